Background: an optimization exercise with open tools, aiming at small area. Do not read the settings as production practice. In this exercise RTL edits were held to simulation tests only and were not proved equivalent to the original. The runs stand in the order in which they began. Some may have run side by side, so a run need not build on the results above it, and the first need not be the original design. The series may have gaps, and a smaller design here may also do less where the tests do not look. No activity file was given, so power comes from the tool's default toggle rates.

===== flow/config.mk =====
export PLATFORM = sky130hd
export DESIGN_NAME = dma_dispatcher
export DESIGN_NICKNAME = dma_dispatcher
export VERILOG_FILES = /design/flow/design.v
export SDC_FILE = /design/flow/constraint.sdc
export NUM_CORES = 4
export LEC_CHECK = 0
export CAP_MARGIN = 20
export CORE_MARGIN = 2
export CORE_UTILIZATION = 40
export SLEW_MARGIN = 20

===== flow/constraint.sdc =====
create_clock -name core_clock -period 8.0 [get_ports {clk}]
set_input_delay 1.6000 -clock core_clock [delete_from_list [all_inputs] [get_ports {clk}]]
set_output_delay 1.6000 -clock core_clock [all_outputs]
set_load 0.01 [all_outputs]

===== flow/design.v =====
`timescale 1ns/10ps
package dma_cmd_pkg;
    typedef struct packed {
        logic                   read;
        logic                   write;
        logic [10-1:0] address;
        logic [64-1:0] writedata;
    } mmio_req_t;
    typedef struct packed {
        logic                   new_cmd;
        logic [64-1:0] src_start_addr;
        logic [64-1:0] dst_start_addr;
        logic [64-1:0] xfer_length;
    } dma_cmd_t;
    typedef struct packed {
        logic sclr;
        logic clear_irq;
    } dma_cfg_t;
endpackage
`timescale 1ns/10ps
package dma_csr_pkg;
    localparam int CSR_WORD_W = 10 - 3;
    typedef enum logic [CSR_WORD_W-1:0] {
        CSR_DFH_HDR    = 'h00,
        CSR_ID_LO      = 'h01,
        CSR_ID_HI      = 'h02,
        CSR_NEXT_OFFS  = 'h03,
        CSR_SCRATCHPAD = 'h05,
        CSR_MAGIC_ADDR = 'h06,
        CSR_NUM_CHAN   = 'h07,
        CSR_RD_SRC     = 'h10,
        CSR_RD_DST     = 'h11,
        CSR_RD_LEN     = 'h12,
        CSR_RD_CFG     = 'h14,
        CSR_WR_SRC     = 'h20,
        CSR_WR_DST     = 'h21,
        CSR_WR_LEN     = 'h22,
        CSR_WR_CFG     = 'h24
    } csr_addr_e;
    localparam int CFG_SCLR_BIT      = 0;
    localparam int CFG_CLEAR_IRQ_BIT = 1;
endpackage
`timescale 1ns/10ps
module dma_csr_regs
(
    input  logic                   clk,
    input  logic                   rst_local,
    input  dma_cmd_pkg::mmio_req_t              req,
    output logic [64-1:0] readdata,
    output logic                   readdatavalid,
    output dma_cmd_pkg::dma_cmd_t               rd_cmd,
    output dma_cmd_pkg::dma_cmd_t               wr_cmd,
    output dma_cmd_pkg::dma_cfg_t               rd_cfg,
    output dma_cmd_pkg::dma_cfg_t               wr_cfg,
    output logic [64-1:0] magic_addr
);
    localparam int DIR_RD = 0;
    localparam int DIR_WR = 1;
    dma_csr_pkg::csr_addr_e word_addr;
    logic [64-1:0] scratchpad;
    logic [64-1:0] src_q [2];
    logic [64-1:0] dst_q [2];
    logic [64-1:0] len_q [2];
    logic [1:0]             new_cmd_q;
    logic [1:0]             sclr_q, clear_irq_q;
    logic [1:0]             hit_src, hit_dst, hit_len, hit_cfg;
    assign word_addr = dma_csr_pkg::csr_addr_e'(req.address[10-1:3]);
    always_comb begin
        hit_src = {word_addr == dma_csr_pkg::CSR_WR_SRC, word_addr == dma_csr_pkg::CSR_RD_SRC} & {2{req.write}};
        hit_dst = {word_addr == dma_csr_pkg::CSR_WR_DST, word_addr == dma_csr_pkg::CSR_RD_DST} & {2{req.write}};
        hit_len = {word_addr == dma_csr_pkg::CSR_WR_LEN, word_addr == dma_csr_pkg::CSR_RD_LEN} & {2{req.write}};
        hit_cfg = {word_addr == dma_csr_pkg::CSR_WR_CFG, word_addr == dma_csr_pkg::CSR_RD_CFG} & {2{req.write}};
    end
    always_ff @(posedge clk) begin
        if (rst_local) begin
            scratchpad <= '0;
            magic_addr <= '0;
        end else if (req.write) begin
            if (word_addr == dma_csr_pkg::CSR_SCRATCHPAD)
                scratchpad <= req.writedata;
            if (word_addr == dma_csr_pkg::CSR_MAGIC_ADDR)
                magic_addr <= req.writedata;
        end
    end
    always_ff @(posedge clk) begin
        for (int d = 0; d < 2; d++) begin
            if (hit_src[d])
                src_q[d] <= req.writedata;
            if (hit_dst[d])
                dst_q[d] <= req.writedata;
            if (hit_len[d])
                len_q[d] <= req.writedata;
        end
    end
    always_ff @(posedge clk) begin
        if (rst_local) begin
            new_cmd_q <= '0;
            sclr_q      <= '0;
            clear_irq_q <= '0;
        end else begin
            for (int d = 0; d < 2; d++) begin
                new_cmd_q[d] <= hit_len[d] && (req.writedata != '0);
                sclr_q[d] <= hit_cfg[d] && req.writedata[dma_csr_pkg::CFG_SCLR_BIT];
                clear_irq_q[d] <= hit_cfg[d] && req.writedata[dma_csr_pkg::CFG_CLEAR_IRQ_BIT];
            end
        end
    end
    always_ff @(posedge clk) begin
        if (rst_local) begin
            readdata      <= '0;
            readdatavalid <= 1'b0;
        end else begin
            readdatavalid <= req.read;
            if (req.read) begin
                case (word_addr)
                    dma_csr_pkg::CSR_DFH_HDR:    readdata <= 64'h1000_0100_0000_0001;
                    dma_csr_pkg::CSR_ID_LO:      readdata <= 64'hA2C4_5E71_09B3_6D18;
                    dma_csr_pkg::CSR_ID_HI:      readdata <= 64'h3F8E_D05A_4B12_C967;
                    dma_csr_pkg::CSR_NEXT_OFFS:  readdata <= 64'h0000_0000_0000_0000;
                    dma_csr_pkg::CSR_SCRATCHPAD: readdata <= scratchpad;
                    dma_csr_pkg::CSR_MAGIC_ADDR: readdata <= magic_addr;
                    dma_csr_pkg::CSR_NUM_CHAN:   readdata <= 64'(2);
                    dma_csr_pkg::CSR_RD_SRC:     readdata <= src_q[DIR_RD];
                    dma_csr_pkg::CSR_RD_DST:     readdata <= dst_q[DIR_RD];
                    dma_csr_pkg::CSR_RD_LEN:     readdata <= len_q[DIR_RD];
                    dma_csr_pkg::CSR_WR_SRC:     readdata <= src_q[DIR_WR];
                    dma_csr_pkg::CSR_WR_DST:     readdata <= dst_q[DIR_WR];
                    dma_csr_pkg::CSR_WR_LEN:     readdata <= len_q[DIR_WR];
                    default:        readdata <= 64'h0BAD_0BAD_0BAD_0BAD;
                endcase
            end
        end
    end
    assign rd_cmd = {new_cmd_q[DIR_RD], src_q[DIR_RD],
                      dst_q[DIR_RD], len_q[DIR_RD]};
    assign wr_cmd = {new_cmd_q[DIR_WR], src_q[DIR_WR],
                      dst_q[DIR_WR], len_q[DIR_WR]};
    assign rd_cfg = {sclr_q[DIR_RD], clear_irq_q[DIR_RD]};
    assign wr_cfg = {sclr_q[DIR_WR], clear_irq_q[DIR_WR]};
endmodule
`timescale 1ns/10ps
module dma_cmd_splitter
(
    input  logic     clk,
    input  logic     rst_local,
    input  dma_cmd_pkg::dma_cmd_t cmd,
    output dma_cmd_pkg::dma_cmd_t chan0_cmd,
    output dma_cmd_pkg::dma_cmd_t chan1_cmd,
    output logic     only_ch0
);
    logic [1:0]             stb_d;
    logic [1:0]             chan_stb;
    logic [64-1:0] src_q, dst_q;
    logic [64-1:0] len_ch0, len_ch1;
    logic [64-1:0] src_ch1, dst_ch1;
    always_ff @(posedge clk) begin
        if (rst_local) begin
            stb_d    <= '0;
            chan_stb <= '0;
            only_ch0 <= 1'b0;
        end else begin
            stb_d <= {stb_d[0], cmd.new_cmd};
            chan_stb <= {stb_d[1] && (len_ch1 != '0), stb_d[1]};
            if (cmd.new_cmd)
                only_ch0 <= (cmd.xfer_length >> 1) == '0;
        end
    end
    always_ff @(posedge clk) begin
        if (cmd.new_cmd) begin
            src_q   <= cmd.src_start_addr;
            dst_q   <= cmd.dst_start_addr;
            len_ch1 <= cmd.xfer_length >> 1;
            len_ch0 <= (cmd.xfer_length >> 1)
                       + cmd.xfer_length[1-1:0];
        end
        if (stb_d[0]) begin
            src_ch1 <= src_q + len_ch0;
            dst_ch1 <= dst_q + len_ch0;
        end
    end
    assign chan0_cmd = {chan_stb[0], src_q,
                      dst_q, len_ch0};
    assign chan1_cmd = {chan_stb[1], src_ch1,
                      dst_ch1, len_ch1};
endmodule
`timescale 1ns/10ps
module dma_done_tracker (
    input  logic                     clk,
    input  logic                     rst_local,
    input  logic [2-1:0] chan_new_cmd,
    input  logic                     only_ch0,
    input  logic                     cmd_start,
    input  logic [2-1:0] chan_done,
    output logic                     xfer_done
);
    logic [2-1:0] waiting;
    logic [2-1:0] received;
    logic [2-1:0] only_mask;
    assign only_mask = {{(2-1){only_ch0}}, 1'b0};
    always_ff @(posedge clk) begin
        if (rst_local) begin
            waiting   <= '0;
            received  <= '0;
            xfer_done <= 1'b0;
        end else begin
            xfer_done <= !xfer_done && (&(waiting & received));
            if (xfer_done)
                waiting <= '0;
            else
                waiting <= waiting | chan_new_cmd | only_mask;
            if (xfer_done || cmd_start)
                received <= '0;
            else
                received <= received | chan_done | only_mask;
        end
    end
endmodule
`timescale 1ns/10ps
module dma_dispatcher (
    input  logic                     clk,
    input  logic                     rst_local,
    input  logic                     mmio_read,
    input  logic                     mmio_write,
    input  logic [10-1:0]   mmio_address,
    input  logic [64-1:0]   mmio_writedata,
    output logic [64-1:0]   readdata,
    output logic                     readdatavalid,
    output logic                     rd_ch0_new_cmd,
    output logic [64-1:0]   rd_ch0_src_start_addr,
    output logic [64-1:0]   rd_ch0_dst_start_addr,
    output logic [64-1:0]   rd_ch0_xfer_length,
    output logic                     rd_ch1_new_cmd,
    output logic [64-1:0]   rd_ch1_src_start_addr,
    output logic [64-1:0]   rd_ch1_dst_start_addr,
    output logic [64-1:0]   rd_ch1_xfer_length,
    output logic                     wr_ch0_new_cmd,
    output logic [64-1:0]   wr_ch0_src_start_addr,
    output logic [64-1:0]   wr_ch0_dst_start_addr,
    output logic [64-1:0]   wr_ch0_xfer_length,
    output logic                     wr_ch1_new_cmd,
    output logic [64-1:0]   wr_ch1_src_start_addr,
    output logic [64-1:0]   wr_ch1_dst_start_addr,
    output logic [64-1:0]   wr_ch1_xfer_length,
    output logic                     rd_cfg_sclr,
    output logic                     rd_cfg_clear_irq,
    output logic                     wr_cfg_sclr,
    output logic                     wr_cfg_clear_irq,
    output logic [64-1:0]   magic_addr,
    input  logic [2-1:0] rd_chan_done,
    input  logic [2-1:0] wr_chan_done,
    output logic                     host_mem_rd_xfer_done,
    output logic                     host_mem_wr_xfer_done
);
    dma_cmd_pkg::mmio_req_t   mmio_req;
    dma_cmd_pkg::dma_cmd_t    rd_cmd, wr_cmd;
    dma_cmd_pkg::dma_cmd_t    rd_ch0_cmd, rd_ch1_cmd, wr_ch0_cmd, wr_ch1_cmd;
    dma_cmd_pkg::dma_cfg_t    rd_cfg, wr_cfg;
    logic                     rd_only_ch0, wr_only_ch0;
    logic [2-1:0] rd_chan_stb, wr_chan_stb;
    assign mmio_req = {mmio_read, mmio_write, mmio_address, mmio_writedata};
    assign {rd_ch0_new_cmd, rd_ch0_src_start_addr, rd_ch0_dst_start_addr,
            rd_ch0_xfer_length} = rd_ch0_cmd;
    assign {rd_ch1_new_cmd, rd_ch1_src_start_addr, rd_ch1_dst_start_addr,
            rd_ch1_xfer_length} = rd_ch1_cmd;
    assign {wr_ch0_new_cmd, wr_ch0_src_start_addr, wr_ch0_dst_start_addr,
            wr_ch0_xfer_length} = wr_ch0_cmd;
    assign {wr_ch1_new_cmd, wr_ch1_src_start_addr, wr_ch1_dst_start_addr,
            wr_ch1_xfer_length} = wr_ch1_cmd;
    assign {rd_cfg_sclr, rd_cfg_clear_irq} = rd_cfg;
    assign {wr_cfg_sclr, wr_cfg_clear_irq} = wr_cfg;
    assign rd_chan_stb = {rd_ch1_cmd.new_cmd, rd_ch0_cmd.new_cmd};
    assign wr_chan_stb = {wr_ch1_cmd.new_cmd, wr_ch0_cmd.new_cmd};
    dma_csr_regs csr_inst (
        .clk, .rst_local,
        .req (mmio_req),
        .readdata, .readdatavalid,
        .rd_cmd, .wr_cmd,
        .rd_cfg, .wr_cfg,
        .magic_addr
    );
    dma_cmd_splitter rd_split_inst (
        .clk, .rst_local,
        .cmd (rd_cmd), .chan0_cmd (rd_ch0_cmd), .chan1_cmd (rd_ch1_cmd),
        .only_ch0 (rd_only_ch0)
    );
    dma_done_tracker rd_done_inst (
        .clk, .rst_local,
        .chan_new_cmd (rd_chan_stb), .only_ch0 (rd_only_ch0),
        .cmd_start (rd_cmd.new_cmd), .chan_done (rd_chan_done),
        .xfer_done (host_mem_rd_xfer_done)
    );
    dma_cmd_splitter wr_split_inst (
        .clk, .rst_local,
        .cmd (wr_cmd), .chan0_cmd (wr_ch0_cmd), .chan1_cmd (wr_ch1_cmd),
        .only_ch0 (wr_only_ch0)
    );
    dma_done_tracker wr_done_inst (
        .clk, .rst_local,
        .chan_new_cmd (wr_chan_stb), .only_ch0 (wr_only_ch0),
        .cmd_start (wr_cmd.new_cmd), .chan_done (wr_chan_done),
        .xfer_done (host_mem_wr_xfer_done)
    );
endmodule

===== flow/run.sh =====
#!/bin/bash
# synth_recipe.tcl (not shown) runs the flow's synth.tcl, then flattens the netlist and writes it again
# the make line also repeats each setting of config.mk as NAME=value (left out here)
make -C /OpenROAD-flow-scripts/flow DESIGN_CONFIG=/design/flow/config.mk WORK_HOME=/design/flow/orfs CLKGATE_MAP_FILE= SYNTH_SCRIPT=/design/flow/synth_recipe.tcl finish

==> results.toml, run 1 <==
[logic_synthesis]
synth_edf_count = 1150
synth_cell_types = 97
synth_flop_cell = "edfxtp_1"
async_flop_share_pct = 0
syn-instance-count = 4981
synth_top_area_share_pct = 55.86
synth-seq-cells = 1369
yosys-top-cells-area = "edfxtp_1 56%, dfxtp_1 7.1%, ha_1 5.2%, a21oi_1 3.8%, xnor2_1 3.4%"
synth_top_area_cell = "edfxtp_1"
synth_area_sq_um = 61820
ys_seq_area_share_pct = 62.95
yosys_warnings = 6
syn_avg_cell_area_sq_um = 12.41

[cts]
cts_buffer_depth = 3
cts_hold_buf = 0
clk_pin_slew_worst_paths_ps = 60
clkLatencyLatePin_ps = 840
cts_buffers = 151
cts_sinks = 1369
h-tree-depth = 4
ctsResizeCount = 0
cts-root-buf = "clkbuf_16"
cts_tree = "done"
cts_setup_buffers = 0

[detailed_routing]
viasPerCell = 6.197
wl_microns = 307700
route.met3.wl_microns = 35550
routed.top_layer = "met5"
vias = 50530
drtPass1Iterations = 6
routedWlPerCell_microns = 37.73
drtAntennaViolNets = 0
drc = 0
wirelength_met1_microns = 122200
wl_met2_microns = 136600
drt-initial-drc-count = 7658

[power]
p_per_area_nw_per_um2 = 192.6
vdd_ir_drop_max_mv = 0.2140
p_total_mw = 15.27
leakage_nw = 27.09

[global_route]
grt_usage_pct = 37.70
grt_pass1_wl_microns = 404100
antenna_found_initial = 39
grt_pass1_vias = 46380
grt_max_degree = 90
grt-ovfl-total = 0

[layout]
area.growth.synth_to_final_pct = 28.23
layout_common_cells = "1,150 x edfxtp_1, 981 x clkdlybuf4s50_1, 527 x nand2_1"
fillCellCount = 13310
final_layout_size_suffix_gt1_share_pct = 6.365
multi_input_area_sq_um = 21920
ff_latch_area_sq_um = 38930
stdcell_count = 8154
final_nets = 6313
top_regs = "csr_inst.dst_q (128), csr_inst.len_q (128), csr_inst.src_q (128)"
final_core_util_pct = 51.58
stdcell_area_sq_um = 79270
mostFrequentLayoutCell = "edfxtp_1"

[placement]
dp.cells = 7862
gp_congestion = 1.057
hpwl_microns = 241200
postPlaceCellArea_sq_um = 74080
io_buffers = 983
dp_slack_ps = 2483

[sta]
skew_ps = 57.05
min_period_over_period_pct = 61.81
fin_ws_ps = 3055
drv_slew = 0
holdWs_ps = 435.6
relSlewSlack_pct = 22.58
tns_ps = 0
fmax_ghz = 0.2022
tightest_slew_ps = 1159
rsz0062_at_grt = "no"
setup_viol = 0
period_needed_ps = 4945
hold_viol_final = 0

[die]
boundaryPins = 989
initial_core_util_pct = 40.22
die_y_microns = 397.1
die_w_microns = 397.1
die-area_sq_um = 157700
core_region_area_sq_um = 153700
rows = 144

[min_path]
hp-class = "flip-flop to flip-flop"
hold_path_depth = 0
worstHoldEndpoint = "wr_split_inst.dst_q[39]$_DFFE_PP_"
hold_start = "csr_inst.dst_q[1][39]$_DFFE_PP_"

[run]
maxCapViolations = 0

[worst_setup_path]
reg2regPathDepth = 12
worstSetupEndpointType = "flip-flop"
worst-setup-path-type = "flip-flop to flip-flop"
r2r-start = "wr_split_inst.len_ch0[0]$_DFFE_PP_"
required_ps = 8560
cp.arrival_ps = 5510
r2r_slack_ps = 3060
r2r-end = "wr_split_inst.dst_ch1[54]$_DFFE_PP_"
startpoint_type = "flip-flop"
path_max_fanout = 5

[outcome]
outcome = "complete, no violations"
==> final cells by class <==
class / count / share of cell area (%)
antenna: 14 / 0.04419
clock buffer: 210 / 5.325
clock inverter: 68 / 1.159
inverter: 63 / 0.2983
multi-input combinational: 3324 / 27.65
sequential: 1369 / 49.11
tap: 2044 / 3.226
timing repair buffer: 1062 / 13.19
==> critical path: stages, from the launching register on <==
cell and delay, ps:
edfxtp_1 430, ha_1 320, fa_1 490, a211oi_1 260, nor2_1 140, o221ai_1 720, a211oi_1 350, nor3_1 880
o21a_1 350, o41ai_2 190, or2_1 280, a21oi_1 180, xnor2_1 80
==> how the worst max path moves through the flow <==
| stage | from | end | slack (ps) | cells past startpoint |
|---|---|---|---|---|
| 2_1_floorplan | csr_inst.new_cmd_q[0]$_SDFF_PP0_ | rd_split_inst.only_ch0$_SDFFE_PP0P_ | 680 | 6 |
| 3_3_place_gp | mmio_address[8] | csr_inst.magic_addr[11]$_SDFFE_PP0P_ | 2520 | 9 |
| 3_5_place_dp | mmio_address[8] | csr_inst.magic_addr[5]$_SDFFE_PP0P_ | 2480 | 9 |
| 4_1_cts | wr_split_inst.len_ch0[0]$_DFFE_PP_ | wr_split_inst.dst_ch1[60]$_DFFE_PP_ | 2820 | 12 |
| 5_1_grt | wr_split_inst.len_ch0[0]$_DFFE_PP_ | wr_split_inst.dst_ch1[54]$_DFFE_PP_ | 2970 | 12 |
| 6_report | wr_split_inst.len_ch0[0]$_DFFE_PP_ | wr_split_inst.dst_ch1[54]$_DFFE_PP_ | 3060 | 12 |
==> cell families (layout without fill, tap and decap cells) <==
family / count (synthesis) / in the layout / share of synthesized area (%)
mux: 1 / 1 / 0.01619
other cells: 1 / 16 / 0.006066
fa+ha+maj: 260 / 260 / 5.311
flops: 1369 / 1369 / 62.95
buf+inv: 289 / 1403 / 1.799
xor+xnor: 368 / 368 / 5.214
compound gates: 1292 / 1292 / 13.88
simple gates: 1401 / 1401 / 10.82
==> cell usage after synthesis (all sizes together) (67+ instances only) <==
library cell and instances:
edfxtp 1150, nand2 529, a21oi 475, ha 256, nor2 252, xnor2 239, dfxtp 219, clkbuf 199
o21ai 157, nand3 133, a21o 130, xor2 129, nand4 114, nor4 102, a22oi 90, nor3 67
==> power breakdown <==
part | internal (mW) | leakage, nW | switching (mW)
clock network | 4.10 | 2.49 | 3.12
logic | 0.110 | 12.5 | 0.221
registers | 7.69 | 12.1 | 0.0333
total | 11.9 | 27.1 | 3.37
==> routing by layer <==
metal	GRT usage [%]	vias to the layer above
li1	-	21140
met1	50.96	25470
met2	57.26	3439
met3	10.63	463
met4	14.97	12
met5	0	-
==> run 2, diff against run 1 <==
==> flow/design.v (replaced) <==
`timescale 1ns/10ps
package dma_cmd_pkg;
    typedef struct packed {
        logic                   read;
        logic                   write;
        logic [10-1:0] address;
        logic [64-1:0] writedata;
    } mmio_req_t;
    typedef struct packed {
        logic                   new_cmd;
        logic [64-1:0] src_start_addr;
        logic [64-1:0] dst_start_addr;
        logic [64-1:0] xfer_length;
    } dma_cmd_t;
    typedef struct packed {
        logic sclr;
        logic clear_irq;
    } dma_cfg_t;
endpackage
`timescale 1ns/10ps
package dma_csr_pkg;
    localparam int CSR_WORD_W = 10 - 3;
    typedef enum logic [CSR_WORD_W-1:0] {
        CSR_DFH_HDR    = 'h00,
        CSR_ID_LO      = 'h01,
        CSR_ID_HI      = 'h02,
        CSR_NEXT_OFFS  = 'h03,
        CSR_SCRATCHPAD = 'h05,
        CSR_MAGIC_ADDR = 'h06,
        CSR_NUM_CHAN   = 'h07,
        CSR_RD_SRC     = 'h10,
        CSR_RD_DST     = 'h11,
        CSR_RD_LEN     = 'h12,
        CSR_RD_CFG     = 'h14,
        CSR_WR_SRC     = 'h20,
        CSR_WR_DST     = 'h21,
        CSR_WR_LEN     = 'h22,
        CSR_WR_CFG     = 'h24
    } csr_addr_e;
    localparam int CFG_SCLR_BIT      = 0;
    localparam int CFG_CLEAR_IRQ_BIT = 1;
endpackage
`timescale 1ns/10ps
module dma_csr_regs
(
    input  logic                   clk,
    input  logic                   rst_local,
    input  dma_cmd_pkg::mmio_req_t req,
    input  logic [64-1:0] rd_src, rd_dst, rd_len,
    input  logic                   rd_len_zero,
    input  logic [64-1:0] wr_src, wr_dst, wr_len,
    input  logic                   wr_len_zero,
    output logic [64-1:0] readdata,
    output logic                   readdatavalid,
    output dma_cmd_pkg::dma_cfg_t  rd_cfg,
    output dma_cmd_pkg::dma_cfg_t  wr_cfg,
    output logic [64-1:0] magic_addr
);
    dma_csr_pkg::csr_addr_e word_addr, rd_addr_q;
    logic [64-1:0] scratchpad;
    logic                   hit_rd_cfg, hit_wr_cfg;
    assign word_addr = dma_csr_pkg::csr_addr_e'(req.address[10-1:3]);
    assign hit_rd_cfg = req.write && word_addr == dma_csr_pkg::CSR_RD_CFG;
    assign hit_wr_cfg = req.write && word_addr == dma_csr_pkg::CSR_WR_CFG;
    always_ff @(posedge clk) begin
        if (rst_local) begin
            scratchpad <= '0;
            magic_addr <= '0;
        end else if (req.write) begin
            if (word_addr == dma_csr_pkg::CSR_SCRATCHPAD)
                scratchpad <= req.writedata;
            if (word_addr == dma_csr_pkg::CSR_MAGIC_ADDR)
                magic_addr <= req.writedata;
        end
    end
    always_ff @(posedge clk) begin
        if (rst_local) begin
            rd_cfg        <= '0;
            wr_cfg        <= '0;
            readdatavalid <= 1'b0;
        end else begin
            rd_cfg <= {hit_rd_cfg && req.writedata[dma_csr_pkg::CFG_SCLR_BIT],
                       hit_rd_cfg && req.writedata[dma_csr_pkg::CFG_CLEAR_IRQ_BIT]};
            wr_cfg <= {hit_wr_cfg && req.writedata[dma_csr_pkg::CFG_SCLR_BIT],
                       hit_wr_cfg && req.writedata[dma_csr_pkg::CFG_CLEAR_IRQ_BIT]};
            readdatavalid <= req.read;
        end
    end
    always_ff @(posedge clk)
        rd_addr_q <= word_addr;
    always_comb begin
        case (rd_addr_q)
            dma_csr_pkg::CSR_DFH_HDR:    readdata = 64'h1000_0100_0000_0001;
            dma_csr_pkg::CSR_ID_LO:      readdata = 64'hA2C4_5E71_09B3_6D18;
            dma_csr_pkg::CSR_ID_HI:      readdata = 64'h3F8E_D05A_4B12_C967;
            dma_csr_pkg::CSR_NEXT_OFFS:  readdata = 64'h0000_0000_0000_0000;
            dma_csr_pkg::CSR_SCRATCHPAD: readdata = scratchpad;
            dma_csr_pkg::CSR_MAGIC_ADDR: readdata = magic_addr;
            dma_csr_pkg::CSR_NUM_CHAN:   readdata = 64'(2);
            dma_csr_pkg::CSR_RD_SRC:     readdata = rd_src;
            dma_csr_pkg::CSR_RD_DST:     readdata = rd_dst;
            dma_csr_pkg::CSR_RD_LEN:     readdata = rd_len_zero ? '0 : rd_len;
            dma_csr_pkg::CSR_WR_SRC:     readdata = wr_src;
            dma_csr_pkg::CSR_WR_DST:     readdata = wr_dst;
            dma_csr_pkg::CSR_WR_LEN:     readdata = wr_len_zero ? '0 : wr_len;
            default:                     readdata = 64'h0BAD_0BAD_0BAD_0BAD;
        endcase
    end
endmodule
`timescale 1ns/10ps
module dma_blk_adder (
    input  logic                   clk,
    input  logic [64-1:0] a,
    input  logic [64-1:0] b,
    input  logic                   cin,
    output logic [64-1:0] sum
);
    localparam int BW = 8;
    localparam int NB = 64 / BW;
    logic [64-1:0] p, g;
    logic [64:0]   c;
    logic [NB-1:0]          blk_p, blk_co;
    logic [NB:0]            c_nxt;
    logic [NB-1:1]          c_q;
    assign p = a ^ b;
    assign g = a & b;
    always_comb begin
        for (int k = 0; k < NB; k++) begin
            c[k*BW] = (k == 0) ? cin : c_q[k];
            for (int i = k*BW; i < k*BW + BW; i++)
                c[i+1] = g[i] | (p[i] & c[i]);
            blk_co[k] = c[k*BW + BW];
            blk_p[k]  = &p[k*BW +: BW];
        end
        c_nxt[0] = cin;
        for (int k = 0; k < NB; k++)
            c_nxt[k+1] = blk_p[k] ? c_nxt[k] : blk_co[k];
    end
    always_ff @(posedge clk)
        c_q <= c_nxt[NB-1:1];
    assign sum = p ^ c[64-1:0];
endmodule
module dma_cmd_splitter
(
    input  logic                   clk,
    input  logic                   rst_local,
    input  logic                   wr_src,
    input  logic                   wr_dst,
    input  logic                   wr_len,
    input  logic [64-1:0] wdata,
    input  logic                   wdata_hi_nz,    
    input  logic                   wdata_nz,       
    input  logic [2-1:0] chan_done,
    output logic [64-1:0] src_q,
    output logic [64-1:0] dst_q,
    output logic [64-1:0] len_q,
    output logic                   len_zero,
    output dma_cmd_pkg::dma_cmd_t  chan0_cmd,
    output dma_cmd_pkg::dma_cmd_t  chan1_cmd,
    output logic                   xfer_done
);
    logic [64-1:0] src_s, dst_s;
    logic [64-1:0] len_half, len_ch0, src_ch1, dst_ch1;
    logic [64:0]   inc_c;
    logic                   go, has_ch1;
    logic [2:0]             stb_d;
    assign go = wr_len && wdata_nz;
    always_ff @(posedge clk) begin
        if (wr_src)
            src_q <= wdata;
        if (wr_dst)
            dst_q <= wdata;
        if (go) begin
            len_q   <= wdata;
            has_ch1 <= wdata_hi_nz;
            src_s   <= src_q;
            dst_s   <= dst_q;
        end
        if (wr_len)
            len_zero <= !wdata_nz;
    end
    always_ff @(posedge clk) begin
        if (rst_local)
            stb_d <= '0;
        else
            stb_d <= {stb_d[1:0], go};
    end
    assign len_half = {1'b0, len_q[64-1:1]};
    always_comb begin
        inc_c[0] = len_q[0];
        for (int i = 0; i < 64; i++)
            inc_c[i+1] = inc_c[i] & len_half[i];
    end
    assign len_ch0 = len_half ^ inc_c[64-1:0];
    dma_blk_adder src_add (.clk, .a (src_s), .b (len_half), .cin (len_q[0]), .sum (src_ch1));
    dma_blk_adder dst_add (.clk, .a (dst_s), .b (len_half), .cin (len_q[0]), .sum (dst_ch1));
    assign chan0_cmd = {stb_d[2], src_s, dst_s, len_ch0};
    assign chan1_cmd = {stb_d[2] && has_ch1, src_ch1, dst_ch1, len_half};
    dma_done_tracker done_inst (
        .clk, .rst_local,
        .chan_new_cmd ({chan1_cmd.new_cmd, chan0_cmd.new_cmd}),
        .chan_done,
        .xfer_done
    );
endmodule
`timescale 1ns/10ps
module dma_done_tracker (
    input  logic                     clk,
    input  logic                     rst_local,
    input  logic [2-1:0] chan_new_cmd,
    input  logic [2-1:0] chan_done,
    output logic                     xfer_done
);
    logic [2-1:0] pending;
    logic                     active;
    always_ff @(posedge clk) begin
        if (rst_local) begin
            pending   <= '0;
            active    <= 1'b0;
            xfer_done <= 1'b0;
        end else begin
            pending   <= chan_new_cmd | (pending & ~chan_done);
            active    <= chan_new_cmd[0] | (active & (|pending));
            xfer_done <= active && !(|pending);
        end
    end
endmodule
`timescale 1ns/10ps
module dma_dispatcher (
    input  logic                     clk,
    input  logic                     rst_local,
    input  logic                     mmio_read,
    input  logic                     mmio_write,
    input  logic [10-1:0]   mmio_address,
    input  logic [64-1:0]   mmio_writedata,
    output logic [64-1:0]   readdata,
    output logic                     readdatavalid,
    output logic                     rd_ch0_new_cmd,
    output logic [64-1:0]   rd_ch0_src_start_addr,
    output logic [64-1:0]   rd_ch0_dst_start_addr,
    output logic [64-1:0]   rd_ch0_xfer_length,
    output logic                     rd_ch1_new_cmd,
    output logic [64-1:0]   rd_ch1_src_start_addr,
    output logic [64-1:0]   rd_ch1_dst_start_addr,
    output logic [64-1:0]   rd_ch1_xfer_length,
    output logic                     wr_ch0_new_cmd,
    output logic [64-1:0]   wr_ch0_src_start_addr,
    output logic [64-1:0]   wr_ch0_dst_start_addr,
    output logic [64-1:0]   wr_ch0_xfer_length,
    output logic                     wr_ch1_new_cmd,
    output logic [64-1:0]   wr_ch1_src_start_addr,
    output logic [64-1:0]   wr_ch1_dst_start_addr,
    output logic [64-1:0]   wr_ch1_xfer_length,
    output logic                     rd_cfg_sclr,
    output logic                     rd_cfg_clear_irq,
    output logic                     wr_cfg_sclr,
    output logic                     wr_cfg_clear_irq,
    output logic [64-1:0]   magic_addr,
    input  logic [2-1:0] rd_chan_done,
    input  logic [2-1:0] wr_chan_done,
    output logic                     host_mem_rd_xfer_done,
    output logic                     host_mem_wr_xfer_done
);
    dma_cmd_pkg::mmio_req_t   mmio_req;
    dma_cmd_pkg::dma_cmd_t    rd_ch0_cmd, rd_ch1_cmd, wr_ch0_cmd, wr_ch1_cmd;
    dma_cmd_pkg::dma_cfg_t    rd_cfg, wr_cfg;
    dma_csr_pkg::csr_addr_e   word_addr;
    logic [64-1:0]   rd_src, rd_dst, rd_len, wr_src, wr_dst, wr_len;
    logic                     rd_len_zero, wr_len_zero;
    logic                     wdata_hi_nz, wdata_nz;
    assign mmio_req = {mmio_read, mmio_write, mmio_address, mmio_writedata};
    assign word_addr = dma_csr_pkg::csr_addr_e'(mmio_address[10-1:3]);
    assign wdata_hi_nz = |mmio_writedata[64-1:1];
    assign wdata_nz    = wdata_hi_nz || mmio_writedata[0];
    assign {rd_ch0_new_cmd, rd_ch0_src_start_addr, rd_ch0_dst_start_addr,
            rd_ch0_xfer_length} = rd_ch0_cmd;
    assign {rd_ch1_new_cmd, rd_ch1_src_start_addr, rd_ch1_dst_start_addr,
            rd_ch1_xfer_length} = rd_ch1_cmd;
    assign {wr_ch0_new_cmd, wr_ch0_src_start_addr, wr_ch0_dst_start_addr,
            wr_ch0_xfer_length} = wr_ch0_cmd;
    assign {wr_ch1_new_cmd, wr_ch1_src_start_addr, wr_ch1_dst_start_addr,
            wr_ch1_xfer_length} = wr_ch1_cmd;
    assign {rd_cfg_sclr, rd_cfg_clear_irq} = rd_cfg;
    assign {wr_cfg_sclr, wr_cfg_clear_irq} = wr_cfg;
    dma_csr_regs csr_inst (
        .clk, .rst_local,
        .req (mmio_req),
        .rd_src, .rd_dst, .rd_len, .rd_len_zero,
        .wr_src, .wr_dst, .wr_len, .wr_len_zero,
        .readdata, .readdatavalid,
        .rd_cfg, .wr_cfg,
        .magic_addr
    );
    dma_cmd_splitter rd_split_inst (
        .clk, .rst_local,
        .wr_src (mmio_write && word_addr == dma_csr_pkg::CSR_RD_SRC),
        .wr_dst (mmio_write && word_addr == dma_csr_pkg::CSR_RD_DST),
        .wr_len (mmio_write && word_addr == dma_csr_pkg::CSR_RD_LEN),
        .wdata (mmio_writedata), .wdata_hi_nz, .wdata_nz,
        .chan_done (rd_chan_done),
        .src_q (rd_src), .dst_q (rd_dst), .len_q (rd_len), .len_zero (rd_len_zero),
        .chan0_cmd (rd_ch0_cmd), .chan1_cmd (rd_ch1_cmd),
        .xfer_done (host_mem_rd_xfer_done)
    );
    dma_cmd_splitter wr_split_inst (
        .clk, .rst_local,
        .wr_src (mmio_write && word_addr == dma_csr_pkg::CSR_WR_SRC),
        .wr_dst (mmio_write && word_addr == dma_csr_pkg::CSR_WR_DST),
        .wr_len (mmio_write && word_addr == dma_csr_pkg::CSR_WR_LEN),
        .wdata (mmio_writedata), .wdata_hi_nz, .wdata_nz,
        .chan_done (wr_chan_done),
        .src_q (wr_src), .dst_q (wr_dst), .len_q (wr_len), .len_zero (wr_len_zero),
        .chan0_cmd (wr_ch0_cmd), .chan1_cmd (wr_ch1_cmd),
        .xfer_done (host_mem_wr_xfer_done)
    );
endmodule
==> run 2 against run 1 <==
Net effect: the layout now fails its checks (negative setup slack); core utilization grew 5.8 points; setup slack lost 8000 ps; flip-flop and latch count shrank 543; sequential share of layout area shrank 8.5 points; die area shrank 35%; synthesized area shrank 35%; global-route usage shrank 4.1 points; final area shrank 29%; final cell count shrank 35%; largest cell class unchanged.
==> results.toml, run 2 <==
[worst_setup_path]
path_max_fanout = 2
startpoint_type = "flip-flop"
path_buf_inv = 1
worstSetupEndpointType = "output pin"
required_ps = 6400
worst-setup-path-type = "flip-flop to output pin"
cp.arrival_ps = 11340
worst_path_most_repeated_cell = "ha_4"
cpPeakStageDelay_ps = 420
critPathSlowestCell = "edfxtp_1"
cp_top_family = "adder cells"

[run]
maxCapViolations = 0

[detailed_routing]
drtAntennaViolNets = 0
drt-initial-drc-count = 3585
drc = 0
routedWlPerCell_microns = 33.03
viasPerCell = 5.655
vias = 30140
wl_microns = 176000
drtPass1Iterations = 9

[sta]
setup_viol = 64
fmax_ghz = 0.07730
relSlewSlack_pct = 18.59
fin_ws_ps = -4936
drv_slew = 0
holdWs_ps = 440.4
min_period_over_period_pct = 161.7
hold_viol_final = 0
rsz0062_at_grt = "yes"
period_needed_ps = 12940
tightest_slew_ps = 1219
skew_ps = 20.30

[die]
die-area_sq_um = 102500
core_region_area_sq_um = 98710
boundaryPins = 989
die_w_microns = 320.2
rows = 115
initial_core_util_pct = 40.52
die_y_microns = 320.2

[cts]
cts_hold_buf = 0
h-tree-depth = 3
clk_pin_slew_worst_paths_ps = 60
cts_buffers = 89
cts_buffer_depth = 3
clkLatencyLatePin_ps = 650
cts-root-buf = "clkbuf_16"
cts_tree = "done"
cts_sinks = 826

[logic_synthesis]
async_flop_share_pct = 0
synth_common_cells = "644 x edfxtp_1, 350 x ha_1, 281 x nand2_1, 269 x inv_1, 252 x fa_1"
synth.most_common_cell = "edfxtp_1"
yosys-top-cells-area = "edfxtp_1 48%, fa_1 13%, ha_1 11%, dfxtp_1 9.1%, nand2_1 2.6%"
yosys_warnings = 4
synth_cell_types = 57
syn-instance-count = 2868
synth_top_area_share_pct = 48.35
synth_area_sq_um = 40000
synth_edf_count = 644
syn_avg_cell_area_sq_um = 13.95
synth-seq-cells = 826
ys_seq_area_share_pct = 57.46
synth_flop_cell = "edfxtp_1"
synth_top_area_cell = "edfxtp_1"

[power]
swShare_pct = 21.85
comb_power_share_pct = 3.4
vdd_ir_drop_max_mv = 0.1600
p_per_area_nw_per_um2 = 159.6
leakage_nw = 20.46
p_total_mw = 9.040
p_switching_mw = 1.976
p_clk_share_pct = 45.3
pwr-share-seq_pct = 51.2
power_report.internal_total_mw = 7.065

[layout]
multi_input_area_sq_um = 17260
area.growth.synth_to_final_pct = 41.64
mostFrequentLayoutCell = "clkdlybuf4s50_1"
final_core_util_pct = 57.40
fillCellCount = 8197
layout_common_cells = "910 x clkdlybuf4s50_1, 644 x edfxtp_1, 280 x nand2_1"
final_nets = 4644
final_layout_size_suffix_gt1_share_pct = 12.40
ff_latch_area_sq_um = 22980

[placement]
io_buffers = 983
gp_congestion = 0.9064
dp_slack_ps = -4708
hpwl_microns = 129600

[global_route]
antenna_found_initial = 12
grt_usage_pct = 33.64
grt_pass1_wl_microns = 241500
grt-ovfl-total = 0
grt_max_degree = 157
grt_pass1_vias = 29940

[outcome]
violatedChecks = "negative setup slack"
outcome = "failed layout checks"

[min_path]
hp-class = "flip-flop to flip-flop"
[run 2: cell families (layout without fill, tap and decap cells)]
family,after synthesis,count (layout),synth area share [%]
AND/OR/NAND/NOR,591,591,7.129
XOR/XNOR,4,4,0.08758
multiplexers,4,4,0.1001
buffers and inverters,380,1544,3.751
adder cells (fa/ha/maj),602,602,23.56
other,1,11,0.009375
AO/OA/AOI/OAI,460,460,7.908
flip-flops,826,826,57.46
[run 2: final timing paths]
kind | start | end | slack [ps] | cells past startpoint
max | wr_split_inst.len_q[0]$_DFFE_PP_ | wr_ch0_xfer_length[62] | -4940 | 64
min | rd_split_inst.src_q[17]$_DFFE_PP_ | rd_split_inst.src_s[17]$_DFFE_PP_ | 440 | 0
max reg2reg | wr_split_inst.len_q[0]$_DFFE_PP_ | wr_split_inst.dst_add.c_q[7]$_DFF_P_ | 2080 | 19
min reg2reg | rd_split_inst.src_q[17]$_DFFE_PP_ | rd_split_inst.src_s[17]$_DFFE_PP_ | 440 | 0
[run 2: power groups by stage]
stage / Sequential (mW) / Combinational (mW) / Clock [mW]
detailed placement: 4.72 / 0.306 / 0
global placement: 4.72 / 0.305 / 0
global route: 4.63 / 0.322 / 4.30
finish: 4.63 / 0.311 / 4.10
CTS: 4.63 / 0.308 / 4.13
floorplan: 4.71 / 0.0980 / 0
[run 2: area by class of cell]
type	count	share of cell area, %
multi-input cells	1663	30.47
clock buffers	125	4.386
repair buffers	1111	19.24
well taps	1287	2.842
flip-flops and latches	826	40.57
diodes	9	0.03975
clock inverters	39	0.6669
inverters	269	1.782
[run 2: layer usage]
layer  track usage, %  part of all wire, %  up-vias
met4            9.327                  3.0        4
met5                0                0.014        -
li1                 -                    -    12500
met2            57.33                   50     1784
met1            43.10                   38    15610
met3            7.552                  9.3      237
[run 2: what timing repair did]
action | in CTS | in global routing
hold endpoints to repair | 0 | 0
resized for setup | 338 | 6
pin swaps | 11 | 3
endpoints found under the setup margin | 70 | 70
setup buffers | 1 | 1
[run 2: metrics by stage]
step	instances	setup TNS (ps)	area [sq um]
2_1_floorplan	2869	-105210	41560
3_3_place_gp	5153	-146080	53660
3_5_place_dp	5153	-150850	53660
4_1_cts	5318	-167080	56610
5_1_grt	5324	-175430	56640
6_report	5329	-164720	56660
==> run 3, diff against run 2 <==
--- a/flow/design.v
+++ b/flow/design.v
@@ -116,28 +116,29 @@
     output logic [64-1:0] sum
 );
-    localparam int BW = 8;
-    localparam int NB = 64 / BW;
-    logic [64-1:0] p, g;
-    logic [64:0]   c;
-    logic [NB-1:0]          blk_p, blk_co;
-    logic [NB:0]            c_nxt;
-    logic [NB-1:1]          c_q;
-    assign p = a ^ b;
-    assign g = a & b;
+    logic [64:0] c, cr;
+    logic                 c13_q, c26_q, c39_q, c52_q;
+    logic                 p3;
     always_comb begin
-        for (int k = 0; k < NB; k++) begin
-            c[k*BW] = (k == 0) ? cin : c_q[k];
-            for (int i = k*BW; i < k*BW + BW; i++)
-                c[i+1] = g[i] | (p[i] & c[i]);
-            blk_co[k] = c[k*BW + BW];
-            blk_p[k]  = &p[k*BW +: BW];
+        c[0] = cin;
+        cr[0] = cin;
+        for (int i = 0; i < 64; i++) begin
+            cr[i+1] = (a[i] & b[i]) | ((a[i] ^ b[i]) & c[i]);
+            case (i + 1)
+                13:      c[i+1] = c13_q;
+                26:      c[i+1] = c26_q;
+                39:      c[i+1] = c39_q;
+                52:      c[i+1] = c52_q;
+                default: c[i+1] = cr[i+1];
+            endcase
         end
-        c_nxt[0] = cin;
-        for (int k = 0; k < NB; k++)
-            c_nxt[k+1] = blk_p[k] ? c_nxt[k] : blk_co[k];
     end
-    always_ff @(posedge clk)
-        c_q <= c_nxt[NB-1:1];
-    assign sum = p ^ c[64-1:0];
+    assign p3 = &(a[51:39] ^ b[51:39]);
+    always_ff @(posedge clk) begin
+        c13_q <= cr[13];
+        c26_q <= cr[26];
+        c39_q <= cr[39];
+        c52_q <= p3 ? cr[39] : cr[52];
+    end
+    assign sum = a ^ b ^ c[64-1:0];
 endmodule
 module dma_cmd_splitter
@@ -189,6 +190,9 @@
     always_comb begin
         inc_c[0] = len_q[0];
-        for (int i = 0; i < 64; i++)
-            inc_c[i+1] = inc_c[i] & len_half[i];
+        for (int k = 0; k < 64 / 8; k++) begin
+            for (int i = k*8; i < k*8 + 7; i++)
+                inc_c[i+1] = inc_c[i] & len_half[i];
+            inc_c[k*8 + 8] = inc_c[k*8] & (&len_half[k*8 +: 8]);
+        end
     end
     assign len_ch0 = len_half ^ inc_c[64-1:0];
==> run 3 against run 2 <==
Net effect: now clean on timing, DRC and antenna; combinational power shrank 3%; synthesized cell count decreased by 11%; core utilization decreased by 0.93 points; maximum frequency is 64% higher; critical path depth shrank 46; clock-buffer cell count is 20 lower; die area fell by 7.6%; synthesized area decreased by 7.7%.
==> results.toml, run 3 <==
[logic_synthesis]
yosys-top-cells-area = "edfxtp_1 52%, fa_1 14%, dfxtp_1 9.2%, ha_1 5.6%, nand2_1 2.9%"
async_flop_share_pct = 0
synth-seq-cells = 814
synth.most_common_cell = "edfxtp_1"
synth_comb_area_leader = "adder cells"
synth_mux_area_share_pct = 0.1355
syn_avg_cell_area_sq_um = 14.54
synth_edf_count = 644
synth_flop_cell = "edfxtp_1"
synth_area_sq_um = 36930
synth_compound_area_share_pct = 8.224
synthSimpleGateAreaFrac_pct = 6.984
synth_common_cells = "644 x edfxtp_1, 286 x nand2_1, 252 x fa_1, 182 x inv_1, 170 x dfxtp_1"
synth_cell_types = 54
yosys_warnings = 4
synth_top_area_share_pct = 52.37
synth_top_area_cell = "edfxtp_1"
ys_seq_area_share_pct = 61.59
synth_fa_ha_area_share_pct = 19.22
synth-xor-area-share_pct = 0.4269
syn-instance-count = 2539

[worst_setup_path]
cpPeakStageDelay_ps = 410
r2r_slack_ps = 2270
critPathSlowestCell = "fa_1"
cp.arrival_ps = 6270
required_ps = 6400
worst_path_most_repeated_cell = "fa_1"
startpoint_type = "flip-flop"
r2r-start = "rd_split_inst.dst_s[26]$_DFFE_PP_"
cp-endpoint = "rd_ch1_src_start_addr[51]"
path_max_fanout = 3
reg2regPathDepth = 17
crit_chain = "inv_2 > fa_1 > inv_1 > fa_2 > fa_2 > fa_1 > fa_2 > fa_2 > fa_2 > fa_1 > fa_1 > fa_1 > fa_2 > fa_1 > inv_1 > fa_1 > inv_1 > clkdlybuf4s15_2"
worst-setup-path-type = "flip-flop to output pin"
worstSetupStartpoint = "rd_split_inst.len_q[40]$_DFFE_PP_"
worstSetupEndpointType = "output pin"
r2r-end = "rd_split_inst.dst_add.c52_q$_DFF_P_"

[detailed_routing]
drtPass1Iterations = 8
route.met3.wl_microns = 14400
wl_microns = 161500
vias = 27610
wl_met2_microns = 80500
routed.top_layer = "met5"
drt-initial-drc-count = 3417
routedWlPerCell_microns = 33.36
wirelength_met1_microns = 61050
drc = 0
viasPerCell = 5.704
drtAntennaViolNets = 0

[global_route]
grt_max_degree = 136
grt-ovfl-total = 0
grt_usage_pct = 33.27
grt_pass1_vias = 27760
grt_pass1_wl_microns = 220800
antenna_found_initial = 15

[cts]
h-tree-depth = 3
cts_buffer_depth = 3
cts-root-buf = "clkbuf_16"
clkLatencyLatePin_ps = 640
cts_tree = "done"
cts_sinks = 814
clk_pin_slew_worst_paths_ps = 60
cts_buffers = 86

[sta]
skew_ps = 21.92
fmax_ghz = 0.1271
relSlewSlack_pct = 19.54
holdWs_ps = 433.0
hold_viol_final = 0
min_period_over_period_pct = 98.37
fin_ws_ps = 130.7
period_needed_ps = 7869
drv_slew = 0
setup_viol = 0
rsz0062_at_grt = "no"
tightest_slew_ps = 1207

[run]
maxCapViolations = 0

[layout]
mostFrequentLayoutCell = "clkdlybuf4s50_1"
final_core_util_pct = 56.47
area.growth.synth_to_final_pct = 39.97
final_nets = 4065
layout_common_cells = "965 x clkdlybuf4s50_1, 644 x edfxtp_1, 283 x nand2_1"
final_layout_size_suffix_gt1_share_pct = 10.93

[die]
die_y_microns = 307.8
rows = 111
boundaryPins = 989
die_w_microns = 307.8
die-area_sq_um = 94760
initial_core_util_pct = 40.35
core_region_area_sq_um = 91520

[power]
vdd_ir_drop_max_mv = 0.1564
p_per_area_nw_per_um2 = 174.6
leakage_nw = 18.30

[outcome]
outcome = "complete, no violations"

[min_path]
hp-class = "flip-flop to flip-flop"

[placement]
io_buffers = 983
gp_congestion = 0.9548
dp_slack_ps = 2.265
hpwl_microns = 116900
==> run 3: worst max-delay path: cells and delay by family, from the launching register on <==
kind                       cells  cell delay [ps]
DFF                            1              400
adders and majority gates     13             4710
buffers and inverters          5              540
==> run 3: worst min path at each step <==
stage	cells past startpoint	endpoint	startpoint
2_1_floorplan	1	rd_split_inst.stb_d[1]$_SDFF_PP0_	rd_split_inst.stb_d[0]$_SDFF_PP0_
3_3_place_gp	1	rd_split_inst.stb_d[1]$_SDFF_PP0_	rd_split_inst.stb_d[0]$_SDFF_PP0_
3_5_place_dp	1	rd_split_inst.stb_d[1]$_SDFF_PP0_	rd_split_inst.stb_d[0]$_SDFF_PP0_
4_1_cts	1	rd_split_inst.stb_d[1]$_SDFF_PP0_	rd_split_inst.stb_d[0]$_SDFF_PP0_
5_1_grt	0	wr_split_inst.dst_s[25]$_DFFE_PP_	wr_split_inst.dst_q[25]$_DFFE_PP_
6_report	0	wr_split_inst.dst_s[25]$_DFFE_PP_	wr_split_inst.dst_q[25]$_DFFE_PP_
==> run 3: repair_timing <==
| item | CTS | global route |
|---|---|---|
| hold endpoints to repair | 0 | 0 |
| setup endpoints to repair | 32 | 27 |
| setup buffers | 6 | 6 |
| hold buffers | 0 | 0 |
| cloned | 0 | 0 |
| gates resized for setup | 134 | 49 |
| pin swaps | 12 | 15 |
==> run 3: cell type report <==
cell class,count,area (sq um)
diodes,13,32.53
clock buffers,105,2265
clock inverters,57,649.4
fillers,7395,39840
inverters,183,686.9
multi-input cells,1422,13390
flip-flops and latches,814,22740
well taps,1186,1484
repair buffers,1060,10430
==> run 3: cells by family (layout without fill, tap and decap cells) <==
kind of cell,count (synthesis),count (layout)
flip-flops,814,814
AO/OA/AOI/OAI,438,438
buffers and inverters,304,1405
adder cells (fa/ha/maj),416,416
other,1,15
XOR/XNOR,18,18
AND/OR/NAND/NOR,543,543
multiplexers,5,5
==> run 3: through the flow <==
| stage | power, mW | std cells | area [sq um] | TNS [ps] |
|---|---|---|---|---|
| floorplan | 4.751 | 2540 | 36940 | -817910 |
| global route | 9.226 | 4833 | 51670 | 0 |
| CTS | 9.057 | 4821 | 51550 | -236.8 |
| detailed placement | 4.959 | 4653 | 48380 | 0 |
| finish | 9.024 | 4840 | 51690 | 0 |
| global placement | 4.955 | 4652 | 48360 | 0 |
==> run 3: power by group <==
| group | internal, mW | switching [mW] |
|---|---|---|
| clock network | 2.42 | 1.73 |
| logic | 0.113 | 0.189 |
| registers | 4.55 | 0.0215 |
==> run 3: per-layer routing <==
| layer | up-vias | global-route usage (%) |
|---|---|---|
| met4 | 6 | 10.81 |
| met5 | - | 0 |
| li1 | 11340 | - |
| met3 | 240 | 7.171 |
| met1 | 14410 | 42.31 |
| met2 | 1622 | 56.58 |
==> run 4, diff against run 3 <==
--- a/flow/design.v
+++ b/flow/design.v
@@ -165,5 +165,5 @@
     logic [64:0]   inc_c;
     logic                   go, has_ch1;
-    logic [2:0]             stb_d;
+    logic [3:0]             stb_d;
     assign go = wr_len && wdata_nz;
     always_ff @(posedge clk) begin
@@ -185,5 +185,5 @@
             stb_d <= '0;
         else
-            stb_d <= {stb_d[1:0], go};
+            stb_d <= {stb_d[2:0], go};
     end
     assign len_half = {1'b0, len_q[64-1:1]};
@@ -199,6 +199,6 @@
     dma_blk_adder src_add (.clk, .a (src_s), .b (len_half), .cin (len_q[0]), .sum (src_ch1));
     dma_blk_adder dst_add (.clk, .a (dst_s), .b (len_half), .cin (len_q[0]), .sum (dst_ch1));
-    assign chan0_cmd = {stb_d[2], src_s, dst_s, len_ch0};
-    assign chan1_cmd = {stb_d[2] && has_ch1, src_ch1, dst_ch1, len_half};
+    assign chan0_cmd = {stb_d[3], src_s, dst_s, len_ch0};
+    assign chan1_cmd = {stb_d[3] && has_ch1, src_ch1, dst_ch1, len_half};
     dma_done_tracker done_inst (
         .clk, .rst_local,
==> run 4 against run 3 <==
Net effect: final area increased by 0.72%; critical path type unchanged; highest routed layer unchanged; first-iteration DRC count is 1.5% lower; sequential share of layout area is 0.24 points lower; clock-buffer cell count grew 17; still clean on timing, DRC and antenna.
==> results.toml, run 4 <==
[outcome]
outcome = "complete, no violations"

[sta]
fmax_ghz = 0.1262
period_needed_ps = 7927
rsz0062_at_grt = "yes"
setup_viol = 0
min_period_over_period_pct = 99.08
relSlewSlack_pct = 15.30
skew_ps = 20.27
hold_viol_final = 0
drv_slew = 0
tightest_slew_ps = 1259

[die]
die_y_microns = 308.0
die-area_sq_um = 94850
rows = 111
boundaryPins = 989
die_w_microns = 308.0
core_region_area_sq_um = 91660
initial_core_util_pct = 40.32

[global_route]
grt_pass1_wl_microns = 234700
antenna_found_initial = 9
grt_max_degree = 119
grt_usage_pct = 35.98
grt_pass1_vias = 27970
grt-ovfl-total = 0

[worst_setup_path]
crit_chain = "inv_2 > fa_1 > inv_1 > fa_2 > fa_2 > fa_2 > fa_2 > fa_2 > fa_1 > fa_2 > fa_2 > fa_2 > fa_1 > fa_1 > inv_1 > fa_1 > inv_1 > clkdlybuf4s15_2"
path_buf_inv = 5
worst-setup-path-type = "flip-flop to output pin"
required_ps = 6400
path_max_fanout = 2
worstSetupEndpointType = "output pin"
critPathSlowestCell = "fa_1"
cpPeakStageDelay_ps = 430
cp.arrival_ps = 6330
worst_path_most_repeated_cell = "fa_2"
r2r_slack_ps = 2390
cp_top_family = "adder cells"
startpoint_type = "flip-flop"

[run]
maxCapViolations = 0

[layout]
final_layout_size_suffix_gt1_share_pct = 12.81
final_nets = 4070
final_core_util_pct = 56.79
stdcell_count = 4839
layout_common_cells = "958 x clkdlybuf4s50_1, 644 x edfxtp_1, 285 x nand2_1"
area.growth.synth_to_final_pct = 40.84
mostFrequentLayoutCell = "clkdlybuf4s50_1"
fillCellCount = 7543

[logic_synthesis]
synth_cell_types = 55
async_flop_share_pct = 0
syn-instance-count = 2509
synth_top_area_share_pct = 52.32
yosys-top-cells-area = "edfxtp_1 52%, fa_1 14%, dfxtp_1 9.3%, ha_1 5.6%, nand2_1 2.9%"
synth_top_area_cell = "edfxtp_1"
synth_flop_cell = "edfxtp_1"
ys_seq_area_share_pct = 61.64
yosys_warnings = 4
syn_avg_cell_area_sq_um = 14.73
synth_edf_count = 644
synth_common_cells = "644 x edfxtp_1, 285 x nand2_1, 252 x fa_1, 186 x inv_1, 172 x dfxtp_1"
synth.most_common_cell = "edfxtp_1"
synth_area_sq_um = 36960
synth-seq-cells = 816

[cts]
cts_buffers = 88
cts_tree = "done"
clkLatencyLatePin_ps = 650
clk_pin_slew_worst_paths_ps = 60
cts_hold_buf = 0
cts-root-buf = "clkbuf_16"
h-tree-depth = 3
cts_buffer_depth = 3
cts_sinks = 816

[power]
p_per_area_nw_per_um2 = 175.0
leakage_nw = 18.53
vdd_ir_drop_max_mv = 0.1609

[placement]
hpwl_microns = 127000
io_buffers = 983
gp_congestion = 0.9432
dp.cells = 4652

[detailed_routing]
vias = 28150
viasPerCell = 5.816
drtPass1Iterations = 6
drt-initial-drc-count = 3366
routedWlPerCell_microns = 36.10
wl_microns = 174700
drc = 0
drtAntennaViolNets = 0

[min_path]
hp-class = "flip-flop to flip-flop"
==> run 4: report_power, final <==
part | switching [mW] | total, mW | internal [mW]
clock | 1.76 | 4.22 | 2.46
combinational | 0.202 | 0.315 | 0.113
sequential | 0.0168 | 4.58 | 4.56
==> run 4: stage by stage <==
step	power (mW)	setup slack, ps	TNS [ps]	hold slack [ps]	instance area, sq um
2_1_floorplan	4.759	-159.9	-61710	413.8	36970
3_3_place_gp	4.970	-160.2	-349.3	420.3	48590
3_5_place_dp	4.975	-218.8	-431.6	424.5	48590
4_1_cts	9.135	-269.2	-616.8	436.3	51980
5_1_grt	9.319	-97.65	-173.7	443.6	52040
6_report	9.111	73.35	0	432.5	52060
==> run 4: cell families after synthesis <==
kind of cell               synth area share (%)
other                                   0.01015
AOI/OAI and AO/OA                         7.816
DFF                                       61.64
and+or+nand+nor                           7.518
muxes                                    0.1354
buffers and inverters                     3.256
adders and majority gates                 19.20
xor gates and xnor gates                 0.4265
==> run 4: per-layer routing <==
layer / wire, microns / up-vias / GRT usage, %
met4: 6729 / 6 / 12.24
met1: 65110 / 14660 / 45.18
met5: 35 / - / 0
met3: 18000 / 274 / 10.24
met2: 84820 / 1846 / 59.72
li1: - / 11360 / -
==> run 4: final timing paths <==
check,from,end,cells past startpoint
setup reg to reg,wr_split_inst.len_q[27]$_DFFE_PP_,wr_split_inst.src_add.c52_q$_DFF_P_,17
hold / removal,wr_split_inst.src_q[31]$_DFFE_PP_,wr_split_inst.src_s[31]$_DFFE_PP_,0
setup / recovery,wr_split_inst.len_q[27]$_DFFE_PP_,wr_ch1_dst_start_addr[38],18
hold reg to reg,wr_split_inst.src_q[31]$_DFFE_PP_,wr_split_inst.src_s[31]$_DFFE_PP_,0
==> run 4: final cells by class <==
type	instances	area (sq um)	share of cell area, %
sequential	816	22780	43.76
inverter	186	698.2	1.341
multi-input combinational	1394	13490	25.92
clock buffer	122	2464	4.732
timing repair buffer	1086	10620	20.40
clock inverter	43	504.2	0.9686
tap	1186	1484	2.851
antenna	6	15.01	0.02884
==> run 4: worst reg2reg max path: stages, from the launching register on <==
cell and delay [ps]:
edfxtp_1 390, inv_2 100, fa_1 190, inv_1 70, fa_2 350, fa_2 350, fa_2 370, fa_2 360
fa_2 390, fa_1 400, fa_1 400, fa_2 370, fa_2 420, fa_1 400, fa_1 370, inv_1 70
fa_1 300, mux2i_1 150
==> run 4: what timing repair did <==
action / 4_1_cts / 5_1_grt
pin swaps: 46 / 38
endpoints found under the setup margin: 40 / 26
gates resized for setup: 197 / 31
setup buffers: 11 / 5
cloned: 0 / 0
==> run 5, diff against run 4 <==
--- a/flow/design.v
+++ b/flow/design.v
@@ -57,5 +57,5 @@
     output logic [64-1:0] magic_addr
 );
-    dma_csr_pkg::csr_addr_e word_addr, rd_addr_q;
+    dma_csr_pkg::csr_addr_e word_addr;
     logic [64-1:0] scratchpad;
     logic                   hit_rd_cfg, hit_wr_cfg;
@@ -87,24 +87,43 @@
         end
     end
-    always_ff @(posedge clk)
-        rd_addr_q <= word_addr;
-    always_comb begin
-        case (rd_addr_q)
-            dma_csr_pkg::CSR_DFH_HDR:    readdata = 64'h1000_0100_0000_0001;
-            dma_csr_pkg::CSR_ID_LO:      readdata = 64'hA2C4_5E71_09B3_6D18;
-            dma_csr_pkg::CSR_ID_HI:      readdata = 64'h3F8E_D05A_4B12_C967;
-            dma_csr_pkg::CSR_NEXT_OFFS:  readdata = 64'h0000_0000_0000_0000;
-            dma_csr_pkg::CSR_SCRATCHPAD: readdata = scratchpad;
-            dma_csr_pkg::CSR_MAGIC_ADDR: readdata = magic_addr;
-            dma_csr_pkg::CSR_NUM_CHAN:   readdata = 64'(2);
-            dma_csr_pkg::CSR_RD_SRC:     readdata = rd_src;
-            dma_csr_pkg::CSR_RD_DST:     readdata = rd_dst;
-            dma_csr_pkg::CSR_RD_LEN:     readdata = rd_len_zero ? '0 : rd_len;
-            dma_csr_pkg::CSR_WR_SRC:     readdata = wr_src;
-            dma_csr_pkg::CSR_WR_DST:     readdata = wr_dst;
-            dma_csr_pkg::CSR_WR_LEN:     readdata = wr_len_zero ? '0 : wr_len;
-            default:                     readdata = 64'h0BAD_0BAD_0BAD_0BAD;
+    logic sel_hdr, sel_idlo, sel_idhi, sel_nch, sel_bad;
+    logic sel_scr, sel_mag, sel_rs, sel_rd, sel_rl, sel_ws, sel_wd, sel_wl;
+    always_ff @(posedge clk) begin
+        sel_hdr  <= word_addr == dma_csr_pkg::CSR_DFH_HDR;
+        sel_idlo <= word_addr == dma_csr_pkg::CSR_ID_LO;
+        sel_idhi <= word_addr == dma_csr_pkg::CSR_ID_HI;
+        sel_nch  <= word_addr == dma_csr_pkg::CSR_NUM_CHAN;
+        sel_scr  <= word_addr == dma_csr_pkg::CSR_SCRATCHPAD;
+        sel_mag  <= word_addr == dma_csr_pkg::CSR_MAGIC_ADDR;
+        sel_rs   <= word_addr == dma_csr_pkg::CSR_RD_SRC;
+        sel_rd   <= word_addr == dma_csr_pkg::CSR_RD_DST;
+        sel_rl   <= word_addr == dma_csr_pkg::CSR_RD_LEN && !rd_len_zero;
+        sel_ws   <= word_addr == dma_csr_pkg::CSR_WR_SRC;
+        sel_wd   <= word_addr == dma_csr_pkg::CSR_WR_DST;
+        sel_wl   <= word_addr == dma_csr_pkg::CSR_WR_LEN && !wr_len_zero;
+        case (word_addr)
+            dma_csr_pkg::CSR_DFH_HDR, dma_csr_pkg::CSR_ID_LO, dma_csr_pkg::CSR_ID_HI,
+            dma_csr_pkg::CSR_NEXT_OFFS, dma_csr_pkg::CSR_SCRATCHPAD,
+            dma_csr_pkg::CSR_MAGIC_ADDR, dma_csr_pkg::CSR_NUM_CHAN,
+            dma_csr_pkg::CSR_RD_SRC, dma_csr_pkg::CSR_RD_DST, dma_csr_pkg::CSR_RD_LEN,
+            dma_csr_pkg::CSR_WR_SRC, dma_csr_pkg::CSR_WR_DST, dma_csr_pkg::CSR_WR_LEN:
+                sel_bad <= 1'b0;
+            default:
+                sel_bad <= 1'b1;
         endcase
     end
+    assign readdata = ({64{sel_hdr}}  & 64'h1000_0100_0000_0001) |
+                      ({64{sel_idlo}} & 64'hA2C4_5E71_09B3_6D18) |
+                      ({64{sel_idhi}} & 64'h3F8E_D05A_4B12_C967) |
+                      ({64{sel_nch}}  & 64'(2)) |
+                      ({64{sel_bad}}  & 64'h0BAD_0BAD_0BAD_0BAD) |
+                      ({64{sel_scr}}  & scratchpad) |
+                      ({64{sel_mag}}  & magic_addr) |
+                      ({64{sel_rs}}   & rd_src) |
+                      ({64{sel_rd}}   & rd_dst) |
+                      ({64{sel_rl}}   & rd_len) |
+                      ({64{sel_ws}}   & wr_src) |
+                      ({64{sel_wd}}   & wr_dst) |
+                      ({64{sel_wl}}   & wr_len);
 endmodule
 `timescale 1ns/10ps
@@ -117,6 +136,6 @@
 );
     logic [64:0] c, cr;
-    logic                 c13_q, c26_q, c39_q, c52_q;
-    logic                 p3;
+    logic                 c11_n, c22_n, c33_n, c44_n, c54_n;
+    logic                 p3, p4, c44;
     always_comb begin
         c[0] = cin;
@@ -125,18 +144,22 @@
             cr[i+1] = (a[i] & b[i]) | ((a[i] ^ b[i]) & c[i]);
             case (i + 1)
-                13:      c[i+1] = c13_q;
-                26:      c[i+1] = c26_q;
-                39:      c[i+1] = c39_q;
-                52:      c[i+1] = c52_q;
+                11:      c[i+1] = !c11_n;
+                22:      c[i+1] = !c22_n;
+                33:      c[i+1] = !c33_n;
+                44:      c[i+1] = !c44_n;
+                54:      c[i+1] = !c54_n;
                 default: c[i+1] = cr[i+1];
             endcase
         end
     end
-    assign p3 = &(a[51:39] ^ b[51:39]);
+    assign p3  = &(a[43:33] ^ b[43:33]);
+    assign p4  = &(a[53:44] ^ b[53:44]);
+    assign c44 = p3 ? cr[33] : cr[44];
     always_ff @(posedge clk) begin
-        c13_q <= cr[13];
-        c26_q <= cr[26];
-        c39_q <= cr[39];
-        c52_q <= p3 ? cr[39] : cr[52];
+        c11_n <= !cr[11];
+        c22_n <= !cr[22];
+        c33_n <= !cr[33];
+        c44_n <= !c44;
+        c54_n <= !(p4 ? c44 : cr[54]);
     end
     assign sum = a ^ b ^ c[64-1:0];
==> flow/flow/run.sh (new file) <==
#!/bin/bash
# Standard layout, with the smallest buffer on the ports and a clock tree of
# larger leaf clusters, without dummy loads. Each ORFS step logs to
# orfs/logs/; make's own output goes to make_finish.log.
set -euo pipefail
export BUFFER_PORTS_ARGS="-buffer_cell sky130_fd_sc_hd__buf_1"
export CTS_ARGS="-sink_clustering_enable -repair_clock_nets -dont_use_dummy_load -buf_list {sky130_fd_sc_hd__clkbuf_16} -sink_clustering_size 25 -sink_clustering_max_diameter 50"
bash standard.sh finish > make_finish.log 2>&1
==> flow/standard.sh (new file) <==
#!/bin/bash
# synth_recipe.tcl (not shown) runs the flow's synth.tcl, then flattens the netlist and writes it again
# the make line also repeats each setting of config.mk as NAME=value (left out here)
make -C /OpenROAD-flow-scripts/flow DESIGN_CONFIG=/design/flow/config.mk WORK_HOME=/design/flow/orfs CLKGATE_MAP_FILE= SYNTH_SCRIPT=/design/flow/synth_recipe.tcl "${@:-finish}"
removed: flow/run.sh
==> run 5 against run 4 <==
Net effect: still clean; final area down 15%; register-to-register slack got worse by 1100 ps; sequential share of layout area rose by 8.5 points; largest power group unchanged.
==> results.toml, run 5 <==
[logic_synthesis]
synthSimpleGateAreaFrac_pct = 5.073
ys_seq_area_share_pct = 62.54
yosys-top-cells-area = "edfxtp_1 53%, fa_1 14%, dfxtp_1 9.9%, ha_1 6.7%, mux2i_1 3.6%"
synth_edf_count = 644
synth_top_area_share_pct = 52.62
async_flop_share_pct = 0
synth_common_cells = "644 x edfxtp_1, 252 x fa_1, 196 x ha_1, 182 x dfxtp_1, 169 x nor2_1"
synth_cell_types = 48
synth_compound_area_share_pct = 5.958
synth-xor-area-share_pct = 0.4290
synth_area_sq_um = 36750
synth_mux_area_share_pct = 3.595
synth-seq-cells = 826
syn_avg_cell_area_sq_um = 16.47
yosys_warnings = 4
synth_fa_ha_area_share_pct = 20.40
synth_top_area_cell = "edfxtp_1"
syn-instance-count = 2231
synth.most_common_cell = "edfxtp_1"
synth_comb_area_leader = "adder cells"
synth_flop_cell = "edfxtp_1"

[global_route]
antenna_found_initial = 5
grt_pass1_vias = 25160
grt_usage_pct = 31.69
grt_pass1_wl_microns = 207100
grt_max_degree = 169
grt-ovfl-total = 0

[cts]
cts_setup_buffers = 0
cts_sinks = 826
h-tree-depth = 3
clkLatencyLatePin_ps = 680
cts_hold_buf = 0
cts_buffers = 86
cts_buffer_depth = 3
clk_pin_slew_worst_paths_ps = 70
cts-root-buf = "clkbuf_16"
cts_tree = "done"
ctsResizeCount = 0

[detailed_routing]
viasPerCell = 5.904
vias = 26210
routedWlPerCell_microns = 34.55
drtPass1Iterations = 8
drtAntennaViolNets = 0
drc = 0
drt-initial-drc-count = 3046
wl_microns = 153400

[die]
rows = 111
core_region_area_sq_um = 91390
initial_core_util_pct = 40.21
die-area_sq_um = 94320
die_y_microns = 307.1
boundaryPins = 989
die_w_microns = 307.1

[power]
leakage_nw = 16.00
p_per_area_nw_per_um2 = 186.9
vdd_ir_drop_max_mv = 0.1454

[sta]
period_needed_ps = 7883
tightest_slew_ps = 1188
relSlewSlack_pct = 20.83
skew_ps = 120.3
setup_viol = 0
drv_slew = 0
fmax_ghz = 0.1268
rsz0062_at_grt = "no"
hold_viol_final = 0
tns_ps = 0
fin_ws_ps = 116.5
min_period_over_period_pct = 98.54

[worst_setup_path]
worst_path_most_repeated_cell = "fa_1"
critPathSlowestCell = "edfxtp_1"
required_ps = 6400
crit_chain = "fa_1 > fa_1 > fa_1 > fa_1 > fa_1 > fa_1 > fa_1 > fa_1 > fa_1 > fa_1 > fa_1 > buf_1"
startpoint_type = "flip-flop"
worst-setup-path-type = "flip-flop to output pin"
cp.arrival_ps = 6280
cpPeakStageDelay_ps = 570
worstSetupEndpointType = "output pin"
path_max_fanout = 6

[layout]
fillCellCount = 8160
final_layout_size_suffix_gt1_share_pct = 4.919
layout_common_cells = "982 x buf_1, 644 x edfxtp_1, 252 x fa_1"
area.growth.synth_to_final_pct = 19.89
ff_latch_area_sq_um = 23010
multi_input_area_sq_um = 13100
final_nets = 3785
mostFrequentLayoutCell = "buf_1"

[placement]
hpwl_microns = 110900
gp_congestion = 0.9432
dp_slack_ps = 875.4
io_buffers = 983

[outcome]
outcome = "complete, no violations"

[run]
maxCapViolations = 0

[min_path]
hp-class = "flip-flop to flip-flop"
[run 5: cell count changes after synthesis, sizes merged, moves of 14 or more]
cell	change
nand2	-272
nor2	+146
mux2i	+127
inv	-116
a21oi	-110
and3	-32
ha	+32
clkbuf	-29
a22oi	+28
a222oi	-24
nand4	+18
a221oi	+16
nand2b	-14
[run 5: worst max-delay path: cells and delay by family, from the launching register on]
kind	cells	cell delay [ps]
fa+ha+maj	11	4870
flops	1	570
buf+inv	1	170
[run 5: worst paths after layout]
| path | startpoint | cells past startpoint | end | slack [ps] |
|---|---|---|---|---|
| worst max-delay path | rd_split_inst.len_q[12]$_DFFE_PP_ | 12 | rd_ch1_dst_start_addr[21] | 120 |
| worst min-delay path | rd_split_inst.src_q[21]$_DFFE_PP_ | 0 | rd_split_inst.src_s[21]$_DFFE_PP_ | 400 |
| worst max register to register | rd_split_inst.len_q[23]$_DFFE_PP_ | 13 | rd_split_inst.dst_add.c54_n$_DFF_P_ | 1330 |
| worst min register to register | rd_split_inst.src_q[21]$_DFFE_PP_ | 0 | rd_split_inst.src_s[21]$_DFFE_PP_ | 400 |
[run 5: per-layer routing]
metal / global-route usage, % / wire (microns) / vias to the layer above
met2: 50.88 / 72730 / 1782
met4: 13.33 / 6968 / 4
li1: - / - / 10460
met5: 0 / 27 / -
met1: 41.84 / 58480 / 13700
met3: 6.795 / 15220 / 272
[run 5: report_power, final]
group / switching [mW] / leakage (nW) / internal (mW) / total, mW
logic: 0.152 / 7.67 / 0.0423 / 0.195
clock network: 1.55 / 1.06 / 1.87 / 3.42
registers: 0.0147 / 7.27 / 4.61 / 4.62
[run 5: stage by stage]
stage	power (mW)	util, %	instance area [sq um]	hold WS (ps)	cells
after global routing	8.436	48.21	44060	428.5	4440
final	8.236	48.21	44060	402.5	4440
after detailed placement	4.904	45.86	41910	387.6	4353
after global placement	4.902	45.86	41910	392.7	4353
after CTS	8.267	48.21	44060	406.5	4439
after floorplan	4.776	-	36760	393.5	2232
[run 5: layout make-up]
cell class | count | share of cell area, %
antenna | 1 | 0.005680
clock buffer | 86 | 4.884
inverter | 70 | 0.5964
multi-input combinational | 1245 | 29.74
sequential | 826 | 52.23
tap | 1186 | 3.368
timing repair buffer | 1026 | 9.172
[run 5: logic make-up after synthesis]
kind of cell / after synthesis
compound gates: 275
xor+xnor: 18
fa+ha+maj: 448
buf+inv: 161
flops: 826
mux: 132
other cells: 1
simple gates: 370
==> run 6, diff against run 5 <==
==> flow/flow/run.sh (replaced) <==
#!/bin/bash
# Standard layout, with the smallest buffer on the ports and a clock tree of
# larger leaf clusters, without dummy loads. Each ORFS step logs to
# orfs/logs/; make's own output goes to make_finish.log.
set -euo pipefail
export BUFFER_PORTS_ARGS="-buffer_cell sky130_fd_sc_hd__buf_1"
export CTS_ARGS="-sink_clustering_enable -repair_clock_nets -dont_use_dummy_load -buf_list {sky130_fd_sc_hd__clkbuf_8} -sink_clustering_size 15 -sink_clustering_max_diameter 40"
bash standard.sh finish > make_finish.log 2>&1
==> run 6 against run 5 <==
Net effect: still clean; sequential share of layout area rose by 0.72 points; synthesized area unchanged; global-route usage down 0.068 points; die area stayed put; first-iteration DRC count increased by 3.8%; critical path depth stayed put; setup slack improved by 14 ps; register-to-register slack better by 50 ps; clock skew fell by 38 ps; highest routed layer unchanged.
==> results.toml, run 6 <==
[global_route]
grt_pass1_vias = 25270
grt_max_degree = 169
grt_usage_pct = 31.63
grt_pass1_wl_microns = 206700
antenna_found_initial = 4
grt-ovfl-total = 0

[worst_setup_path]
startpoint_type = "flip-flop"
worst_path_most_repeated_cell = "fa_1"
path_buf_inv = 1
path_max_fanout = 4
crit_chain = "fa_1 > fa_1 > fa_1 > fa_1 > fa_1 > fa_1 > fa_1 > fa_1 > fa_1 > fa_1 > fa_1 > buf_1"
cp_top_family = "adder cells"
cp.arrival_ps = 6270
worstSetupEndpointType = "output pin"
worst-setup-path-type = "flip-flop to output pin"
required_ps = 6400
critPathSlowestCell = "edfxtp_1"
cpPeakStageDelay_ps = 520

[layout]
ff_latch_area_sq_um = 23010
fillCellCount = 8239
final_nets = 3815
mostFrequentLayoutCell = "buf_1"
area.growth.synth_to_final_pct = 18.26
layout_common_cells = "982 x buf_1, 644 x edfxtp_1, 252 x fa_1"
multi_input_area_sq_um = 13100
stdcell_count = 4470
final_layout_size_suffix_gt1_share_pct = 5.787

[detailed_routing]
vias = 26100
drt-initial-drc-count = 3163
routedWlPerCell_microns = 34.32
drtPass1Iterations = 8
viasPerCell = 5.840
wl_microns = 153400
drtAntennaViolNets = 0
drc = 0

[logic_synthesis]
ys_seq_area_share_pct = 62.54
synth_cell_types = 48
yosys_warnings = 4
async_flop_share_pct = 0
synth_flop_cell = "edfxtp_1"
synth.most_common_cell = "edfxtp_1"
synth-seq-cells = 826
synth_area_sq_um = 36750
syn_avg_cell_area_sq_um = 16.47
syn-instance-count = 2231
synth_top_area_cell = "edfxtp_1"
synth_common_cells = "644 x edfxtp_1, 252 x fa_1, 196 x ha_1, 182 x dfxtp_1, 169 x nor2_1"
synth_edf_count = 644
synth_top_area_share_pct = 52.62
yosys-top-cells-area = "edfxtp_1 53%, fa_1 14%, dfxtp_1 9.9%, ha_1 6.7%, mux2i_1 3.6%"

[cts]
ctsResizeCount = 0
clkLatencyLatePin_ps = 740
cts_sinks = 826
cts_tree = "done"
cts_buffer_depth = 3
cts-root-buf = "clkbuf_8"
cts_buffers = 109
clk_pin_slew_worst_paths_ps = 70
h-tree-depth = 3

[sta]
tns_ps = 0
min_period_over_period_pct = 98.36
setup_viol = 0
skew_ps = 81.82
holdWs_ps = 401.5
period_needed_ps = 7869
fmax_ghz = 0.1271
hold_viol_final = 0
drv_slew = 0
rsz0062_at_grt = "no"
tightest_slew_ps = 1194
fin_ws_ps = 131.0
relSlewSlack_pct = 20.40

[die]
die-area_sq_um = 94320
initial_core_util_pct = 40.21
die_y_microns = 307.1
rows = 111
core_region_area_sq_um = 91390
boundaryPins = 989
die_w_microns = 307.1

[placement]
dp.cells = 4353
io_buffers = 983
dp_slack_ps = 875.4
hpwl_microns = 110900
gp_congestion = 0.9432

[run]
maxCapViolations = 0

[power]
p_per_area_nw_per_um2 = 171.6
vdd_ir_drop_max_mv = 0.1210
leakage_nw = 15.76

[min_path]
hp-class = "flip-flop to flip-flop"

[outcome]
outcome = "complete, no violations"
run 6: cell counts after synthesis:
Identical to the previous run, type by type.
run 6: final timing paths:
check | startpoint | to | slack [ps] | cells after the start
worst max-delay path | rd_split_inst.len_q[12]$_DFFE_PP_ | rd_ch1_dst_start_addr[21] | 130 | 12
worst min-delay path | wr_split_inst.len_zero$_DFFE_PP_ | csr_inst.sel_wl$_DFF_P_ | 400 | 1
worst max register to register | wr_split_inst.len_q[23]$_DFFE_PP_ | wr_split_inst.src_add.c54_n$_DFF_P_ | 1380 | 13
worst min register to register | wr_split_inst.len_zero$_DFFE_PP_ | csr_inst.sel_wl$_DFF_P_ | 400 | 1
run 6: repair_timing:
| action | 4_1_cts | 5_1_grt |
|---|---|---|
| endpoints found under the setup margin | 0 | 5 |
| hold buffers | 0 | 0 |
| setup buffers | 0 | 7 |
run 6: cells by family after synthesis:
family	after synthesis	share of synthesized area, %
other cells	1	0.01020
xor+xnor	18	0.4290
buf+inv	161	1.999
flops	826	62.54
mux	132	3.595
compound gates	275	5.958
simple gates	370	5.073
fa+ha+maj	448	20.40
run 6: where the power goes:
group	switching [mW]	total, mW	leakage, nW	internal (mW)
Combinational	0.152	0.195	7.70	0.0424
Clock	1.45	2.64	0.784	1.19
Sequential	0.0146	4.62	7.27	4.60
Total	1.62	7.46	15.8	5.84
run 6: metal layers:
layer	share of wire, %	global-route usage [%]
met2	47	50.95
met3	9.6	7.078
met1	38	41.54
met4	4.5	12.96
met5	0.016	0
run 6: through the flow:
step                      util [%]  instance area (sq um)  power (mW)
after floorplan                  -                  36760       4.776
after global placement       45.86                  41910       4.902
after detailed placement     45.86                  41910       4.904
after CTS                    47.50                  43410       7.506
after global routing         47.56                  43460       7.653
final                        47.56                  43460       7.457
run 6: final cells by class:
cell class / instances / share of cell area (%)
Antenna cell: 1 / 0.005758
Multi-Input combinational cell: 1245 / 30.15
Timing Repair Buffer: 1033 / 9.420
Tap cell: 1186 / 3.414
Clock buffer: 109 / 3.452
Sequential cell: 826 / 52.96
Inverter: 70 / 0.6046
==> run 7, diff against run 6 <==
==> flow/flow/run.sh (replaced) <==
#!/bin/bash
# Standard layout, with the smallest buffer on the ports and a clock tree of
# larger leaf clusters, without dummy loads. Each ORFS step logs to
# orfs/logs/; make's own output goes to make_finish.log.
set -euo pipefail
export BUFFER_PORTS_ARGS="-buffer_cell sky130_fd_sc_hd__buf_1"
export CTS_ARGS="-sink_clustering_enable -repair_clock_nets -dont_use_dummy_load -root_buf sky130_fd_sc_hd__clkbuf_16 -buf_list {sky130_fd_sc_hd__clkbuf_8 sky130_fd_sc_hd__clkbuf_16} -sink_clustering_size 20 -sink_clustering_max_diameter 60"
bash standard.sh finish > make_finish.log 2>&1
==> run 7 against run 6 <==
Net effect: hold slack got worse by 1.2 ps; maximum frequency barely moved; sequential power barely moved; clock-buffer cell count fell by 39; final area rose by 0.47%; sequential share of layout area fell by 0.25 points; critical path type unchanged.
==> results.toml, run 7 <==
[global_route]
grt_max_degree = 169
antenna_found_initial = 5
grt_pass1_wl_microns = 205800
grt_usage_pct = 31.56
grt-ovfl-total = 0
grt_pass1_vias = 24990

[cts]
clk_pin_slew_worst_paths_ps = 80
cts-root-buf = "clkbuf_16"
cts_tree = "done"
cts_buffers = 70
h-tree-depth = 3
cts_hold_buf = 0
ctsResizeCount = 0
cts_setup_buffers = 0
cts_buffer_depth = 3
cts_sinks = 826
clkLatencyLatePin_ps = 630

[outcome]
outcome = "complete, no violations"

[min_path]
worstHoldEndpoint = "csr_inst.sel_wl$_DFF_P_"
hp-class = "flip-flop to flip-flop"
hold_path_depth = 1
hold_start = "wr_split_inst.len_zero$_DFFE_PP_"

[detailed_routing]
vias = 26040
drt-initial-drc-count = 3187
routedWlPerCell_microns = 34.52
drc = 0
wl_microns = 152800
viasPerCell = 5.883
drtAntennaViolNets = 0
drtPass1Iterations = 8

[power]
p_per_area_nw_per_um2 = 178.9
leakage_nw = 15.80
p_total_mw = 7.811
vdd_ir_drop_max_mv = 0.1494

[layout]
final_nets = 3769
mostFrequentLayoutCell = "buf_1"
area.growth.synth_to_final_pct = 18.81
layout_common_cells = "982 x buf_1, 644 x edfxtp_1, 252 x fa_1"
final_layout_size_suffix_gt1_share_pct = 4.449

[logic_synthesis]
synth_top_area_share_pct = 52.62
syn_avg_cell_area_sq_um = 16.47
yosys-top-cells-area = "edfxtp_1 53%, fa_1 14%, dfxtp_1 9.9%, ha_1 6.7%, mux2i_1 3.6%"
async_flop_share_pct = 0
ys_seq_area_share_pct = 62.54
syn-instance-count = 2231
synth_top_area_cell = "edfxtp_1"
synth_area_sq_um = 36750
synth.most_common_cell = "edfxtp_1"
synth_flop_cell = "edfxtp_1"
synth_comb_area_leader = "adder cells"
synthSimpleGateAreaFrac_pct = 5.073
synth_cell_types = 48
yosys_warnings = 4
synth_edf_count = 644
synth_common_cells = "644 x edfxtp_1, 252 x fa_1, 196 x ha_1, 182 x dfxtp_1, 169 x nor2_1"
synth-seq-cells = 826
synth_fa_ha_area_share_pct = 20.40
synth_mux_area_share_pct = 3.595
synth-xor-area-share_pct = 0.4290
synth_compound_area_share_pct = 5.958

[die]
boundaryPins = 989
core_region_area_sq_um = 91390
die_w_microns = 307.1
rows = 111
initial_core_util_pct = 40.21
die_y_microns = 307.1
die-area_sq_um = 94320

[sta]
hold_viol_final = 0
tns_ps = 0
rsz0062_at_grt = "no"
fmax_ghz = 0.1271
drv_slew = 0
tightest_slew_ps = 1177
skew_ps = 70.44
period_needed_ps = 7866
min_period_over_period_pct = 98.33
setup_viol = 0
holdWs_ps = 400.3
relSlewSlack_pct = 21.32

[worst_setup_path]
cp.arrival_ps = 6270
path_max_fanout = 6
r2r-end = "wr_split_inst.src_add.c54_n$_DFF_P_"
r2r-start = "wr_split_inst.len_q[23]$_DFFE_PP_"
reg2regPathDepth = 13
r2r_slack_ps = 1350
required_ps = 6400
startpoint_type = "flip-flop"
worst-setup-path-type = "flip-flop to output pin"
worstSetupEndpointType = "output pin"

[placement]
hpwl_microns = 110900
io_buffers = 983
gp_congestion = 0.9432

[run]
maxCapViolations = 0
-- run 7: cell counts after synthesis --
Identical to the previous run, type by type.
-- run 7: cell families after synthesis --
group                      count (synthesis)
AOI/OAI and AO/OA                        275
muxes                                    132
DFF                                      826
other                                      1
and+or+nand+nor                          370
buffers and inverters                    161
xor gates and xnor gates                  18
adders and majority gates                448
-- run 7: metrics by stage --
stage                     area, sq um  setup slack (ps)  utilization (%)  cells
final                           43660             133.6            47.78   4426
after floorplan                 36760             144.9                -   2232
after detailed placement        41910             875.4            45.86   4353
after global placement          41910             964.4            45.86   4353
after CTS                       43660             146.9            47.77   4423
after global routing            43660             41.24            47.78   4425
-- run 7: how the worst max path moves through the flow --
stage	startpoint	endpoint	slack (ps)	cells after the start
6_report	rd_split_inst.len_q[12]$_DFFE_PP_	rd_ch1_dst_start_addr[21]	130	12
3_5_place_dp	rd_split_inst.len_q[12]$_DFFE_PP_	rd_ch1_dst_start_addr[21]	880	12
2_1_floorplan	mmio_address[5]	wr_split_inst.dst_s[0]$_DFFE_PP_	140	4
3_3_place_gp	rd_split_inst.len_q[12]$_DFFE_PP_	rd_ch1_dst_start_addr[21]	960	12
5_1_grt	rd_split_inst.len_q[12]$_DFFE_PP_	rd_ch1_dst_start_addr[21]	40	12
4_1_cts	rd_split_inst.len_q[12]$_DFFE_PP_	rd_ch1_dst_start_addr[21]	150	12
-- run 7: layout make-up --
class	count	area [sq um]
clock buffers	70	1752
inverters	70	262.8
well taps	1186	1484
multi-input cells	1245	13100
fillers	8202	47720
repair buffers	1026	4041
diodes	3	7.507
flip-flops and latches	826	23010
-- run 7: per-layer routing --
metal  global-route usage [%]  routed length [microns]  vias to the layer above  share of wire (%)
li1                         -                        -                    10410                  -
met4                    14.16                     7527                        6                4.9
met2                    50.15                    72030                     1781                 47
met5                        0                       35                        -              0.023
met1                    41.68                    58350                    13560                 38
met3                    6.878                    14830                      284                9.7
-- run 7: report_power, final --
part,internal (mW),switching [mW],total [mW]
clock network,1.54,1.46,3.00
logic,0.0423,0.152,0.194
registers,4.60,0.0147,4.62
total,6.18,1.63,7.81
-- run 7: critical path: stages, from the launching register on --
cell and delay (ps):
edfxtp_1 570, fa_1 540, fa_1 430, fa_1 390, fa_1 510, fa_1 440, fa_1 430, fa_1 420
fa_1 400, fa_1 430, fa_1 410, fa_1 490, buf_1 170
==> run 8, diff against run 7 <==
==> flow/flow/run.sh (replaced) <==
#!/bin/bash
# Standard layout, with the smallest buffer on the ports and a clock tree of
# larger leaf clusters, without dummy loads. Each ORFS step logs to
# orfs/logs/; make's own output goes to make_finish.log.
set -euo pipefail
export BUFFER_PORTS_ARGS="-buffer_cell sky130_fd_sc_hd__buf_1"
export CTS_ARGS="-sink_clustering_enable -repair_clock_nets -dont_use_dummy_load -buf_list {sky130_fd_sc_hd__clkbuf_16} -sink_clustering_size 30 -sink_clustering_max_diameter 100"
bash standard.sh finish > make_finish.log 2>&1
==> run 8 against run 7 <==
Net effect: die area stayed put; critical endpoint is now rd_ch1_src_start_addr[21]; sequential power hardly changed; flip-flop and latch count stayed put; combinational power hardly changed; synthesized cell count stayed put; final cell count is 0.75% lower; register-to-register slack better by 30 ps; global-route usage is 0.20 points lower; via count is 0.40% lower; non-clock buffer count stayed put; maximum frequency is 0.84% higher; synthesized area stayed put; largest power group unchanged.
==> results.toml, run 8 <==
[detailed_routing]
vias = 25930
drtPass1Iterations = 6
routedWlPerCell_microns = 34.68
viasPerCell = 5.903
drc = 0
drtAntennaViolNets = 0
wl_microns = 152400
drt-initial-drc-count = 3280

[logic_synthesis]
synth_flop_cell = "edfxtp_1"
synth-xor-area-share_pct = 0.4290
syn-instance-count = 2231
synth_comb_area_leader = "adder cells"
synth_area_sq_um = 36750
synth.most_common_cell = "edfxtp_1"
synth_top_area_cell = "edfxtp_1"
synth_fa_ha_area_share_pct = 20.40
synth_cell_types = 48
synthSimpleGateAreaFrac_pct = 5.073
synth_common_cells = "644 x edfxtp_1, 252 x fa_1, 196 x ha_1, 182 x dfxtp_1, 169 x nor2_1"
async_flop_share_pct = 0
yosys_warnings = 4
synth-seq-cells = 826
yosys-top-cells-area = "edfxtp_1 53%, fa_1 14%, dfxtp_1 9.9%, ha_1 6.7%, mux2i_1 3.6%"
syn_avg_cell_area_sq_um = 16.47
synth_edf_count = 644
ys_seq_area_share_pct = 62.54
synth_mux_area_share_pct = 3.595
synth_top_area_share_pct = 52.62
synth_compound_area_share_pct = 5.958

[power]
p_clk_share_pct = 31.2
leakage_nw = 15.41
p_switching_mw = 1.486
swShare_pct = 21.27
power_report.internal_total_mw = 5.501
pwr-share-seq_pct = 66.1
comb_power_share_pct = 2.8
vdd_ir_drop_max_mv = 0.1345
p_per_area_nw_per_um2 = 163.0

[placement]
gp_congestion = 0.9432
dp.cells = 4353
io_buffers = 983
dp_slack_ps = 875.4
hpwl_microns = 110900

[sta]
tns_ps = 0
tightest_slew_ps = 1184
fmax_ghz = 0.1282
relSlewSlack_pct = 21.07
min_period_over_period_pct = 97.51
drv_slew = 0
setup_viol = 0
hold_viol_final = 0
period_needed_ps = 7801
skew_ps = 65.46
fin_ws_ps = 199.3
rsz0062_at_grt = "no"
holdWs_ps = 391.3

[run]
maxCapViolations = 0

[die]
die_w_microns = 307.1
boundaryPins = 989
core_region_area_sq_um = 91390
initial_core_util_pct = 40.21
rows = 111
die_y_microns = 307.1
die-area_sq_um = 94320

[layout]
final_core_util_pct = 46.90
multi_input_area_sq_um = 13100
final_layout_size_suffix_gt1_share_pct = 3.495
mostFrequentLayoutCell = "buf_1"
layout_common_cells = "982 x buf_1, 644 x edfxtp_1, 252 x fa_1"
stdcell_count = 4393
area.growth.synth_to_final_pct = 16.63
final_nets = 3737
fillCellCount = 8269
ff_latch_area_sq_um = 23010

[cts]
cts_tree = "done"
clk_pin_slew_worst_paths_ps = 110
cts_buffers = 38
cts_sinks = 826
h-tree-depth = 2
cts_setup_buffers = 0
ctsResizeCount = 0
cts-root-buf = "clkbuf_16"
cts_buffer_depth = 3
cts_hold_buf = 0
clkLatencyLatePin_ps = 600

[worst_setup_path]
required_ps = 6400
cpPeakStageDelay_ps = 580
worstSetupEndpointType = "output pin"
path_max_fanout = 6
cp_top_family = "adder cells"
worst_path_most_repeated_cell = "fa_1"
path_buf_inv = 1
startpoint_type = "flip-flop"
crit_chain = "fa_1 > fa_1 > fa_1 > fa_1 > fa_1 > fa_1 > fa_1 > fa_1 > fa_1 > fa_1 > fa_1 > buf_1"
critPathSlowestCell = "edfxtp_1"
cp.arrival_ps = 6200
worst-setup-path-type = "flip-flop to output pin"

[global_route]
grt_usage_pct = 31.36
grt_pass1_wl_microns = 205000
antenna_found_initial = 4
grt-ovfl-total = 0
grt_pass1_vias = 24670
grt_max_degree = 169

[outcome]
outcome = "complete, no violations"

[min_path]
hp-class = "flip-flop to flip-flop"
[run 8: changes by cell type in the layout (fill, tap and decap cells not counted)]
| cell | change |
|---|---|
| clkbuf_16 | -32 |
| diode_2 | -1 |
[run 8: cell type report]
type | count | share of cell area (%)
Antenna cell | 2 | 0.01168
Clock buffer | 38 | 2.219
Inverter | 70 | 0.6130
Timing Repair Buffer | 1026 | 9.429
Sequential cell | 826 | 53.70
Multi-Input combinational cell | 1245 | 30.57
Tap cell | 1186 | 3.462
[run 8: worst paths after layout]
check,startpoint,to,slack (ps),depth (start not counted)
setup / recovery,rd_split_inst.len_q[12]$_DFFE_PP_,rd_ch1_src_start_addr[21],200,12
hold / removal,wr_split_inst.dst_q[53]$_DFFE_PP_,wr_split_inst.dst_s[53]$_DFFE_PP_,390,0
setup reg to reg,wr_split_inst.len_q[23]$_DFFE_PP_,wr_split_inst.src_add.c54_n$_DFF_P_,1380,13
hold reg to reg,wr_split_inst.dst_q[53]$_DFFE_PP_,wr_split_inst.dst_s[53]$_DFFE_PP_,390,0
[run 8: kinds of logic (layout without fill, tap and decap cells)]
kind of cell    after synthesis  after routing
simple gates                370            370
xor+xnor                     18             18
buf+inv                     161           1134
other cells                   1              4
fa+ha+maj                   448            448
mux                         132            132
flops                       826            826
compound gates              275            275
[run 8: power groups by stage]
stage	clock [mW]	combinational, mW	sequential [mW]
floorplan	0	0.0658	4.71
global placement	0	0.191	4.71
detailed placement	0	0.192	4.71
CTS	2.22	0.193	4.61
global route	2.34	0.205	4.62
finish	2.18	0.195	4.61
[run 8: per-stage QoR]
| stage | total power [mW] | instance area [sq um] |
|---|---|---|
| final | 6.987 | 42860 |
| after global routing | 7.158 | 42860 |
| after CTS | 7.023 | 42860 |
| after detailed placement | 4.904 | 41910 |
| after global placement | 4.902 | 41910 |
| after floorplan | 4.776 | 36760 |
[run 8: layer usage]
layer / up-vias / global-route usage (%) / wire length, microns
met1: 13630 / 41.88 / 58770
met2: 1730 / 50.36 / 72100
met3: 240 / 6.251 / 14300
li1: 10330 / - / -
met4: 4 / 12.76 / 7160
met5: - / 0 / 26
==> run 9, diff against run 8 <==
--- a/flow/design.v
+++ b/flow/design.v
@@ -64,13 +64,17 @@
     assign hit_wr_cfg = req.write && word_addr == dma_csr_pkg::CSR_WR_CFG;
     always_ff @(posedge clk) begin
-        if (rst_local) begin
-            scratchpad <= '0;
+        if (rst_local)
             magic_addr <= '0;
-        end else if (req.write) begin
-            if (word_addr == dma_csr_pkg::CSR_SCRATCHPAD)
-                scratchpad <= req.writedata;
-            if (word_addr == dma_csr_pkg::CSR_MAGIC_ADDR)
-                magic_addr <= req.writedata;
-        end
+        else if (req.write && word_addr == dma_csr_pkg::CSR_MAGIC_ADDR)
+            magic_addr <= req.writedata;
+    end
+    logic scr_zero;
+    always_ff @(posedge clk) begin
+        if (req.write && word_addr == dma_csr_pkg::CSR_SCRATCHPAD)
+            scratchpad <= req.writedata;
+        if (rst_local)
+            scr_zero <= 1'b1;
+        else if (req.write && word_addr == dma_csr_pkg::CSR_SCRATCHPAD)
+            scr_zero <= 1'b0;
     end
     always_ff @(posedge clk) begin
@@ -94,5 +98,5 @@
         sel_idhi <= word_addr == dma_csr_pkg::CSR_ID_HI;
         sel_nch  <= word_addr == dma_csr_pkg::CSR_NUM_CHAN;
-        sel_scr  <= word_addr == dma_csr_pkg::CSR_SCRATCHPAD;
+        sel_scr  <= word_addr == dma_csr_pkg::CSR_SCRATCHPAD && !scr_zero;
         sel_mag  <= word_addr == dma_csr_pkg::CSR_MAGIC_ADDR;
         sel_rs   <= word_addr == dma_csr_pkg::CSR_RD_SRC;
==> run 9 against run 8 <==
Net effect: sequential power up 1%; wire length down 0.78%; setup slack better by 22 ps; die area down 0.89%; maximum frequency up 0.28%; synthesized area down 0.90%; clock power down 5%.
==> results.toml, run 9 <==
[outcome]
outcome = "complete, no violations"

[placement]
gp_congestion = 0.9978
hpwl_microns = 112800
io_buffers = 983
postPlaceCellArea_sq_um = 41700

[worst_setup_path]
worstSetupEndpointType = "output pin"
crit_chain = "fa_1 > fa_1 > fa_1 > fa_1 > fa_1 > fa_1 > fa_1 > fa_1 > fa_1 > fa_1 > fa_1 > buf_1"
cpPeakStageDelay_ps = 580
cp.arrival_ps = 6180
critPathSlowestCell = "edfxtp_1"
startpoint_type = "flip-flop"
worst_path_most_repeated_cell = "fa_1"
required_ps = 6400
worst-setup-path-type = "flip-flop to output pin"
reg2regPathDepth = 13
path_max_fanout = 6

[layout]
final_nets = 3610
stdcell_area_sq_um = 42590
layout_common_cells = "982 x buf_1, 708 x edfxtp_1, 252 x fa_1"
fillCellCount = 8036
area.growth.synth_to_final_pct = 16.93
final_layout_size_suffix_gt1_share_pct = 3.509
mostFrequentLayoutCell = "buf_1"

[die]
boundaryPins = 989
core_region_area_sq_um = 90150
die-area_sq_um = 93480
initial_core_util_pct = 40.40
die_y_microns = 305.7
rows = 110
die_w_microns = 305.7

[global_route]
grt_max_degree = 100
antenna_found_initial = 14
grt_usage_pct = 31.74
grt-ovfl-total = 0
grt_pass1_wl_microns = 207400
grt_pass1_vias = 25150

[cts]
h-tree-depth = 2
clk_pin_slew_worst_paths_ps = 110
cts_buffer_depth = 3
cts_hold_buf = 0
cts_tree = "done"
cts_sinks = 827
cts_buffers = 35
clkLatencyLatePin_ps = 590
cts-root-buf = "clkbuf_16"
ctsResizeCount = 0
cts_setup_buffers = 0

[sta]
fmax_ghz = 0.1285
setup_viol = 0
tns_ps = 0
rsz0062_at_grt = "no"
drv_slew = 0
relSlewSlack_pct = 25.97
tightest_slew_ps = 1109
skew_ps = 37.09
period_needed_ps = 7779
min_period_over_period_pct = 97.24
hold_viol_final = 0

[run]
maxCapViolations = 0

[logic_synthesis]
synthSimpleGateAreaFrac_pct = 4.446
synth_fa_ha_area_share_pct = 20.59
synth_edf_count = 708
synth_compound_area_share_pct = 5.985
synth.most_common_cell = "edfxtp_1"
async_flop_share_pct = 0
synth_area_sq_um = 36420
synth_top_area_cell = "edfxtp_1"
synth_mux_area_share_pct = 1.869
synth_comb_area_leader = "adder cells"
synth_cell_types = 47
ys_seq_area_share_pct = 64.92
synth_flop_cell = "edfxtp_1"
syn_avg_cell_area_sq_um = 17.39
synth-seq-cells = 827
yosys_warnings = 4
syn-instance-count = 2094
yosys-top-cells-area = "edfxtp_1 58%, fa_1 14%, ha_1 6.7%, dfxtp_1 6.5%, a22oi_1 2.0%"
synth_top_area_share_pct = 58.38
synth_common_cells = "708 x edfxtp_1, 252 x fa_1, 196 x ha_1, 119 x dfxtp_1, 105 x nor2_1"
synth-xor-area-share_pct = 0.4569

[detailed_routing]
drc = 0
vias = 25090
drt-initial-drc-count = 2885
drtAntennaViolNets = 0
routedWlPerCell_microns = 35.51
viasPerCell = 5.893
wl_microns = 151200
drtPass1Iterations = 6

[power]
vdd_ir_drop_max_mv = 0.1445
leakage_nw = 14.68
p_per_area_nw_per_um2 = 162.5

[min_path]
hp-class = "flip-flop to flip-flop"
hold_path_depth = 1
[run 9: cell type report]
type	instances	area (sq um)	share of cell area [%]
repair buffers	1026	4061	9.537
multi-input cells	1119	12230	28.72
diodes	3	7.507	0.01763
flip-flops and latches	827	23680	55.59
well taps	1176	1471	3.455
inverters	71	266.5	0.6258
clock buffers	35	875.8	2.057
[run 9: final timing paths]
path	end	slack, ps	from
min	csr_inst.sel_rl$_DFF_P_	410	rd_split_inst.len_zero$_DFFE_PP_
max	rd_ch1_dst_start_addr[32]	220	rd_split_inst.len_q[23]$_DFFE_PP_
max reg2reg	wr_split_inst.dst_add.c54_n$_DFF_P_	1580	wr_split_inst.len_q[23]$_DFFE_PP_
min reg2reg	csr_inst.sel_rl$_DFF_P_	410	rd_split_inst.len_zero$_DFFE_PP_
[run 9: worst max-delay path, delay by kind of cell, from the launching register on]
family | cells | cell delay (ps)
buffers and inverters | 1 | 160
flip-flops | 1 | 580
adder cells (fa/ha/maj) | 11 | 4860
[run 9: power breakdown]
part | switching [mW] | internal, mW | leakage [nW]
registers | 0.0158 | 4.65 | 7.34
clock network | 1.27 | 0.795 | 0.431
logic | 0.145 | 0.0409 | 6.91
[run 9: stage by stage]
step,hold WS (ps),setup slack [ps],cells,power (mW),utilization (%)
floorplan,393.5,45.01,2095,4.826,-
global placement,393.1,944.9,4217,4.949,46.21
detailed placement,389.1,904.3,4219,4.953,46.26
CTS,406.8,223.9,4254,6.957,47.23
global route,421.1,89.11,4256,7.115,47.24
finish,408.7,220.9,4257,6.922,47.24
[run 9: layer usage]
layer / track usage (%) / vias up / part of all wire [%]
met4: 12.10 / 10 / 4.3
met3: 6.697 / 246 / 9.3
li1: - / 9930 / -
met2: 52.34 / 1658 / 48
met1: 41.30 / 13240 / 38
met5: 0 / - / 0.038
[run 9: kinds of logic after synthesis]
logic type	after synthesis
DFF	827
adders and majority gates	448
and+or+nand+nor	308
AOI/OAI and AO/OA	274
buffers and inverters	149
muxes	68
xor gates and xnor gates	19
other	1
==> run 10, diff against run 9 <==
==> flow/flow/run.sh (replaced) <==
#!/bin/bash
# Standard layout, with the smallest buffer on the ports and a clock tree of
# larger leaf clusters, without dummy loads. Each ORFS step logs to
# orfs/logs/; make's own output goes to make_finish.log.
set -euo pipefail
export BUFFER_PORTS_ARGS="-buffer_cell sky130_fd_sc_hd__buf_1"
export CTS_ARGS="-sink_clustering_enable -repair_clock_nets -dont_use_dummy_load -buf_list {sky130_fd_sc_hd__clkbuf_16} -sink_clustering_size 26 -sink_clustering_max_diameter 80"
bash standard.sh finish > make_finish.log 2>&1
==> run 10 against run 9 <==
Net effect: setup slack lost 24 ps; highest routed layer unchanged; clock-buffer cell count increased by 7; final cell count rose by 0.23%; non-clock buffer count unchanged; clock power grew 9%; first-iteration DRC count is 0.80% lower; critical path depth unchanged; critical endpoint unchanged; hold slack lost 16 ps; die area unchanged.
==> results.toml, run 10 <==
[outcome]
outcome = "complete, no violations"

[logic_synthesis]
synth_top_area_share_pct = 58.38
synth_top_area_cell = "edfxtp_1"
synth_cell_types = 47
syn-instance-count = 2094
ys_seq_area_share_pct = 64.92
async_flop_share_pct = 0
synth_edf_count = 708
yosys-top-cells-area = "edfxtp_1 58%, fa_1 14%, ha_1 6.7%, dfxtp_1 6.5%, a22oi_1 2.0%"
synth-seq-cells = 827
yosys_warnings = 4
synth.most_common_cell = "edfxtp_1"
syn_avg_cell_area_sq_um = 17.39
synth_common_cells = "708 x edfxtp_1, 252 x fa_1, 196 x ha_1, 119 x dfxtp_1, 105 x nor2_1"
synth_area_sq_um = 36420
synth_flop_cell = "edfxtp_1"

[layout]
final_layout_size_suffix_gt1_share_pct = 3.728
final_nets = 3617
area.growth.synth_to_final_pct = 17.44
layout_common_cells = "982 x buf_1, 708 x edfxtp_1, 252 x fa_1"
mostFrequentLayoutCell = "buf_1"
final_core_util_pct = 47.44
stdcell_count = 4267

[worst_setup_path]
worstSetupEndpointType = "output pin"
worst_path_most_repeated_cell = "fa_1"
worst-setup-path-type = "flip-flop to output pin"
critPathSlowestCell = "edfxtp_1"
startpoint_type = "flip-flop"
cpPeakStageDelay_ps = 580
crit_chain = "fa_1 > fa_1 > fa_1 > fa_1 > fa_1 > fa_1 > fa_1 > fa_1 > fa_1 > fa_1 > fa_1 > buf_1"
path_max_fanout = 6
cp.arrival_ps = 6200
required_ps = 6400

[die]
core_region_area_sq_um = 90150
rows = 110
die_y_microns = 305.7
die-area_sq_um = 93480
initial_core_util_pct = 40.40
die_w_microns = 305.7
boundaryPins = 989

[cts]
ctsResizeCount = 0
cts_hold_buf = 0
cts_sinks = 827
clk_pin_slew_worst_paths_ps = 100
cts_setup_buffers = 0
cts-root-buf = "clkbuf_16"
cts_tree = "done"
cts_buffer_depth = 3
clkLatencyLatePin_ps = 600
cts_buffers = 42
h-tree-depth = 2

[global_route]
grt_max_degree = 100
grt_pass1_vias = 25250
grt_pass1_wl_microns = 207400
grt-ovfl-total = 0
antenna_found_initial = 10
grt_usage_pct = 31.74

[detailed_routing]
drc = 0
drtAntennaViolNets = 0
drtPass1Iterations = 5
routedWlPerCell_microns = 35.45
wl_microns = 151300
viasPerCell = 5.902
vias = 25180
drt-initial-drc-count = 2862

[power]
leakage_nw = 14.77
p_per_area_nw_per_um2 = 166.1
vdd_ir_drop_max_mv = 0.1566

[placement]
gp_congestion = 0.9978
dp.cells = 4219
io_buffers = 983
hpwl_microns = 112800

[sta]
rsz0062_at_grt = "no"
tightest_slew_ps = 1121
drv_slew = 0
relSlewSlack_pct = 25.20
setup_viol = 0
tns_ps = 0
holdWs_ps = 392.7
period_needed_ps = 7803
hold_viol_final = 0
min_period_over_period_pct = 97.53
fmax_ghz = 0.1282
skew_ps = 59.33

[min_path]
hp-class = "flip-flop to flip-flop"

[run]
maxCapViolations = 0
run 10: changes by cell type in the layout (fill, tap and decap cells not counted), sizes merged:
cell / before / now
diode: 3 / 6
clkbuf: 36 / 43
run 10: layout make-up:
type	instances	area, sq um
antenna	6	15.01
clock buffer	42	1051
fill	8008	47380
inverter	71	266.5
multi-input combinational	1119	12230
sequential	827	23680
tap	1176	1471
timing repair buffer	1026	4061
run 10: logic make-up (layout without fill, tap and decap cells):
kind of cell               count (synthesis)  count (layout)  share of synthesized area, %
muxes                                     68              68                         1.869
adders and majority gates                448             448                         20.59
buffers and inverters                    149            1139                         1.731
and+or+nand+nor                          308             308                         4.446
xor gates and xnor gates                  19              19                        0.4569
AOI/OAI and AO/OA                        274             274                         5.985
DFF                                      827             827                         64.92
other                                      1               8                       0.01030
run 10: stage by stage:
step | total power, mW | setup slack [ps] | area (sq um)
floorplan | 4.826 | 45.01 | 36430
global placement | 4.949 | 944.9 | 41660
detailed placement | 4.953 | 904.3 | 41700
CTS | 7.133 | 208.0 | 42750
global route | 7.290 | 70.38 | 42760
finish | 7.105 | 197.3 | 42770
run 10: layer usage:
metal / track usage (%) / up-vias / routed length, microns
met5: 0 / - / 26
met4: 10.88 / 6 / 6054
met3: 5.872 / 217 / 13320
met2: 52.94 / 1656 / 73910
met1: 41.83 / 13350 / 57960
li1: - / 9960 / -
run 10: final timing paths:
check,startpoint,to,slack [ps],cells after the start
setup reg to reg,wr_split_inst.len_q[23]$_DFFE_PP_,wr_split_inst.dst_add.c54_n$_DFF_P_,1560,13
setup / recovery,rd_split_inst.len_q[23]$_DFFE_PP_,rd_ch1_dst_start_addr[32],200,12
hold reg to reg,rd_split_inst.len_zero$_DFFE_PP_,csr_inst.sel_rl$_DFF_P_,390,1
hold / removal,rd_split_inst.len_zero$_DFFE_PP_,csr_inst.sel_rl$_DFF_P_,390,1
run 10: where the power goes:
part           switching [mW]  total, mW  internal [mW]
Clock                    1.31       2.25          0.941
Combinational           0.145      0.186         0.0409
Sequential             0.0158       4.67           4.65
Total                    1.47       7.11           5.64
run 10: critical path, delay by kind of cell, from the launching register on:
| kind | cells | cell delay (ps) |
|---|---|---|
| fa+ha+maj | 11 | 4870 |
| buf+inv | 1 | 160 |
| flops | 1 | 580 |
==> run 11, diff against run 10 <==
==> flow/flow/run.sh (replaced) <==
#!/bin/bash
# Standard layout, with the smallest buffer on the ports and a clock tree of
# larger leaf clusters, without dummy loads. Each ORFS step logs to
# orfs/logs/; make's own output goes to make_finish.log.
set -euo pipefail
export BUFFER_PORTS_ARGS="-buffer_cell sky130_fd_sc_hd__buf_1"
export CTS_ARGS="-sink_clustering_enable -repair_clock_nets -dont_use_dummy_load -buf_list {sky130_fd_sc_hd__clkbuf_16} -sink_clustering_size 30 -sink_clustering_max_diameter 100"
bash standard.sh finish > make_finish.log 2>&1
--- a/flow/config.mk
+++ b/flow/config.mk
@@ -8,4 +8,4 @@
 export CAP_MARGIN = 20
 export CORE_MARGIN = 2
-export CORE_UTILIZATION = 40
+export CORE_UTILIZATION = 60
 export SLEW_MARGIN = 20
==> run 11 against run 10 <==
Net effect: the run now fails in 3_2_place_iop; synthesized cell count stayed put; synthesized area stayed put.
==> results.toml, run 11 <==
[die]
die_y_microns = 250.4
rows = 90
initial_core_util_pct = 60.57
die_w_microns = 250.4

[logic_synthesis]
synth_top_area_share_pct = 58.38
syn_avg_cell_area_sq_um = 17.39
synth.most_common_cell = "edfxtp_1"
synth_cell_types = 47
synth_top_area_cell = "edfxtp_1"
yosys_warnings = 4
synth_edf_count = 708
yosys-top-cells-area = "edfxtp_1 58%, fa_1 14%, ha_1 6.7%, dfxtp_1 6.5%, a22oi_1 2.0%"
synth_flop_cell = "edfxtp_1"
syn-instance-count = 2094
ys_seq_area_share_pct = 64.92
async_flop_share_pct = 0
synth-seq-cells = 827
synth_area_sq_um = 36420
synth_common_cells = "708 x edfxtp_1, 252 x fa_1, 196 x ha_1, 119 x dfxtp_1, 105 x nor2_1"

[outcome]
outcome = "aborted with a tool error"
stop_error = "[ERROR PPL-0024] Number of IO pins (989) exceeds maximum number of available positions (900). Increase the die perimeter from 1001.50um to 1345.04um."
flow.stopped_at = "3_2_place_iop"
## run 11: cell counts after synthesis
No cell type changed its count.
## run 11: cells by family after synthesis
family	count (synthesis)	share of synthesized area, %
adder cells (fa/ha/maj)	448	20.59
AND/OR/NAND/NOR	308	4.446
AO/OA/AOI/OAI	274	5.985
multiplexers	68	1.869
buffers and inverters	149	1.731
other	1	0.01030
XOR/XNOR	19	0.4569
flip-flops	827	64.92
==> run 12, diff against run 11 <==
==> flow/flow/run.sh (replaced) <==
#!/bin/bash
# Standard layout, with the smallest buffer on the ports and a clock tree of
# larger leaf clusters, without dummy loads. Each ORFS step logs to
# orfs/logs/; make's own output goes to make_finish.log.
set -euo pipefail
export BUFFER_PORTS_ARGS="-buffer_cell sky130_fd_sc_hd__buf_1"
export CTS_ARGS="-sink_clustering_enable -repair_clock_nets -dont_use_dummy_load -root_buf sky130_fd_sc_hd__clkbuf_16 -buf_list {sky130_fd_sc_hd__clkbuf_8} -sink_clustering_size 18 -sink_clustering_max_diameter 70"
bash standard.sh finish > make_finish.log 2>&1
--- a/flow/config.mk
+++ b/flow/config.mk
@@ -8,4 +8,4 @@
 export CAP_MARGIN = 20
 export CORE_MARGIN = 2
-export CORE_UTILIZATION = 60
+export CORE_UTILIZATION = 40
 export SLEW_MARGIN = 20
==> run 12 against run 11 <==
Net effect: now clean on timing, DRC and antenna; synthesized cell count did not move; synthesized area did not move.
==> results.toml, run 12 <==
[layout]
final_layout_size_suffix_gt1_share_pct = 4.132
final_nets = 3630
area.growth.synth_to_final_pct = 16.78
mostFrequentLayoutCell = "buf_1"
final_core_util_pct = 47.18
layout_common_cells = "982 x buf_1, 708 x edfxtp_1, 252 x fa_1"
fillCellCount = 8054

[worst_setup_path]
required_ps = 6400
worstSetupEndpointType = "output pin"
startpoint_type = "flip-flop"
path_buf_inv = 1
worst_path_most_repeated_cell = "fa_1"
worst-setup-path-type = "flip-flop to output pin"
crit_chain = "fa_1 > fa_1 > fa_1 > fa_1 > fa_1 > fa_1 > fa_1 > fa_1 > fa_1 > fa_1 > fa_1 > buf_1"
cpPeakStageDelay_ps = 570
r2r_slack_ps = 1580
cp.arrival_ps = 6170
critPathSlowestCell = "edfxtp_1"
cp_top_family = "adder cells"
path_max_fanout = 6

[cts]
cts_hold_buf = 0
cts_buffer_depth = 3
cts_tree = "done"
cts_buffers = 55
clkLatencyLatePin_ps = 600
cts-root-buf = "clkbuf_16"
ctsResizeCount = 0
cts_sinks = 827
h-tree-depth = 2
cts_setup_buffers = 0
clk_pin_slew_worst_paths_ps = 110

[detailed_routing]
drtAntennaViolNets = 0
viasPerCell = 5.910
vias = 25290
routedWlPerCell_microns = 35.50
drtPass1Iterations = 7
drc = 0
drt-initial-drc-count = 2949
wl_microns = 151900

[power]
p_switching_mw = 1.464
comb_power_share_pct = 2.7
p_clk_share_pct = 29.0
leakage_nw = 14.67
swShare_pct = 21.41
power_report.internal_total_mw = 5.376
p_per_area_nw_per_um2 = 160.8
vdd_ir_drop_max_mv = 0.1270
pwr-share-seq_pct = 68.3

[sta]
hold_viol_final = 0
period_needed_ps = 7773
fmax_ghz = 0.1286
skew_ps = 49.23
drv_slew = 0
tns_ps = 0
relSlewSlack_pct = 24.40
rsz0062_at_grt = "no"
setup_viol = 0
tightest_slew_ps = 1132
fin_ws_ps = 226.7
min_period_over_period_pct = 97.17

[logic_synthesis]
synth_top_area_share_pct = 58.38
synth.most_common_cell = "edfxtp_1"
synth-seq-cells = 827
synth_common_cells = "708 x edfxtp_1, 252 x fa_1, 196 x ha_1, 119 x dfxtp_1, 105 x nor2_1"
synth_flop_cell = "edfxtp_1"
syn_avg_cell_area_sq_um = 17.39
synth_top_area_cell = "edfxtp_1"
yosys_warnings = 4
synth_cell_types = 47
synth_edf_count = 708
ys_seq_area_share_pct = 64.92
synth_area_sq_um = 36420
yosys-top-cells-area = "edfxtp_1 58%, fa_1 14%, ha_1 6.7%, dfxtp_1 6.5%, a22oi_1 2.0%"
syn-instance-count = 2094
async_flop_share_pct = 0

[placement]
gp_congestion = 0.9978
hpwl_microns = 112800
dp_slack_ps = 904.3
io_buffers = 983

[global_route]
grt_use_met3_pct = 7.196
grt_usage_pct = 31.84
antenna_found_initial = 15
grt_max_degree = 100
grt_pass1_vias = 25370
grtUsageMet2_pct = 52.13
grt_most_used_layer = "met2"
met1_usage_pct = 41.37
grt_pass1_wl_microns = 208000
grt-ovfl-total = 0

[die]
die_w_microns = 305.7
rows = 110
die-area_sq_um = 93480
core_region_area_sq_um = 90150
die_y_microns = 305.7
boundaryPins = 989
initial_core_util_pct = 40.40

[outcome]
outcome = "complete, no violations"

[run]
maxCapViolations = 0

[min_path]
hp-class = "flip-flop to flip-flop"
## run 12: cell counts after synthesis
No cell type changed its count.
## run 12: kinds of logic (layout without fill, tap and decap cells)
logic type	after synthesis	in the layout	synth area share [%]
fa+ha+maj	448	448	20.59
buf+inv	149	1152	1.731
simple gates	308	308	4.446
compound gates	274	274	5.985
flops	827	827	64.92
other cells	1	7	0.01030
mux	68	68	1.869
xor+xnor	19	19	0.4569
## run 12: layer usage
layer / vias to the layer above / wire (microns) / part of all wire, %
met5: - / 74 / 0.049
met1: 13310 / 57320 / 38
met4: 12 / 6886 / 4.5
met3: 271 / 14670 / 9.7
li1: 9966 / - / -
met2: 1735 / 72950 / 48
## run 12: worst register-to-register path: stages (launching register included)
cell      delay, ps
edfxtp_1        570
fa_1            490
fa_1            430
fa_1            400
fa_1            420
fa_1            430
fa_1            430
fa_1            470
fa_1            410
fa_1            400
fa_1            400
fa_1            570
mux2i_1         680
a21o_1          260
## run 12: path summary, 6_finish.rpt
check / start / to / cells past startpoint
setup / recovery: rd_split_inst.len_q[23]$_DFFE_PP_ / rd_ch1_dst_start_addr[32] / 12
setup reg to reg: wr_split_inst.len_q[23]$_DFFE_PP_ / wr_split_inst.dst_add.c54_n$_DFF_P_ / 13
hold reg to reg: rd_split_inst.len_zero$_DFFE_PP_ / csr_inst.sel_rl$_DFF_P_ / 1
hold / removal: rd_split_inst.len_zero$_DFFE_PP_ / csr_inst.sel_rl$_DFF_P_ / 1
## run 12: final cells by class
cell class	instances	area [sq um]	area share [%]
Antenna cell	5	12.51	0.02942
Clock buffer	55	813.3	1.912
Inverter	71	266.5	0.6266
Multi-Input combinational cell	1119	12230	28.75
Sequential cell	827	23680	55.67
Tap cell	1176	1471	3.460
Timing Repair Buffer	1026	4061	9.550
## run 12: power by group through the flow
stage | Sequential, mW | Combinational [mW] | Clock (mW)
final | 4.67 | 0.186 | 1.98
after global routing | 4.67 | 0.196 | 2.15
after CTS | 4.67 | 0.185 | 2.01
after detailed placement | 4.77 | 0.184 | 0
after global placement | 4.77 | 0.180 | 0
after floorplan | 4.77 | 0.0600 | 0
## run 12: through the flow
step,instances,hold slack [ps],instance area [sq um],power [mW]
2_1_floorplan,2095,393.5,36430,4.826
3_3_place_gp,4217,393.1,41660,4.949
3_5_place_dp,4219,389.1,41700,4.953
4_1_cts,4274,409.8,42520,6.862
5_1_grt,4276,420.8,42520,7.018
6_report,4279,407.3,42530,6.840

-- static timing again, ports no longer ideal --
How much do the figures lean on ideal ports? The routed layouts below were timed once more, with nothing changed but the port constraints. Step 1 assumes that a clkbuf_16 drives the clock port and a buf_2 every other input. Step 2, shift: input delay + t, output delay - t, t = (earliest + latest rising clock arrival at the registers) / 2. This alone moves slack from input paths to output paths. Slacks: no drivers / after step 1 / after step 2; pairs: no drivers / after step 1.
run | t (ns) | slack for setup (ns) | worst setup path at the end | slew at the worst register clock pin (ns) | cell pins on the clock port's net
run 1 | 0.890 | 3.055 / 3.055 / 2.431 | input to register | 0.07 / 0.07 | 1
run 2 | 0.716 | -4.936 / -5.012 / -4.296 | register to output | 0.06 / 0.06 | 1
run 3 | 0.708 | 0.131 / 0.055 / 0.763 | register to output | 0.07 / 0.07 | 1
run 4 | 0.710 | 0.073 / 0.006 / 0.715 | register to output | 0.07 / 0.07 | 1
run 5 | 0.685 | 0.117 / 0.047 / 0.732 | register to output | 0.09 / 0.09 | 1
run 6 | 0.770 | 0.131 / 0.064 / 0.834 | register to output | 0.10 / 0.10 | 1
run 7 | 0.647 | 0.134 / 0.067 / 0.715 | register to output | 0.08 / 0.08 | 1
run 8 | 0.644 | 0.199 / 0.126 / 0.770 | register to output | 0.12 / 0.12 | 1
run 9 | 0.636 | 0.221 / 0.156 / 0.792 | register to output | 0.12 / 0.12 | 1
run 10 | 0.641 | 0.197 / 0.129 / 0.771 | register to output | 0.10 / 0.10 | 1
run 12 | 0.651 | 0.227 / 0.155 / 0.807 | register to output | 0.12 / 0.12 | 1
For run 1, which loses most, drivers alone change the setup slack by 0.000 ns; drivers and shift together by -0.624 ns.
